Source: an optimization exercise on an open RTL-to-GDS flow (aim: small area, a short achievable clock period and few clock cycles per item). Production flows keep margins and buffers that such runs may drop. In this exercise RTL edits were held to simulation tests only and were not proved equivalent to the original. The runs stand in the order in which they began. Some may have run side by side, so a run need not build on the results above it, and the first need not be the original design. Some runs may be left out. An edit can pass the tests and still lose a function that they never use.

==> flow/design.v <==
module two_link_ik_pd_joint_control (
	input  logic               clk,
	input  logic               arst_n,
	input  logic               in_valid,
	output logic               in_stall,
	input  logic signed [15:0] shoulder_angle,
	input  logic signed [15:0] elbow_angle,
	output logic               out_valid,
	input  logic               out_stall,
	output logic signed [23:0] shoulder_torque,
	output logic signed [23:0] elbow_torque,
	output logic signed [15:0] shoulder_target,
	output logic signed [15:0] elbow_target,
	output logic               target_reachable,
	input  logic               cfg_valid,
	output logic               cfg_ready,
	input  logic [2:0]         cfg_index,
	input  logic [15:0]        cfg_data
);
	localparam int CORDIC_STEPS = 16;
	localparam int ANGLE_WIDTH = 16;
	localparam int ZFRAC = ANGLE_WIDTH - 3;
	localparam int ZW = ZFRAC + 5;
	localparam int CIW = (CORDIC_STEPS > 1) ? $clog2(CORDIC_STEPS) : 1;
	localparam int RSH = (ZFRAC > 13) ? ZFRAC - 13 : 0;
	localparam int LSH = (ZFRAC < 13) ? 13 - ZFRAC : 0;
	localparam int RND = (1 << RSH) >> 1;
	localparam int C_FRAC = 28;
	localparam int ANGLE_LIMIT = 25736;
	localparam int TORQUE_MAX = 8388607;
	localparam int TORQUE_MIN = -8388608;
	localparam int MB_W = 32;
	localparam int DIGIT_W = 4;
	localparam int MUL_DIGITS = MB_W / DIGIT_W;
	localparam logic signed [ZW-1:0] PI_Z = ZW'(34'd3373259426 >> (30 - ZFRAC));
	typedef enum logic [2:0] {
		REG_TARGET_X    = 3'd0,
		REG_TARGET_Y    = 3'd1,
		REG_UPPER_LEN   = 3'd2,
		REG_LOWER_LEN   = 3'd3,
		REG_POS_GAIN    = 3'd4,
		REG_DAMP_GAIN   = 3'd5
	} cfg_reg_t;
	function automatic logic signed [ZW-1:0] cordic_angle(input logic [CIW-1:0] idx);
		logic [63:0] t;
		logic [ZW-1:0] r;
		case (idx)
			0: t = 32'h3243F6A8;
			1: t = 32'h1DAC6705;
			2: t = 32'h0FADBAFC;
			3: t = 32'h07F56EA6;
			4: t = 32'h03FEAB76;
			5: t = 32'h01FFD55B;
			6: t = 32'h00FFFAAA;
			7: t = 32'h007FFF55;
			8: t = 32'h003FFFEA;
			9: t = 32'h001FFFFD;
			10: t = 32'h000FFFFF;
			11: t = 32'h0007FFFF;
			12: t = 32'h0003FFFF;
			13: t = 32'h0001FFFF;
			14: t = 32'h0000FFFF;
			15: t = 32'h00007FFF;
			16: t = 32'h00003FFF;
			17: t = 32'h00001FFF;
			18: t = 32'h00000FFF;
			19: t = 32'h000007FF;
			20: t = 32'h000003FF;
			21: t = 32'h000001FF;
			22: t = 32'h000000FF;
			23: t = 32'h0000007F;
			default: t = 32'h0;
		endcase
		r = t[ZW-1+30-ZFRAC:30-ZFRAC];
		cordic_angle = r;
	endfunction
	typedef enum logic [3:0] {
		ST_IDLE, ST_LOAD, ST_MUL, ST_POST, ST_DIV, ST_SQRT,
		ST_CINIT, ST_CRUN, ST_CEND, ST_DONE
	} state_t;
	typedef enum logic [4:0] {
		OP_PX2, OP_PY2, OP_REACH, OP_L12, OP_NUM1, OP_NUM2, OP_C2SQ,
		OP_K1, OP_K2, OP_Y1, OP_Y2, OP_X1, OP_X2, OP_TS1, OP_TS2, OP_TE1, OP_TE2
	} op_t;
	localparam int MCW = $clog2(MUL_DIGITS);
	state_t state_q;
	op_t    op_q;
	logic signed [15:0] px_q, py_q;
	logic [13:0]        l1_q, l2_q, kp_q, kd_q;
	logic signed [15:0] as_q, ae_q, prev_s_q, prev_e_q;
	logic signed [63:0] ma_q, acc_q;
	logic [MB_W-1:0]    mb_q;
	logic [MCW-1:0]     mcnt_q;
	logic signed [63:0] r2_q, reach_q, k1_q, k2_q, y_q;
	logic [29:0]        den_q;
	logic               ok_q;
	logic [30:0]        rem_q;
	logic [C_FRAC-1:0]  quo_q;
	logic [4:0]         dcnt_q;
	logic               neg_q;
	logic signed [29:0] c2_q;
	logic [57:0]        sv_q, sr_q, sb_q;
	logic [28:0]        s_q;
	logic signed [63:0] cx_q, cy_q;
	logic signed [ZW-1:0] cz_q;
	logic [CIW-1:0]     ci_q;
	logic               czero_q, celbow_q;
	logic signed [15:0] th1_q, th2_q;
	logic signed [23:0] ts_q, te_q;
	logic               out_valid_q;
	logic signed [23:0] ost_q, oet_q;
	logic signed [15:0] osg_q, oeg_q;
	logic               ook_q;
	logic signed [31:0] l1_w, l2_w, lsum_w, px_w, py_w;
	logic signed [63:0] op_a, op_init;
	logic signed [31:0] op_b;
	assign l1_w   = 32'($signed({1'b0, l1_q}));
	assign l2_w   = 32'($signed({1'b0, l2_q}));
	assign lsum_w = l1_w + l2_w;
	assign px_w   = 32'(px_q);
	assign py_w   = 32'(py_q);
	always_comb begin
		op_a    = '0;
		op_b    = '0;
		op_init = '0;
		unique case (op_q)
			OP_PX2: begin op_a = 64'(px_w); op_b = px_w; end
			OP_PY2: begin op_a = 64'(py_w); op_b = py_w; op_init = acc_q; end
			OP_REACH: begin op_a = 64'(lsum_w); op_b = lsum_w; end
			OP_L12: begin op_a = 64'(l1_w); op_b = l2_w; end
			OP_NUM1: begin op_a = 64'(l1_w); op_b = -l1_w; op_init = r2_q; end
			OP_NUM2: begin op_a = 64'(l2_w); op_b = -l2_w; op_init = acc_q; end
			OP_C2SQ: begin op_a = 64'(c2_q); op_b = 32'(c2_q); end
			OP_K1: begin
				op_a    = 64'(c2_q);
				op_b    = l2_w;
				op_init = 64'(l1_w) <<< C_FRAC;
			end
			OP_K2: begin op_a = 64'($signed({1'b0, s_q})); op_b = -l2_w; end
			OP_Y1: begin op_a = k1_q; op_b = py_w; end
			OP_Y2: begin op_a = k2_q; op_b = -px_w; op_init = acc_q; end
			OP_X1: begin op_a = k1_q; op_b = px_w; end
			OP_X2: begin op_a = k2_q; op_b = py_w; op_init = acc_q; end
			OP_TS1: begin
				op_a = 64'($signed({1'b0, kp_q}));
				op_b = 32'(th1_q) - 32'(as_q);
			end
			OP_TS2: begin
				op_a    = 64'($signed({1'b0, kd_q}));
				op_b    = 32'(prev_s_q) - 32'(as_q);
				op_init = acc_q;
			end
			OP_TE1: begin
				op_a = 64'($signed({1'b0, kp_q}));
				op_b = 32'(th2_q) - 32'(ae_q);
			end
			OP_TE2: begin
				op_a    = 64'($signed({1'b0, kd_q}));
				op_b    = 32'(prev_e_q) - 32'(ae_q);
				op_init = acc_q;
			end
			default: ;
		endcase
	end
	logic               mlast;
	logic signed [4:0]  mdig;
	logic signed [63:0] mprod;
	assign mlast = (mcnt_q == MCW'(MUL_DIGITS - 1));
	assign mdig  = $signed({mlast & mb_q[DIGIT_W-1], mb_q[DIGIT_W-1:0]});
	assign mprod = ma_q * mdig;
	localparam logic signed [63:0] TQ_HI = TORQUE_MAX;
	localparam logic signed [63:0] TQ_LO = TORQUE_MIN;
	logic signed [63:0] tq_w;
	logic signed [23:0] tq_sat;
	assign tq_w = (acc_q + 64'sd128) >>> 8;
	always_comb begin
		if (tq_w > TQ_HI)
			tq_sat = 24'(TORQUE_MAX);
		else if (tq_w < TQ_LO)
			tq_sat = 24'(TORQUE_MIN);
		else
			tq_sat = tq_w[23:0];
	end
	logic signed [33:0] num_w, den_w;
	logic [30:0]        num_abs;
	assign num_w   = acc_q[33:0];
	assign den_w   = 34'($signed({1'b0, den_q}));
	assign num_abs = num_w[33] ? 31'(-num_w) : num_w[30:0];
	logic [31:0] rem_sh;
	logic        rem_ge;
	assign rem_sh = {rem_q, 1'b0};
	assign rem_ge = rem_sh >= {2'b0, den_q};
	logic [57:0] sqrt_rb, sqrt_r_nx;
	logic        sqrt_ge;
	assign sqrt_rb   = sr_q + sb_q;
	assign sqrt_ge   = sv_q >= sqrt_rb;
	assign sqrt_r_nx = sqrt_ge ? ((sr_q >> 1) + sb_q) : (sr_q >> 1);
	logic signed [63:0]    cxs, cys;
	logic signed [ZW-1:0]  cang;
	logic signed [ZW+15:0] czr;
	localparam logic signed [ZW+15:0] CZ_HI = ANGLE_LIMIT;
	localparam logic signed [ZW+15:0] CZ_LO = -ANGLE_LIMIT;
	logic signed [15:0]    cres;
	assign cxs  = cx_q >>> ci_q;
	assign cys  = cy_q >>> ci_q;
	assign cang = cordic_angle(ci_q);
	assign czr  = ((ZW+16)'(cz_q) + (ZW+16)'(RND)) >>> RSH <<< LSH;
	always_comb begin
		if (czero_q)
			cres = '0;
		else if (czr > CZ_HI)
			cres = 16'(ANGLE_LIMIT);
		else if (czr < CZ_LO)
			cres = -(16'(ANGLE_LIMIT));
		else
			cres = czr[15:0];
	end
	logic out_free;
	assign out_free = !out_valid_q || !out_stall;
	always_ff @(posedge clk or negedge arst_n) begin
		if (!arst_n) begin
			state_q     <= ST_IDLE;
			op_q        <= OP_PX2;
			px_q        <= 16'sd3277;
			py_q        <= '0;
			l1_q        <= 14'd1638;
			l2_q        <= 14'd1638;
			kp_q        <= 14'd2560;
			kd_q        <= 14'd256;
			prev_s_q    <= '0;
			prev_e_q    <= '0;
			as_q        <= '0;
			ae_q        <= '0;
			ma_q        <= '0;
			mb_q        <= '0;
			acc_q       <= '0;
			mcnt_q      <= '0;
			r2_q        <= '0;
			reach_q     <= '0;
			k1_q        <= '0;
			k2_q        <= '0;
			y_q         <= '0;
			den_q       <= '0;
			ok_q        <= 1'b0;
			rem_q       <= '0;
			quo_q       <= '0;
			dcnt_q      <= '0;
			neg_q       <= 1'b0;
			c2_q        <= '0;
			sv_q        <= '0;
			sr_q        <= '0;
			sb_q        <= '0;
			s_q         <= '0;
			cx_q        <= '0;
			cy_q        <= '0;
			cz_q        <= '0;
			ci_q        <= '0;
			czero_q     <= 1'b0;
			celbow_q    <= 1'b0;
			th1_q       <= '0;
			th2_q       <= '0;
			ts_q        <= '0;
			te_q        <= '0;
			out_valid_q <= 1'b0;
			ost_q       <= '0;
			oet_q       <= '0;
			osg_q       <= '0;
			oeg_q       <= '0;
			ook_q       <= 1'b0;
		end else begin
			if (out_valid_q && !out_stall)
				out_valid_q <= 1'b0;
			if (cfg_valid && cfg_ready) begin
				unique case (cfg_index)
					REG_TARGET_X:  px_q <= cfg_data;
					REG_TARGET_Y:  py_q <= cfg_data;
					REG_UPPER_LEN: l1_q <= cfg_data[13:0];
					REG_LOWER_LEN: l2_q <= cfg_data[13:0];
					REG_POS_GAIN:  kp_q <= cfg_data[13:0];
					REG_DAMP_GAIN: kd_q <= cfg_data[13:0];
					default: ;
				endcase
			end
			unique case (state_q)
				ST_IDLE: begin
					if (in_valid) begin
						as_q    <= shoulder_angle;
						ae_q    <= elbow_angle;
						op_q    <= OP_PX2;
						state_q <= ST_LOAD;
					end
				end
				ST_LOAD: begin
					ma_q    <= op_a;
					mb_q    <= op_b;
					acc_q   <= op_init;
					mcnt_q  <= '0;
					state_q <= ST_MUL;
				end
				ST_MUL: begin
					acc_q  <= acc_q + mprod;
					ma_q   <= ma_q <<< DIGIT_W;
					mb_q   <= mb_q >> DIGIT_W;
					if (mlast) begin
						mcnt_q  <= '0;
						state_q <= ST_POST;
					end else begin
						mcnt_q <= mcnt_q + 1'b1;
					end
				end
				ST_POST: begin
					state_q <= ST_LOAD;
					unique case (op_q)
						OP_PX2: op_q <= OP_PY2;
						OP_PY2: begin r2_q <= acc_q; op_q <= OP_REACH; end
						OP_REACH: begin reach_q <= acc_q; op_q <= OP_L12; end
						OP_L12: begin
							den_q <= 30'(acc_q <<< 1);
							ok_q  <= r2_q < reach_q;
							if (r2_q < reach_q) begin
								op_q <= OP_NUM1;
							end else begin
								th2_q    <= '0;
								cx_q     <= 64'(px_q);
								cy_q     <= 64'(py_q);
								celbow_q <= 1'b0;
								state_q  <= ST_CINIT;
							end
						end
						OP_NUM1: op_q <= OP_NUM2;
						OP_NUM2: begin
							op_q <= OP_C2SQ;
							if (den_q == '0 || num_w >= den_w) begin
								c2_q <= 30'sd1 <<< C_FRAC;
							end else if (num_w <= -den_w) begin
								c2_q <= -(30'sd1 <<< C_FRAC);
							end else begin
								rem_q   <= num_abs;
								neg_q   <= num_w[33];
								quo_q   <= '0;
								dcnt_q  <= '0;
								state_q <= ST_DIV;
							end
						end
						OP_C2SQ: begin
							sv_q    <= (58'd1 << 56) - 58'(acc_q);
							sr_q    <= '0;
							sb_q    <= 58'd1 << 56;
							state_q <= ST_SQRT;
						end
						OP_K1: begin k1_q <= acc_q; op_q <= OP_K2; end
						OP_K2: begin k2_q <= acc_q; op_q <= OP_Y1; end
						OP_Y1: op_q <= OP_Y2;
						OP_Y2: begin y_q <= acc_q; op_q <= OP_X1; end
						OP_X1: op_q <= OP_X2;
						OP_X2: begin
							cx_q     <= acc_q;
							cy_q     <= y_q;
							celbow_q <= 1'b0;
							state_q  <= ST_CINIT;
						end
						OP_TS1: op_q <= OP_TS2;
						OP_TS2: begin ts_q <= tq_sat; op_q <= OP_TE1; end
						OP_TE1: op_q <= OP_TE2;
						OP_TE2: begin te_q <= tq_sat; state_q <= ST_DONE; end
						default: state_q <= ST_IDLE;
					endcase
				end
				ST_DIV: begin
					if (dcnt_q == 5'(C_FRAC)) begin
						c2_q    <= neg_q ? -(30'($signed({1'b0, quo_q})))
						                 : 30'($signed({1'b0, quo_q}));
						state_q <= ST_LOAD;
					end else begin
						if (rem_ge) begin
							rem_q <= 31'(rem_sh - {2'b0, den_q});
							quo_q <= {quo_q[C_FRAC-2:0], 1'b1};
						end else begin
							rem_q <= rem_sh[30:0];
							quo_q <= {quo_q[C_FRAC-2:0], 1'b0};
						end
						dcnt_q <= dcnt_q + 1'b1;
					end
				end
				ST_SQRT: begin
					if (sqrt_ge)
						sv_q <= sv_q - sqrt_rb;
					sr_q <= sqrt_r_nx;
					sb_q <= sb_q >> 2;
					if (sb_q[0]) begin
						s_q      <= sqrt_r_nx[28:0];
						cx_q     <= 64'(c2_q);
						cy_q     <= 64'($signed({1'b0, sqrt_r_nx[28:0]}));
						celbow_q <= 1'b1;
						state_q  <= ST_CINIT;
					end
				end
				ST_CINIT: begin
					czero_q <= (cx_q == '0) && (cy_q == '0);
					ci_q    <= '0;
					if (cx_q < 0) begin
						cz_q <= (cy_q >= 0) ? PI_Z : -PI_Z;
						cx_q <= -cx_q;
						cy_q <= -cy_q;
					end else begin
						cz_q <= '0;
					end
					state_q <= ST_CRUN;
				end
				ST_CRUN: begin
					if (cy_q > 64'sd0) begin
						cx_q <= cx_q + cys;
						cy_q <= cy_q - cxs;
						cz_q <= cz_q + cang;
					end else begin
						cx_q <= cx_q - cys;
						cy_q <= cy_q + cxs;
						cz_q <= cz_q - cang;
					end
					ci_q <= ci_q + 1'b1;
					if (ci_q == CIW'(CORDIC_STEPS - 1))
						state_q <= ST_CEND;
				end
				ST_CEND: begin
					state_q <= ST_LOAD;
					if (celbow_q) begin
						th2_q <= -cres;
						op_q  <= OP_K1;
					end else begin
						th1_q <= cres;
						op_q  <= OP_TS1;
					end
				end
				ST_DONE: begin
					if (out_free) begin
						out_valid_q <= 1'b1;
						ost_q       <= ts_q;
						oet_q       <= te_q;
						osg_q       <= th1_q;
						oeg_q       <= th2_q;
						ook_q       <= ok_q;
						prev_s_q    <= as_q;
						prev_e_q    <= ae_q;
						state_q     <= ST_IDLE;
					end
				end
				default: state_q <= ST_IDLE;
			endcase
		end
	end
	assign in_stall         = (state_q != ST_IDLE);
	assign cfg_ready        = 1'b1;
	assign out_valid        = out_valid_q;
	assign shoulder_torque  = ost_q;
	assign elbow_torque     = oet_q;
	assign shoulder_target  = osg_q;
	assign elbow_target     = oeg_q;
	assign target_reachable = ook_q;
endmodule
==> flow/run.sh <==
#!/bin/bash
# synth_recipe.tcl (not shown) runs the flow's synth.tcl, then flattens the netlist and writes it again
# the make line also repeats each setting of config.mk as NAME=value (left out here)
make -C /OpenROAD-flow-scripts/flow DESIGN_CONFIG=/design/flow/config.mk WORK_HOME=/design/flow/orfs CLKGATE_MAP_FILE= SYNTH_SCRIPT=/design/flow/synth_recipe.tcl finish
==> flow/config.mk <==
export PLATFORM = sky130hd
export DESIGN_NAME = two_link_ik_pd_joint_control
export DESIGN_NICKNAME = two_link_ik_pd_joint_control
export VERILOG_FILES = /design/flow/design.v
export SDC_FILE = /design/flow/constraint.sdc
export NUM_CORES = 4
export LEC_CHECK = 0
export CAP_MARGIN = 20
export CORE_MARGIN = 2
export CORE_UTILIZATION = 40
export SLEW_MARGIN = 20
==> flow/constraint.sdc <==
create_clock -name core_clock -period 10.0 [get_ports {clk}]
set_input_delay 2.0000 -clock core_clock [delete_from_list [all_inputs] [get_ports {clk}]]
set_output_delay 2.0000 -clock core_clock [all_outputs]
set_load 0.01 [all_outputs]
==> results of run 1 <==
## synthesized netlist by cell type, drive strengths merged (140+ instances only)
library cell,instances
nand2,1321
mux2,631
a21oi,875
and2,281
nor3,252
o21ai,882
clkbuf,736
a21o,272
ha,643
nand3,255
nor2,852
dfrtp,1235
fa,252
inv,648
a31oi,172
xnor2,487
a221oi,150
mux2i,140
mux4,153
xor2,375
## routing by layer
metal	vias up	share of wire (%)	track usage, %
met4	16	5.9	15.8
li1	43886	-	-
met2	4292	43	44.8
met3	916	9.5	7.29
met5	-	0.026	0
met1	48146	41	39.1
## cell families (layout without fill, tap and decap cells)
kind of cell	Yosys count	after routing	share of synthesized area (%)
AO/OA/AOI/OAI	3274	3274	19.1
XOR/XNOR	862	862	6.97
adder cells (fa/ha/maj)	895	895	12.1
buffers and inverters	1504	1303	5.43
flip-flops	1257	1257	29.1
multiplexers	924	924	11.0
other	1	34	0.00346
AND/OR/NAND/NOR	3729	3729	16.3
## registers in the layout (all words and copies together), names as in the netlist, 28 cells and up
name / cells
acc_q: 64
c2_q: 30
cx_q: 64
cy_q: 64
den_q: 29
k1_q: 64
k2_q: 64
ma_q: 64
mb_q: 32
quo_q: 28
r2_q: 64
reach_q: 64
rem_q: 31
s_q: 29
sb_q: 29
sr_q: 58
sv_q: 58
y_q: 64
## layout make-up
cell class / count / area share [%]
clock inverters: 59 / 0.671
flip-flops and latches: 1257 / 26.6
repair buffers: 380 / 2.85
inverters: 649 / 2.06
multi-input cells: 9685 / 60.3
diodes: 33 / 0.0697
clock buffers: 215 / 3.73
well taps: 3570 / 3.77
## worst max-delay path: cells and delay by family (launching register included)
family / cells / cell delay (ns)
mux: 3 / 1.20
flops: 1 / 1.01
simple gates: 8 / 3.18
compound gates: 7 / 1.69
buf+inv: 3 / 0.54
fa+ha+maj: 1 / 0.43
xor+xnor: 1 / 0.18
## worst paths after layout
kind / endpoint / slack [ns] / cells past startpoint
worst max-delay path: cx_q[62] / 1.59 / 23
worst min-delay path: te_q[0] / 0.48 / 2
worst max register to register: cx_q[62] / 1.59 / 23
worst min register to register: te_q[0] / 0.48 / 2
max in group asynchronous: ma_q[27] / 6.58 / 3
min in group asynchronous: cx_q[56] / 1.13 / 1
## stage by stage
step	cells	setup slack [ns]
finish	15848	1.59
global route	15828	1.02
CTS	15815	1.80
detailed placement	15541	1.79
global placement	15539	1.86
floorplan	12446	2.10
==> run notes, run 1 <==
die boundary width=524 um; top library cells by usage in the layout, fill and taps aside=1310 x sky130_fd_sc_hd__nand2_1, 1226 x sky130_fd_sc_hd__dfrtp_1, 873 x sky130_fd_sc_hd__a21oi_1; combined area of all synthesized cells=108000 um2; Layout Area Growth over Synthesis=9.35%; Port Buffer Count=138; part of the cycle the worst path needs=~84%; proportion of synthesized flip-flops having asynchronous set or reset=100%; predominant post-synthesis flop cell=sky130_fd_sc_hd__dfrtp_1; die footprint=275000 um2; Critical Path AT=9.12 ns; total of warnings raised by yosys=1; maximum achievable frequency=0.119 GHz; Inserted Clock Buffers=157; synthesized netlist cell count=12446; Global Route Usage Sum=29.7%; crit path max-delay cell type=sky130_fd_sc_hd__dfrtp_4; count of flip-flops with a built-in enable after synthesis=0; number of clock sinks seen by CTS=approximately 1300; Vias per Instance=6.14; net count after synthesis=13397; largest net degree at the start of global routing=153; CTS tree=built; share of the yosys chip area belonging to registers=between 20% and 30%; final design area excluding fillers=118000 um2; Core Footprint=270000 um2; Worst R2R Start=ci_q[3]; initial standard-cell utilization of the core=between 40 and 50%; top-level port count=between 100 and 150; buffer cell driving the clock tree root=sky130_fd_sc_hd__clkbuf_16; HPWL after detailed placement=~320000 um; flip-flop and latch count after synthesis=1257; Yosys cell types=112; quantity of gates resized following cts=0; number of DRC violations after detailed-routing iteration 0=11194; remaining global-route overflow=0; antenna violations before repair=between 50 and 60; proportion of layout cells with a drive suffix above 1=12.0%; fraction of synthesized cell area taken by the top area cell type=28.5%; CTS H-Tree Depth=4; Final Net Count=13081; outcome=no timing/DRC/antenna violations; worst setup path startpoint=ci_q[3]; DRC violations left=0; Final GP Congestion=1.06; Worst Min Path Start=te_q[0]; first-pass detailed-route iteration total=10; via count=97256; CP Launch Type=flop; critical path cell sequence=buf_4 > mux2i_1 > mux2i_1 > mux4_2 > nor4_1 > and4bb_1 > and2_1 > inv_1 > nor2_1 > o21ai_0 > xor2_1 > ha_1 > inv_1 > or3_1 > or4_1 > or4_1 > a31o_2 > o21ai_1 > a311o_1 > a31oi_1 > nor3_1 > o21ai_0 > a221oi_1; count of nets left with antenna violations after detail routing=0; worst min-delay path class=flop to flop; global-route wire length before repair=621000 um; area occupied by multi-input gates=approximately 70000 um2; maximum clock insertion buffer count=4; FF/Latch Area=between 30000 and 40000 um2; vias in the first global route=91491; Slew Limit Fails=0; syn_area_per_cell=8.70 um2; Max FO, Critical Path=70; cts hold-fix bufs=0; number of buffers inserted to repair setup after CTS=0; latest clock arrival within the worst-skew pair=just under 0.9 ns; register clock-pin slew on the reported worst setup and hold paths=0.07 ns; minimum period implied by the final worst setup slack=8.41 ns; Critical Path Max Stage Delay=1.01 ns; number of core rows=between 150 and 200; Fill cells=26467; setup repair after global routing missed its margin=no; placed inst area=113000 um2; routed len/inst=around 27 um; setup tns final=0 ns; worst relative slew slack=between 15 and 20%; number of max-capacitance violations reported=0; Final setup violation count=0; kind of critical path=flop to flop; Fin. Hold Viols=0; endpoint kind of the worst setup timing path=flop; Hold Worst Slack=0.482 ns; final cell utilization of the core=43.9%; Synth area leader=sky130_fd_sc_hd__dfrtp_1; required time worst endpoint=10.71 ns; transition at the pin with the smallest max-transition slack=1.23 ns; Post-Route WL=421000 um; most common cell after layout, fill and taps aside=sky130_fd_sc_hd__nand2_1; final setup skew=0.119 ns; cells taking the most area after synthesis=sky130_fd_sc_hd__dfrtp_1 29%, sky130_fd_sc_hd__ha_1 7.4%, sky130_fd_sc_hd__mux2_2 6.5%; height of the die=524 um
Testbench counts, summed over its fixed seeds: cycles 305,713, items 1,271.
Power of run 1 is not shown: the default activity estimate is doubtful for this run.
==> run 2: changes to the inputs <==
==> flow/design.v (replaced) <==
module two_link_ik_pd_joint_control (
	input  logic               clk,
	input  logic               arst_n,
	input  logic               in_valid,
	output logic               in_stall,
	input  logic signed [15:0] shoulder_angle,
	input  logic signed [15:0] elbow_angle,
	output logic               out_valid,
	input  logic               out_stall,
	output logic signed [23:0] shoulder_torque,
	output logic signed [23:0] elbow_torque,
	output logic signed [15:0] shoulder_target,
	output logic signed [15:0] elbow_target,
	output logic               target_reachable,
	input  logic               cfg_valid,
	output logic               cfg_ready,
	input  logic [2:0]         cfg_index,
	input  logic [15:0]        cfg_data
);
	localparam int AW = 62;           
	localparam int CW = 61;           
	localparam int ANGLE_LIMIT = 25736;
	localparam logic signed [17:0] PI_Z = 18'sd25735;
	function automatic logic [12:0] atan_q13(input logic [3:0] i);
		case (i)
			4'd0:  atan_q13 = 13'd6433;
			4'd1:  atan_q13 = 13'd3798;
			4'd2:  atan_q13 = 13'd2006;
			4'd3:  atan_q13 = 13'd1018;
			4'd4:  atan_q13 = 13'd511;
			4'd5:  atan_q13 = 13'd255;
			4'd6:  atan_q13 = 13'd127;
			4'd7:  atan_q13 = 13'd63;
			4'd8:  atan_q13 = 13'd31;
			4'd9:  atan_q13 = 13'd15;
			4'd10: atan_q13 = 13'd7;
			4'd11: atan_q13 = 13'd3;
			4'd12: atan_q13 = 13'd1;
			default: atan_q13 = 13'd0;
		endcase
	endfunction
	logic signed [15:0] px_q, py_q;
	logic [13:0]        l1_q, l2_q, kp_q, kd_q;
	logic               cfg_we, ik_restart;
	assign cfg_we     = cfg_valid;
	assign ik_restart = cfg_we && (cfg_index[2:2] == 1'b0);
	always_ff @(posedge clk or negedge arst_n) begin
		if (!arst_n) begin
			px_q <= 16'sd3277;
			py_q <= 16'sd0;
			l1_q <= 14'd1638;
			l2_q <= 14'd1638;
			kp_q <= 14'd2560;
			kd_q <= 14'd256;
		end else if (cfg_we) begin
			case (cfg_index)
				3'd0: px_q <= cfg_data;
				3'd1: py_q <= cfg_data;
				3'd2: l1_q <= cfg_data[13:0];
				3'd3: l2_q <= cfg_data[13:0];
				3'd4: kp_q <= cfg_data[13:0];
				3'd5: kd_q <= cfg_data[13:0];
				default: ;
			endcase
		end
	end
	typedef enum logic [2:0] {
		S_IDLE, S_SQ, S_DIV, S_MSQ, S_SQRT, S_KXY
	} sstate_t;
	sstate_t            ss_q;
	logic [4:0]         sc_q;        
	logic               ik_valid_q;
	logic               ok_q;
	logic signed [15:0] th1_q, th2_q;
	logic signed [17:0] ma_q, mb_q;
	logic signed [35:0] mp_q;
	logic               t1_v, t1_init, t1_den, t2_v, t2_init, t2_den;
	logic [1:0]         t1_isel, t1_sh, t2_isel, t2_sh;
	logic signed [AW-1:0] acc_q;
	logic [29:0]        den_q;
	logic [32:0]        rem_q;
	logic [28:0]        qm_q;        
	logic [28:0]        rt_q;        
	logic               neg_q;       
	logic signed [43:0] k1_q, k2_q;
	logic signed [CW-1:0] xh_q;
	logic signed [CW-1:0] cx_q, cy_q;
	logic signed [17:0]   cz_q;
	logic [3:0]           ci_q;
	logic                 crun_q, cfin_q, czero_q, cdst_q;
	logic [2:0]         tp_q;        
	logic signed [15:0] as_q, ae_q, prev_s_q, prev_e_q;
	logic signed [23:0] ts_q, teh_q;
	logic               staged_q;
	logic               out_valid_q;
	logic signed [23:0] ost_q, oet_q;
	logic               t1_tq4_q, t2_tq4_q;    
	logic               t1_tq2_q, t2_tq2_q;    
	logic accept;
	assign in_stall = !(ik_valid_q && (tp_q == 3'd0 || tp_q == 3'd4) && !out_valid_q && !staged_q);
	assign accept   = in_valid && !in_stall;
	logic signed [17:0] op_a, op_b;
	logic               op_v, op_init, op_den;
	logic [1:0]         op_isel, op_sh;
	logic signed [29:0] c2_w;
	logic [11:0]        mh_w;
	logic [16:0]        ml_w;
	assign c2_w = neg_q ? -$signed({1'b0, qm_q}) : $signed({1'b0, qm_q});
	assign mh_w = qm_q[28:17];
	assign ml_w = qm_q[16:0];
	always_comb begin
		op_a    = '0;
		op_b    = '0;
		op_v    = 1'b0;
		op_init = 1'b0;
		op_den  = 1'b0;
		op_isel = 2'd0;
		op_sh   = 2'd0;
		if (tp_q != 3'd0) begin
			op_v = 1'b1;
			case (tp_q)
				3'd1: begin op_a = $signed({4'b0, kp_q}); op_b = 18'(th1_q) - 18'(as_q); op_init = 1'b1; op_isel = 2'd3; end
				3'd2: begin op_a = $signed({4'b0, kd_q}); op_b = 18'(prev_s_q) - 18'(as_q); end
				3'd3: begin op_a = $signed({4'b0, kp_q}); op_b = 18'(th2_q) - 18'(ae_q); op_init = 1'b1; op_isel = 2'd3; end
				default: begin op_a = $signed({4'b0, kd_q}); op_b = 18'(prev_e_q) - 18'(ae_q); end
			endcase
		end else begin
			case (ss_q)
				S_SQ: begin
					op_v = (sc_q <= 5'd4);
					case (sc_q)
						5'd0: begin op_a = $signed({4'b0, l1_q}); op_b = $signed({4'b0, l2_q}); op_den = 1'b1; end
						5'd1: begin op_a = 18'(px_q); op_b = 18'(px_q); op_init = 1'b1; end
						5'd2: begin op_a = 18'(py_q); op_b = 18'(py_q); end
						5'd3: begin op_a = $signed({4'b0, l1_q}); op_b = -$signed({4'b0, l1_q}); end
						default: begin op_a = $signed({4'b0, l2_q}); op_b = -$signed({4'b0, l2_q}); end
					endcase
				end
				S_MSQ: begin
					op_v = (sc_q <= 5'd2);
					case (sc_q)
						5'd0: begin op_a = $signed({6'b0, mh_w}); op_b = -$signed({6'b0, mh_w}); op_init = 1'b1; op_isel = 2'd1; op_sh = 2'd2; end
						5'd1: begin op_a = $signed({5'b0, mh_w, 1'b0}); op_b = -$signed({1'b0, ml_w}); op_sh = 2'd1; end
						default: begin op_a = $signed({1'b0, ml_w}); op_b = -$signed({1'b0, ml_w}); end
					endcase
				end
				S_KXY: begin
					op_v = (sc_q <= 5'd16) && (sc_q != 5'd4);
					case (sc_q)
						5'd0: begin op_a = $signed({4'b0, l2_q}); op_b = -$signed({1'b0, rt_q[16:0]}); op_init = 1'b1; end
						5'd1: begin op_a = $signed({4'b0, l2_q}); op_b = -$signed({6'b0, rt_q[28:17]}); op_sh = 2'd1; end
						5'd2: begin op_a = $signed({4'b0, l2_q}); op_b = $signed({1'b0, c2_w[16:0]}); op_init = 1'b1; op_isel = 2'd2; end
						5'd3: begin op_a = $signed({4'b0, l2_q}); op_b = 18'($signed(c2_w[29:17])); op_sh = 2'd1; end
						5'd5: begin op_a = $signed({1'b0, k2_q[16:0]}); op_b = 18'(py_q); op_init = 1'b1; end
						5'd6: begin op_a = $signed({1'b0, k2_q[33:17]}); op_b = 18'(py_q); op_sh = 2'd1; end
						5'd7: begin op_a = 18'($signed(k2_q[43:34])); op_b = 18'(py_q); op_sh = 2'd2; end
						5'd8: begin op_a = $signed({1'b0, k1_q[16:0]}); op_b = 18'(px_q); end
						5'd9: begin op_a = $signed({1'b0, k1_q[33:17]}); op_b = 18'(px_q); op_sh = 2'd1; end
						5'd10: begin op_a = 18'($signed(k1_q[43:34])); op_b = 18'(px_q); op_sh = 2'd2; end
						5'd11: begin op_a = $signed({1'b0, k2_q[16:0]}); op_b = -(18'(px_q)); op_init = 1'b1; end
						5'd12: begin op_a = $signed({1'b0, k2_q[33:17]}); op_b = -(18'(px_q)); op_sh = 2'd1; end
						5'd13: begin op_a = 18'($signed(k2_q[43:34])); op_b = -(18'(px_q)); op_sh = 2'd2; end
						5'd14: begin op_a = $signed({1'b0, k1_q[16:0]}); op_b = 18'(py_q); end
						5'd15: begin op_a = $signed({1'b0, k1_q[33:17]}); op_b = 18'(py_q); op_sh = 2'd1; end
						default: begin op_a = 18'($signed(k1_q[43:34])); op_b = 18'(py_q); op_sh = 2'd2; end
					endcase
				end
				default: ;
			endcase
		end
	end
	logic signed [AW-1:0] acc_base, acc_add, acc_next;
	always_comb begin
		if (t2_init) begin
			case (t2_isel)
				2'd0: acc_base = '0;
				2'd1: acc_base = AW'(1) <<< 56;
				2'd2: acc_base = $signed({1'b0, l1_q}) <<< 28;
				default: acc_base = AW'(128);
			endcase
		end else begin
			acc_base = acc_q;
		end
		case (t2_sh)
			2'd0: acc_add = AW'(mp_q);
			2'd1: acc_add = AW'(mp_q) <<< 17;
			default: acc_add = AW'(mp_q) <<< 34;
		endcase
		acc_next = acc_base + acc_add;
	end
	logic signed [23:0] tq_sat;
	always_comb begin
		if (acc_next[AW-1] == 1'b0 && acc_next[AW-2:31] != '0)
			tq_sat = 24'sh7FFFFF;
		else if (acc_next[AW-1] == 1'b1 && acc_next[AW-2:31] != '1)
			tq_sat = -24'sh800000;
		else
			tq_sat = acc_next[31:8];
	end
	logic [32:0] ds_r0, ds_r1, ds_r2, ds_d0, ds_d1;
	logic [28:0] ds_q1, ds_q2;
	logic        ds_ge0, ds_ge1, sq_mode;
	logic [33:0] ds_diff0, ds_diff1;
	assign sq_mode = (ss_q == S_SQRT);
	always_comb begin
		if (sq_mode) begin
			ds_r0 = {rem_q[30:0], acc_q[59:58]};
			ds_d0 = {2'b0, rt_q, 2'b01};
		end else begin
			ds_r0 = {rem_q[31:0], 1'b0};
			ds_d0 = {3'b0, den_q};
		end
		ds_diff0 = {1'b0, ds_r0} - {1'b0, ds_d0};
		ds_ge0   = !ds_diff0[33];
		ds_r1    = ds_ge0 ? ds_diff0[32:0] : ds_r0;
		ds_q1    = sq_mode ? {rt_q[27:0], ds_ge0} : {qm_q[27:0], ds_ge0};
		if (sq_mode) begin
			ds_r2 = {ds_r1[30:0], acc_q[57:56]};
			ds_d1 = {2'b0, ds_q1, 2'b01};
		end else begin
			ds_r2 = {ds_r1[31:0], 1'b0};
			ds_d1 = {3'b0, den_q};
		end
		ds_diff1 = {1'b0, ds_r2} - {1'b0, ds_d1};
		ds_ge1   = !ds_diff1[33];
		ds_q2    = {ds_q1[27:0], ds_ge1};
	end
	logic signed [33:0] num_w, den_w;
	assign num_w = acc_q[33:0];
	assign den_w = $signed({4'b0, den_q});
	logic                 cload;
	logic [1:0]           csrc;       
	logic signed [CW-1:0] sx_w, sy_w, cxs, cys, cx_n, cy_n;
	logic                 cpos;
	logic signed [17:0]   cres, cz12;
	always_comb begin
		case (csrc)
			2'd0: begin sx_w = CW'(c2_w); sy_w = $signed({1'b0, rt_q}); end
			2'd1: begin sx_w = xh_q; sy_w = acc_q[CW-1:0]; end
			default: begin sx_w = CW'(px_q); sy_w = CW'(py_q); end
		endcase
	end
	assign cxs  = cx_q >>> ci_q;
	assign cys  = cy_q >>> ci_q;
	assign cpos = (cy_q > 0);
	assign cx_n = cpos ? cx_q + cys : cx_q - cys;
	assign cy_n = cpos ? cy_q - cxs : cy_q + cxs;
	always_comb begin
		cz12 = cpos ? cz_q + 18'sd1 : cz_q - 18'sd1;
		if (czero_q)
			cres = '0;
		else if (cz12 > 18'sd25736)
			cres = 18'sd25736;
		else if (cz12 < -18'sd25736)
			cres = -18'sd25736;
		else
			cres = cz12;
	end
	always_comb begin
		cload = 1'b0;
		csrc  = 2'd0;
		case (ss_q)
			S_SQ: if (sc_q == 5'd7 && !(num_w < den_w)) begin cload = 1'b1; csrc = 2'd2; end
			S_KXY: begin
				if (sc_q == 5'd0) begin cload = 1'b1; csrc = 2'd0; end
				if (sc_q == 5'd19) begin cload = 1'b1; csrc = 2'd1; end
			end
			default: ;
		endcase
	end
	always_ff @(posedge clk or negedge arst_n) begin
		if (!arst_n) begin
			ss_q        <= S_IDLE;
			sc_q        <= '0;
			ik_valid_q  <= 1'b1;
			ok_q        <= 1'b0;
			th1_q       <= '0;
			th2_q       <= '0;
			t1_v        <= 1'b0;
			t2_v        <= 1'b0;
			t1_tq4_q    <= 1'b0;
			t2_tq4_q    <= 1'b0;
			t1_tq2_q    <= 1'b0;
			t2_tq2_q    <= 1'b0;
			crun_q      <= 1'b0;
			cfin_q      <= 1'b0;
			cdst_q      <= 1'b0;
			tp_q        <= '0;
			prev_s_q    <= '0;
			prev_e_q    <= '0;
			staged_q    <= 1'b0;
			out_valid_q <= 1'b0;
		end else begin
			if (ik_restart) begin
				ss_q       <= S_SQ;
				sc_q       <= '0;
				ik_valid_q <= 1'b0;
				crun_q     <= 1'b0;
				cfin_q     <= 1'b0;
			end else begin
				sc_q <= sc_q + 1'b1;
				case (ss_q)
					S_SQ: if (sc_q == 5'd7) begin
						sc_q <= '0;
						ok_q <= (num_w < den_w);
						if (!(num_w < den_w)) begin
							th2_q <= '0;
							ss_q  <= S_IDLE;
						end else if (den_q == '0 || num_w >= den_w || num_w <= -den_w) begin
							ss_q <= S_MSQ;
						end else begin
							ss_q <= S_DIV;
						end
					end
					S_DIV: if (sc_q == 5'd13) begin sc_q <= '0; ss_q <= S_MSQ; end
					S_MSQ: if (sc_q == 5'd4) begin sc_q <= '0; ss_q <= S_SQRT; end
					S_SQRT: if (sc_q == 5'd14) begin sc_q <= '0; ss_q <= S_KXY; end
					S_KXY: if (sc_q == 5'd19) begin sc_q <= '0; ss_q <= S_IDLE; end
					default: sc_q <= '0;
				endcase
				cfin_q <= 1'b0;
				if (cload) begin
					crun_q <= 1'b1;
					cdst_q <= (csrc != 2'd0);
				end else if (crun_q && ci_q == 4'd11) begin
					crun_q <= 1'b0;
					cfin_q <= 1'b1;
				end
				if (cfin_q) begin
					if (cdst_q) begin
						th1_q      <= 16'(cres);
						ik_valid_q <= 1'b1;
					end else begin
						th2_q <= -(16'(cres));
					end
				end
			end
			t1_v     <= op_v && !ik_restart;
			t2_v     <= t1_v && !ik_restart;
			t1_tq4_q <= (tp_q == 3'd4);
			t2_tq4_q <= t1_tq4_q;
			t1_tq2_q <= (tp_q == 3'd2);
			t2_tq2_q <= t1_tq2_q;
			if (accept)
				tp_q <= 3'd1;
			else if (tp_q != 3'd0)
				tp_q <= (tp_q == 3'd4) ? 3'd0 : tp_q + 1'b1;
			if (tp_q == 3'd2)
				prev_s_q <= as_q;
			if (tp_q == 3'd4)
				prev_e_q <= ae_q;
			if (out_valid_q && !out_stall)
				out_valid_q <= 1'b0;
			if (t2_v && t2_tq4_q) begin
				if (!out_valid_q || !out_stall) begin
					out_valid_q <= 1'b1;
				end else begin
					staged_q <= 1'b1;
				end
			end else if (staged_q && (!out_valid_q || !out_stall)) begin
				out_valid_q <= 1'b1;
				staged_q    <= 1'b0;
			end
		end
	end
	always_ff @(posedge clk) begin
		ma_q    <= op_a;
		mb_q    <= op_b;
		t1_init <= op_init;
		t1_isel <= op_isel;
		t1_sh   <= op_sh;
		t1_den  <= op_den;
		mp_q    <= ma_q * mb_q;
		t2_init <= t1_init;
		t2_isel <= t1_isel;
		t2_sh   <= t1_sh;
		t2_den  <= t1_den;
		if (accept) begin
			as_q <= shoulder_angle;
			ae_q <= elbow_angle;
		end
		if (t2_v && !t2_den)
			acc_q <= acc_next;
		else if (sq_mode)
			acc_q <= acc_q <<< 4;
		if (t2_v && t2_den)
			den_q <= 30'(mp_q) <<< 1;
		if (t2_v && t2_tq2_q)
			ts_q <= tq_sat;
		if (t2_v && t2_tq4_q)
			teh_q <= tq_sat;
		if (t2_v && t2_tq4_q && (!out_valid_q || !out_stall)) begin
			ost_q <= ts_q;
			oet_q <= tq_sat;
		end else if (staged_q && (!out_valid_q || !out_stall)) begin
			ost_q <= ts_q;
			oet_q <= teh_q;
		end
		if (ss_q == S_SQ && sc_q == 5'd7) begin
			rem_q <= {2'b0, num_w[33] ? 31'(-num_w) : num_w[30:0]};
			neg_q <= num_w[33];
			if (den_q == '0 || num_w >= den_w) begin
				qm_q  <= 29'd1 << 28;
				neg_q <= 1'b0;
			end else if (num_w <= -den_w) begin
				qm_q  <= 29'd1 << 28;
				neg_q <= 1'b1;
			end else begin
				qm_q <= '0;
			end
		end else if (ss_q == S_DIV) begin
			rem_q <= ds_diff1[33] ? ds_r2 : ds_diff1[32:0];
			qm_q  <= ds_q2;
		end else if (sq_mode) begin
			rem_q <= ds_diff1[33] ? ds_r2 : ds_diff1[32:0];
			rt_q  <= ds_q2;
		end
		if (ss_q == S_MSQ) begin
			rem_q <= '0;
			rt_q  <= '0;
		end
		if (ss_q == S_KXY && sc_q == 5'd4)
			k2_q <= acc_q[43:0];
		if (ss_q == S_KXY && sc_q == 5'd6)
			k1_q <= acc_q[43:0];
		if (ss_q == S_KXY && sc_q == 5'd13)
			xh_q <= acc_q[CW-1:0];
		if (cload) begin
			czero_q <= (sx_w == '0) && (sy_w == '0);
			ci_q    <= '0;
			if (sx_w < 0) begin
				cx_q <= -sx_w;
				cy_q <= -sy_w;
				cz_q <= (sy_w >= 0) ? PI_Z : -PI_Z;
			end else begin
				cx_q <= sx_w;
				cy_q <= sy_w;
				cz_q <= '0;
			end
		end else if (crun_q) begin
			ci_q <= ci_q + 1'b1;
			cx_q <= cx_n;
			cy_q <= cy_n;
			cz_q <= cpos ? cz_q + $signed({5'b0, atan_q13(ci_q)}) : cz_q - $signed({5'b0, atan_q13(ci_q)});
		end
	end
	assign cfg_ready        = 1'b1;
	assign out_valid        = out_valid_q;
	assign shoulder_torque  = ost_q;
	assign elbow_torque     = oet_q;
	assign shoulder_target  = th1_q;
	assign elbow_target     = th2_q;
	assign target_reachable = ok_q;
endmodule
==> run notes, run 2 <==
Critical Path AT=9.95 ns; FF-to-FF path depth=32; number of DRC violations after detailed-routing iteration 0=8611; first-pass detailed-route iteration total=8; worst min-delay path class=flop to flop; FF/Latch Area=23900 um2; maximum achievable frequency=0.108 GHz; fraction of synthesized cell area taken by the top area cell type=19.2%; cts hold-fix bufs=0; net count after synthesis=~10000; cells taking the most area after synthesis=sky130_fd_sc_hd__edfxtp_1 19%, sky130_fd_sc_hd__fa_1 8.0%, sky130_fd_sc_hd__ha_1 7.3%; Final setup violation count=0; Final Net Count=a little over 10000; Yosys cell types=between 100 and 150; number of cells on the worst hold path=0; count of flip-flops with a built-in enable after synthesis=539; Post-Route WL=345000 um; Synth area leader=sky130_fd_sc_hd__edfxtp_1; share of the yosys chip area belonging to registers=approximately 28%; kind of critical path=flop to flop; Vias per Instance=6.16; Routed met2 length=148000 um; CTS H-Tree Depth=3; proportion of layout cells with a drive suffix above 1=a little under a tenth; via count=76422; predominant post-synthesis flop cell=sky130_fd_sc_hd__edfxtp_1; area occupied by multi-input gates=56200 um2; proportion of synthesized flip-flops having asynchronous set or reset=20.1%; Worst Min Path Start=t1_isel[1]; transition at the pin with the smallest max-transition slack=1.25 ns; flip-flop and latch count after synthesis=877; syn_area_per_cell=8.80 um2; quantity of gates resized following cts=0; number of clock sinks seen by CTS=877; outcome=no timing/DRC/antenna violations; combined area of all synthesized cells=around 84000 um2; Hold Worst Slack=0.328 ns; total buffers and inverters traversed by the critical path=4; register bank with the most flops=acc_q; Critical Path Max Stage Delay=0.63 ns; Worst R2R Start=ss_q[2]; vias in the first global route=72972; Largest delay share family, worst path=compound AO/OA/AOI/OAI gates; buffer cell driving the clock tree root=sky130_fd_sc_hd__clkbuf_16; Max FO, Critical Path=30; final setup skew=about 0.10 ns; Layout Area Growth over Synthesis=10.3%; crit path max-delay cell type=sky130_fd_sc_hd__or3b_4; number of max-capacitance violations reported=0; endpoint kind of the worst setup timing path=flop; setup tns final=0 ns; endpoint of the worst register-to-register path=rem_q[1]; routed len/inst=27.8 um; most common cell after layout, fill and taps aside=sky130_fd_sc_hd__nand2_1; HPWL after detailed placement=268000 um; setup repair after global routing missed its margin=no; latest clock arrival within the worst-skew pair=0.85 ns; antenna violations before repair=30; sink of the worst hold path=t2_isel[1]; cell seen most often among critical-path stages=sky130_fd_sc_hd__o21ai_0; CP Launch Type=flop; Final GP Congestion=1.03; worst relative slew slack=between 15 and 20%; metal1 wirelength=146000 um; DRC violations left=0; Largest register FFs=62; die boundary width=463 um; Fill cells=20509; remaining global-route overflow=0; minimum period implied by the final worst setup slack=slightly above 9 ns; synthesized netlist cell count=9575; Core Footprint=210000 um2; Global Route Usage Sum=31.2%; top library cells by usage in the layout, fill and taps aside=1064 x sky130_fd_sc_hd__nand2_1, 758 x sky130_fd_sc_hd__a21oi_1, 651 x sky130_fd_sc_hd__o21ai_0; Fin. Hold Viols=0; worst setup slack for register-to-register paths=0.75 ns; highest routing layer actually used=met5; global-route wire length before repair=502000 um; CTS tree=built; count leader, synth=sky130_fd_sc_hd__nand2_1; register clock-pin slew on the reported worst setup and hold paths=~0.060 ns; most used standard cells in the synthesized netlist=1067 x sky130_fd_sc_hd__nand2_1, 763 x sky130_fd_sc_hd__a21oi_1, 653 x sky130_fd_sc_hd__o21ai_0; die footprint=~210000 um2; initial standard-cell utilization of the core=about two fifths; total of warnings raised by yosys=1; number of buffers inserted to repair setup after CTS=0; number of core rows=168; Port Buffer Count=approximately 140; maximum clock insertion buffer count=3; Inserted Clock Buffers=roughly 110; height of the die=463 um; largest net degree at the start of global routing=108; top-level port count=between 100 and 150; Slew Limit Fails=0; final cell utilization of the core=~44%; part of the cycle the worst path needs=92.5%; required time worst endpoint=10.69 ns; routed wl met3=30300 um; count of nets left with antenna violations after detail routing=0
==> run 2: cell families after synthesis <==
group                      after synthesis  share of synthesized area [%]
adders and majority gates              829                           15.3
DFF                                    877                           28.3
buffers and inverters                 1182                           5.36
and+or+nand+nor                       2932                           16.5
xor gates and xnor gates               685                           7.12
other                                    1                        0.00445
AOI/OAI and AO/OA                     2581                           19.1
muxes                                  488                           8.23
==> run 2: worst max-delay path by stage <==
stage,start,endpoint,cells after the start
2_1_floorplan,ss_q[2],rem_q[13],39
3_3_place_gp,ss_q[2],rem_q[1],32
3_5_place_dp,ss_q[2],rem_q[1],33
4_1_cts,ss_q[2],rem_q[1],33
5_1_grt,ss_q[1],rem_q[1],34
6_report,ss_q[2],rem_q[1],32
==> run 2: worst reg2reg max path, delay by kind of cell, from the launching register on <==
kind / cells / cell delay, ns
flops: 1 / 0.62
buf+inv: 4 / 1.12
fa+ha+maj: 2 / 0.70
compound gates: 17 / 4.26
simple gates: 9 / 2.50
==> run 2: metrics by stage <==
step / worst slack (ns) / instances / cell area, um2
3_5_place_dp: 0.914 / 12186 / 89000
2_1_floorplan: 1.07 / 9575 / 84300
5_1_grt: 0.0821 / 12408 / 92900
3_3_place_gp: 1.08 / 12185 / 88900
4_1_cts: 0.918 / 12392 / 92800
6_report: 0.749 / 12416 / 92900
==> run 2: final cells by class <==
type / count / area share (%)
Tap cell: 2805 / 3.78
Inverter: 642 / 2.60
Multi-Input combinational cell: 7516 / 60.5
Clock buffer: 136 / 3.17
Timing Repair Buffer: 347 / 3.23
Clock inverter: 70 / 1.02
Antenna cell: 23 / 0.0619
Sequential cell: 877 / 25.7
==> run 2: layer usage <==
layer	up-vias	global-route usage (%)
met5	-	0
met4	6	16.6
met3	658	5.42
met1	37777	43.2
li1	34280	-
met2	3701	46.3
Testbench counts for the RTL of run 2, summed over its fixed seeds: cycles 19,014, items 1,271.
Power of run 2 is left out: the tool's default activity adds up to more than one toggle a clock period on the data nets, which glitch-free logic cannot reach.
==> run 3: changes to the inputs <==
==> flow/design.v (replaced) <==
module two_link_ik_pd_joint_control (
	input  logic               clk,
	input  logic               arst_n,
	input  logic               in_valid,
	output logic               in_stall,
	input  logic signed [15:0] shoulder_angle,
	input  logic signed [15:0] elbow_angle,
	output logic               out_valid,
	input  logic               out_stall,
	output logic signed [23:0] shoulder_torque,
	output logic signed [23:0] elbow_torque,
	output logic signed [15:0] shoulder_target,
	output logic signed [15:0] elbow_target,
	output logic               target_reachable,
	input  logic               cfg_valid,
	output logic               cfg_ready,
	input  logic [2:0]         cfg_index,
	input  logic [15:0]        cfg_data
);
	localparam int AW = 62;           
	localparam int CW = 61;           
	localparam logic signed [17:0] PI_Z = 18'sd25735;
	function automatic logic [12:0] atan_q13(input logic [3:0] i);
		case (i)
			4'd0:  atan_q13 = 13'd6433;
			4'd1:  atan_q13 = 13'd3798;
			4'd2:  atan_q13 = 13'd2006;
			4'd3:  atan_q13 = 13'd1018;
			4'd4:  atan_q13 = 13'd511;
			4'd5:  atan_q13 = 13'd255;
			4'd6:  atan_q13 = 13'd127;
			4'd7:  atan_q13 = 13'd63;
			4'd8:  atan_q13 = 13'd31;
			4'd9:  atan_q13 = 13'd15;
			4'd10: atan_q13 = 13'd7;
			4'd11: atan_q13 = 13'd3;
			4'd12: atan_q13 = 13'd1;
			default: atan_q13 = 13'd0;
		endcase
	endfunction
	function automatic logic signed [32:0] bmul(input logic signed [16:0] x, input logic signed [15:0] y);
		logic [16:0] yy;
		logic [2:0]  g;
		logic [17:0] mag;
		logic        neg;
		logic [32:0] rows [8];
		logic [32:0] negs;
		logic [32:0] sum;
		yy   = {y, 1'b0};
		negs = '0;
		for (int i = 0; i < 8; i++) begin
			g   = yy[2*i +: 3];
			neg = g[2] & ~(g[1] & g[0]);
			case (g)
				3'b001, 3'b010, 3'b101, 3'b110: mag = {x[16], x};
				3'b011, 3'b100: mag = {x, 1'b0};
				default: mag = '0;
			endcase
			rows[i]     = 33'($signed(neg ? ~mag : mag)) << (2*i);
			negs[2*i] = neg;
		end
		sum  = rows[0] + rows[1] + rows[2] + rows[3] + rows[4] + rows[5] + rows[6] + rows[7] + negs;
		bmul = $signed(sum);
	endfunction
	logic signed [15:0] px_q, py_q;
	logic [13:0]        l1_q, l2_q, kp_q, kd_q;
	logic               ik_restart;
	assign ik_restart = cfg_valid && !cfg_index[2];
	always_ff @(posedge clk or negedge arst_n) begin
		if (!arst_n) begin
			px_q <= 16'sd3277;
			py_q <= 16'sd0;
			l1_q <= 14'd1638;
			l2_q <= 14'd1638;
			kp_q <= 14'd2560;
			kd_q <= 14'd256;
		end else if (cfg_valid) begin
			case (cfg_index)
				3'd0: px_q <= cfg_data;
				3'd1: py_q <= cfg_data;
				3'd2: l1_q <= cfg_data[13:0];
				3'd3: l2_q <= cfg_data[13:0];
				3'd4: kp_q <= cfg_data[13:0];
				3'd5: kd_q <= cfg_data[13:0];
				default: ;
			endcase
		end
	end
	typedef enum logic [2:0] {
		S_IDLE, S_SQ, S_DIV, S_MSQ, S_SQRT, S_KXY
	} sstate_t;
	sstate_t            ss_q;
	logic [4:0]         sc_q;        
	logic               div_q, sqrt_q;
	logic               ik_valid_q;
	logic               ok_q;
	logic signed [15:0] th1_q, th2_q;
	logic signed [16:0] a1_q, a2_q;
	logic signed [15:0] b1_q, b2_q;
	logic signed [32:0] p1_q, p2_q;
	logic               t1_v, t1_init, t1_den, t1_ts, t1_te;
	logic               t2_v, t2_init, t2_den, t2_ts, t2_te;
	logic [1:0]         t1_isel, t1_s1, t1_s2, t2_isel, t2_s1, t2_s2;
	logic signed [AW-1:0] acc_q;
	logic [29:0]        den_q;
	logic [32:0]        rem_q;
	logic [28:0]        qm_q;        
	logic [28:0]        rt_q;        
	logic               neg_q;       
	logic signed [43:0] k1_q, k2_q;
	logic signed [CW-1:0] xh_q;
	logic signed [CW-1:0] cx_q, cy_q;
	logic signed [17:0]   cz_q;
	logic [3:0]           ci_q;
	logic                 cl_q, crun_q, cfin_q, czero_q;
	logic                 cpos_q;     
	logic [1:0]           csrc_q;     
	logic [1:0]         tp_q;        
	logic signed [15:0] as_q, ae_q, prev_s_q, prev_e_q;
	logic signed [23:0] ts_q;
	logic [1:0]         inflight_q;  
	logic [1:0]         cnt_q;       
	logic signed [23:0] ost_q, oet_q, q1s_q, q1e_q, q2s_q, q2e_q;
	logic accept;
	assign in_stall = !(ik_valid_q && tp_q != 2'd1 && (2'(inflight_q + cnt_q) != 2'd3));
	assign accept   = in_valid && !in_stall;
	logic signed [16:0] op_a1, op_a2;
	logic signed [15:0] op_b1, op_b2;
	logic               op_v, op_init, op_den;
	logic [1:0]         op_isel, op_s1, op_s2;
	logic [1:0]         kc;          
	logic signed [15:0] k1c, k2c;
	logic signed [15:0] l2s_w;       
	assign l2s_w = neg_q ? -$signed({2'b0, l2_q}) : $signed({2'b0, l2_q});
	always_comb begin
		kc = (ss_q == S_KXY && sc_q >= 5'd8) ? 2'(sc_q - 5'd8) : 2'(sc_q - 5'd5);
		case (kc)
			2'd0: begin k1c = $signed({1'b0, k1_q[14:0]}); k2c = $signed({1'b0, k2_q[14:0]}); end
			2'd1: begin k1c = $signed({1'b0, k1_q[29:15]}); k2c = $signed({1'b0, k2_q[29:15]}); end
			default: begin k1c = 16'($signed(k1_q[43:30])); k2c = 16'($signed(k2_q[43:30])); end
		endcase
	end
	always_comb begin
		op_a1   = '0;
		op_b1   = '0;
		op_a2   = '0;
		op_b2   = '0;
		op_v    = 1'b0;
		op_init = 1'b0;
		op_den  = 1'b0;
		op_isel = 2'd0;
		op_s1   = 2'd0;
		op_s2   = 2'd0;
		if (tp_q == 2'd1) begin
			op_v    = 1'b1;
			op_a1   = 17'(th1_q) - 17'(as_q);
			op_b1   = $signed({2'b0, kp_q});
			op_a2   = 17'(prev_s_q) - 17'(as_q);
			op_b2   = $signed({2'b0, kd_q});
			op_init = 1'b1;
			op_isel = 2'd3;
		end else if (tp_q == 2'd2) begin
			op_v    = 1'b1;
			op_a1   = 17'(th2_q) - 17'(ae_q);
			op_b1   = $signed({2'b0, kp_q});
			op_a2   = 17'(prev_e_q) - 17'(ae_q);
			op_b2   = $signed({2'b0, kd_q});
			op_init = 1'b1;
			op_isel = 2'd3;
		end else begin
			case (ss_q)
				S_SQ: begin
					case (sc_q)
						5'd0: begin
							op_v = 1'b1; op_init = 1'b1; op_den = 1'b1; op_s1 = 2'd3;
							op_a1 = $signed({3'b0, l1_q}); op_b1 = $signed({2'b0, l2_q});
							op_a2 = 17'(px_q); op_b2 = px_q;
						end
						5'd1: begin
							op_v = 1'b1;
							op_a1 = 17'(py_q); op_b1 = py_q;
							op_a2 = $signed({3'b0, l1_q}); op_b2 = -$signed({2'b0, l1_q});
						end
						5'd2: begin
							op_v = 1'b1; op_s2 = 2'd3;
							op_a1 = $signed({3'b0, l2_q}); op_b1 = -$signed({2'b0, l2_q});
						end
						default: ;
					endcase
				end
				S_DIV: begin
					if (sc_q == 5'd7) begin
						op_v = 1'b1; op_init = 1'b1; op_isel = 2'd1; op_s1 = 2'd2; op_s2 = 2'd3;
						op_a1 = $signed({4'b0, qm_q[13:1]}); op_b1 = -$signed({3'b0, qm_q[13:1]});
					end
				end
				S_MSQ: begin
					if (sc_q == 5'd0) begin
						op_v = 1'b1; op_s1 = 2'd1;
						op_a1 = $signed({3'b0, qm_q[27:15], 1'b0}); op_b1 = -$signed({1'b0, qm_q[14:0]});
						op_a2 = $signed({2'b0, qm_q[14:0]}); op_b2 = -$signed({1'b0, qm_q[14:0]});
					end
				end
				S_KXY: begin
					case (sc_q)
						5'd0: begin
							op_v = 1'b1; op_init = 1'b1; op_s2 = 2'd1;
							op_a1 = $signed({2'b0, rt_q[14:0]}); op_b1 = -$signed({2'b0, l2_q});
							op_a2 = $signed({3'b0, rt_q[28:15]}); op_b2 = -$signed({2'b0, l2_q});
						end
						5'd1: begin
							op_v = 1'b1; op_init = 1'b1; op_isel = 2'd2; op_s2 = 2'd1;
							op_a1 = $signed({2'b0, qm_q[14:0]}); op_b1 = l2s_w;
							op_a2 = $signed({3'b0, qm_q[28:15]}); op_b2 = l2s_w;
						end
						5'd5, 5'd6, 5'd7: begin
							op_v = 1'b1; op_init = (sc_q == 5'd5); op_s1 = kc; op_s2 = kc;
							op_a1 = 17'(px_q); op_b1 = k1c;
							op_a2 = 17'(py_q); op_b2 = k2c;
						end
						5'd8, 5'd9, 5'd10: begin
							op_v = 1'b1; op_init = (sc_q == 5'd8); op_s1 = kc; op_s2 = kc;
							op_a1 = 17'(py_q); op_b1 = k1c;
							op_a2 = -(17'(px_q)); op_b2 = k2c;
						end
						default: ;
					endcase
				end
				default: ;
			endcase
		end
	end
	logic signed [AW-1:0] acc_base, acc_1, acc_2, acc_next;
	function automatic logic signed [AW-1:0] pshift(input logic signed [32:0] p, input logic [1:0] s);
		case (s)
			2'd0: pshift = AW'(p);
			2'd1: pshift = AW'(p) <<< 15;
			2'd2: pshift = AW'(p) <<< 30;
			default: pshift = '0;
		endcase
	endfunction
	always_comb begin
		if (t2_init) begin
			case (t2_isel)
				2'd0: acc_base = '0;
				2'd1: acc_base = AW'(1) <<< 56;
				2'd2: acc_base = $signed({1'b0, l1_q}) <<< 28;
				default: acc_base = AW'(128);
			endcase
		end else begin
			acc_base = acc_q;
		end
		acc_1    = pshift(p1_q, t2_s1);
		acc_2    = pshift(p2_q, t2_s2);
		acc_next = acc_base + acc_1 + acc_2;
	end
	logic signed [23:0] tq_sat;
	assign tq_sat = acc_next[31:8];
	localparam int DW = 36;
	logic [DW-1:0] ds_r0, ds_d0, ds_x, ds_e0, ds_e1a, ds_e1b;
	logic [DW-1:0] ds_diff0, ds_diff1a, ds_diff1b, ds_y, ds_rn;
	logic [28:0]   ds_q2;
	logic          ds_ge0, ds_ge1a, ds_ge1b;
	always_comb begin
		if (sqrt_q) begin
			ds_r0  = DW'({rem_q[30:0], acc_q[59:58]});
			ds_d0  = DW'({rt_q, 2'b01});
			ds_x   = DW'({rem_q[30:0], acc_q[59:56]});
			ds_e0  = DW'({rt_q, 4'b0100});
			ds_e1a = DW'({rt_q, 3'b101});
			ds_e1b = DW'({rt_q, 3'b001});
		end else begin
			ds_r0  = DW'({rem_q[31:0], 1'b0});
			ds_d0  = DW'(den_q);
			ds_x   = DW'({rem_q[31:0], 2'b0});
			ds_e0  = DW'({den_q, 1'b0});
			ds_e1a = DW'(den_q);
			ds_e1b = DW'(den_q);
		end
		ds_diff0  = ds_r0 - ds_d0;
		ds_diff1a = ds_x - ds_e0 - ds_e1a;
		ds_diff1b = ds_x - ds_e1b;
		ds_ge0    = !ds_diff0[DW-1];
		ds_ge1a   = !ds_diff1a[DW-1];
		ds_ge1b   = !ds_diff1b[DW-1];
		ds_y      = sqrt_q ? DW'({ds_diff0[30:0], acc_q[57:56]}) : DW'({ds_diff0[31:0], 1'b0});
		if (ds_ge0) begin
			ds_rn = ds_ge1a ? ds_diff1a : ds_y;
			ds_q2 = {(sqrt_q ? rt_q[26:0] : qm_q[26:0]), 1'b1, ds_ge1a};
		end else begin
			ds_rn = ds_ge1b ? ds_diff1b : ds_x;
			ds_q2 = {(sqrt_q ? rt_q[26:0] : qm_q[26:0]), 1'b0, ds_ge1b};
		end
	end
	logic signed [33:0] num_w, den_w;
	logic               reach_w, clamp_w;
	assign num_w   = acc_q[33:0];
	assign den_w   = $signed({4'b0, den_q});
	assign reach_w = (num_w < den_w);
	assign clamp_w = (den_q == '0) || (num_w >= den_w) || (num_w <= -den_w);
	logic signed [CW-1:0] sx_w, sy_w, xb_in, yb_in, xb, yb, xa, ya, cx_n, cy_n;
	logic                 cpos, sneg, xinv, yinv, cy_nz;
	logic signed [CW-1:0] yb_x;
	logic [3:0]           shamt;
	logic signed [17:0]   cres, cz12;
	always_comb begin
		case (csrc_q)
			2'd0: begin sx_w = $signed({1'b0, qm_q}); sy_w = $signed({1'b0, rt_q}); end
			2'd1: begin sx_w = xh_q; sy_w = acc_q[CW-1:0]; end
			default: begin sx_w = CW'(px_q); sy_w = CW'(py_q); end
		endcase
		sneg  = (csrc_q == 2'd0) ? neg_q : sx_w[CW-1];
		cpos  = cpos_q;
		shamt = cl_q ? 4'd0 : ci_q;
		xb_in = cl_q ? sx_w : cy_q;
		yb_in = cl_q ? sy_w : cx_q;
		xb    = xb_in >>> shamt;
		yb    = yb_in >>> shamt;
		xa    = cl_q ? '0 : cx_q;
		ya    = cl_q ? '0 : cy_q;
		xinv  = cl_q ? (sneg && csrc_q != 2'd0) : !cpos;
		yinv  = cl_q ? sneg : cpos;
		cx_n  = xa + (xb ^ {CW{xinv}}) + CW'(xinv);
		cy_n  = ya + (yb ^ {CW{yinv}}) + CW'(yinv);
		yb_x  = yb ^ {CW{yinv}};
		cy_nz = |((ya ^ yb_x) ^ {ya[CW-2:0] | yb_x[CW-2:0], yinv});
	end
	always_comb begin
		cz12 = cpos ? cz_q + 18'sd1 : cz_q - 18'sd1;
		if (czero_q)
			cres = '0;
		else if (cz12 > 18'sd25736)
			cres = 18'sd25736;
		else if (cz12 < -18'sd25736)
			cres = -18'sd25736;
		else
			cres = cz12;
	end
	sstate_t    ss_n;
	logic [4:0] sc_n;
	always_comb begin
		ss_n = ss_q;
		sc_n = sc_q + 1'b1;
		case (ss_q)
			S_SQ: if (sc_q == 5'd5) begin
				sc_n = '0;
				ss_n = !reach_w ? S_IDLE : (clamp_w ? S_KXY : S_DIV);
			end
			S_DIV: if (sc_q == 5'd13) begin sc_n = '0; ss_n = S_MSQ; end
			S_MSQ: if (sc_q == 5'd2) begin sc_n = '0; ss_n = S_SQRT; end
			S_SQRT: if (sc_q == 5'd14) begin sc_n = '0; ss_n = S_KXY; end
			S_KXY: if (sc_q == 5'd14) begin sc_n = '0; ss_n = S_IDLE; end
			default: sc_n = '0;
		endcase
		if (ik_restart) begin
			ss_n = S_SQ;
			sc_n = '0;
		end
	end
	logic take, land;
	logic [1:0] wpos;
	assign take = (cnt_q != 2'd0) && !out_stall;
	assign land = t2_v && t2_te;
	assign wpos = cnt_q - 2'(take);
	always_ff @(posedge clk or negedge arst_n) begin
		if (!arst_n) begin
			ss_q        <= S_IDLE;
			sc_q        <= '0;
			div_q       <= 1'b0;
			sqrt_q      <= 1'b0;
			ik_valid_q  <= 1'b1;
			ok_q        <= 1'b0;
			th1_q       <= '0;
			th2_q       <= '0;
			t1_v        <= 1'b0;
			t2_v        <= 1'b0;
			t1_ts       <= 1'b0;
			t2_ts       <= 1'b0;
			t1_te       <= 1'b0;
			t2_te       <= 1'b0;
			cl_q        <= 1'b0;
			csrc_q      <= 2'd0;
			crun_q      <= 1'b0;
			cfin_q      <= 1'b0;
			tp_q        <= '0;
			prev_s_q    <= '0;
			prev_e_q    <= '0;
			inflight_q  <= '0;
			cnt_q       <= '0;
		end else begin
			ss_q   <= ss_n;
			sc_q   <= sc_n;
			div_q  <= (ss_n == S_DIV);
			sqrt_q <= (ss_n == S_SQRT);
			cl_q   <= 1'b0;
			crun_q <= 1'b0;
			cfin_q <= 1'b0;
			if (ik_restart) begin
				ik_valid_q <= 1'b0;
			end else begin
				if (ss_q == S_SQ && sc_q == 5'd5) begin
					ok_q <= reach_w;
					if (!reach_w) begin
						th2_q  <= '0;
						cl_q   <= 1'b1;
						csrc_q <= 2'd2;
					end
				end
				if (ss_n == S_KXY && sc_n == 5'd0) begin
					cl_q   <= 1'b1;
					csrc_q <= 2'd0;
				end
				if (ss_q == S_KXY && sc_q == 5'd13) begin
					cl_q   <= 1'b1;
					csrc_q <= 2'd1;
				end
				crun_q <= cl_q || (crun_q && ci_q != 4'd11);
				cfin_q <= crun_q && ci_q == 4'd11;
				if (crun_q && ci_q == 4'd11 && csrc_q != 2'd0)
					ik_valid_q <= 1'b1;
				if (cfin_q) begin
					if (csrc_q != 2'd0) begin
						th1_q      <= 16'(cres);
					end else begin
						th2_q <= -(16'(cres));
					end
				end
			end
			t1_v  <= op_v && !ik_restart;
			t2_v  <= t1_v && !ik_restart;
			t1_ts <= (tp_q == 2'd1);
			t2_ts <= t1_ts;
			t1_te <= (tp_q == 2'd2);
			t2_te <= t1_te;
			if (accept)
				tp_q <= 2'd1;
			else
				tp_q <= (tp_q == 2'd1) ? 2'd2 : 2'd0;
			if (tp_q == 2'd1)
				prev_s_q <= as_q;
			if (tp_q == 2'd2)
				prev_e_q <= ae_q;
			inflight_q <= inflight_q + 2'(accept) - 2'(land);
			cnt_q      <= cnt_q - 2'(take) + 2'(land);
		end
	end
	always_ff @(posedge clk) begin
		a1_q    <= op_a1;
		b1_q    <= op_b1;
		a2_q    <= op_a2;
		b2_q    <= op_b2;
		t1_init <= op_init;
		t1_isel <= op_isel;
		t1_s1   <= op_s1;
		t1_s2   <= op_s2;
		t1_den  <= op_den;
		p1_q    <= bmul(a1_q, b1_q);
		p2_q    <= bmul(a2_q, b2_q);
		t2_init <= t1_init && t1_v;
		t2_isel <= t1_isel;
		t2_s1   <= t1_s1;
		t2_s2   <= t1_s2;
		t2_den  <= t1_den && t1_v;
		if (accept) begin
			as_q <= shoulder_angle;
			ae_q <= elbow_angle;
		end
		if (sqrt_q)
			acc_q <= acc_q <<< 4;
		else
			acc_q <= acc_next;
		if (t2_den)
			den_q <= 30'(p1_q) <<< 1;
		if (t2_v && t2_ts)
			ts_q <= tq_sat;
		if (take) begin
			ost_q <= q1s_q;
			oet_q <= q1e_q;
			q1s_q <= q2s_q;
			q1e_q <= q2e_q;
		end
		if (land) begin
			case (wpos)
				2'd0: begin ost_q <= ts_q; oet_q <= tq_sat; end
				2'd1: begin q1s_q <= ts_q; q1e_q <= tq_sat; end
				default: begin q2s_q <= ts_q; q2e_q <= tq_sat; end
			endcase
		end
		if (ss_q == S_SQ && sc_q == 5'd5) begin
			rem_q <= {2'b0, num_w[33] ? 31'(-num_w) : num_w[30:0]};
			neg_q <= num_w[33];
			rt_q  <= '0;
			if (den_q == '0 || num_w >= den_w) begin
				qm_q  <= 29'd1 << 28;
				neg_q <= 1'b0;
			end else if (num_w <= -den_w) begin
				qm_q  <= 29'd1 << 28;
				neg_q <= 1'b1;
			end else begin
				qm_q <= '0;
			end
		end else if (div_q) begin
			rem_q <= ds_rn[32:0];
			qm_q  <= ds_q2;
		end else if (sqrt_q) begin
			rem_q <= ds_rn[32:0];
			rt_q  <= ds_q2;
		end else if (ss_q == S_MSQ) begin
			rem_q <= '0;
		end
		if (ss_q == S_KXY && sc_q == 5'd3)
			k2_q <= acc_q[43:0];
		if (ss_q == S_KXY && sc_q == 5'd4)
			k1_q <= acc_q[43:0];
		if (ss_q == S_KXY && sc_q == 5'd10)
			xh_q <= acc_q[CW-1:0];
		cx_q   <= cx_n;
		cy_q   <= cy_n;
		cpos_q <= !cy_n[CW-1] && cy_nz;
		if (cl_q) begin
			ci_q <= '0;
			cz_q <= sneg ? (sy_w[CW-1] ? -PI_Z : PI_Z) : '0;
		end else begin
			ci_q <= ci_q + 1'b1;
			cz_q <= cpos ? cz_q + $signed({5'b0, atan_q13(ci_q)}) : cz_q - $signed({5'b0, atan_q13(ci_q)});
		end
		if (crun_q && ci_q == 4'd0)
			czero_q <= (cx_q == '0) && (cy_q == '0);
	end
	assign cfg_ready        = 1'b1;
	assign out_valid        = (cnt_q != 2'd0);
	assign shoulder_torque  = ost_q;
	assign elbow_torque     = oet_q;
	assign shoulder_target  = th1_q;
	assign elbow_target     = th2_q;
	assign target_reachable = ok_q;
endmodule
--- a/flow/config.mk
+++ b/flow/config.mk
@@ -8,4 +8,5 @@
 export CAP_MARGIN = 20
 export CORE_MARGIN = 2
 export CORE_UTILIZATION = 40
+export SETUP_SLACK_MARGIN = 5
 export SLEW_MARGIN = 20
==> run notes, run 3 <==
maximum clock insertion buffer count=3; synthesized netlist cell count=10534; Post-Route WL=388000 um; number of DRC violations after detailed-routing iteration 0=9841; Final Worst Setup Slack=approximately 4.2 ns; most common cell after layout, fill and taps aside=sky130_fd_sc_hd__nand2_1; CP Launch Type=flop; GR Layer Usage met2=48.8%; number of cells on the worst hold path=0; met3 demand-to-capacity share in global routing=6.56%; Fill cells=21314; latest clock arrival within the worst-skew pair=~0.84 ns; Worst R2R Start=csrc_q[0]; global-route wire length before repair=553000 um; sink of the worst hold path=t2_s1[1]; count of nets left with antenna violations after detail routing=0; top-level port count=140; required time worst endpoint=10.73 ns; Final GP Congestion=around 1.0; final cell count without fillers=13929; HPWL after detailed placement=roughly 280000 um; Inserted Clock Buffers=117; antenna violations before repair=29; top library cells by usage in the layout, fill and taps aside=1024 x sky130_fd_sc_hd__nand2_1, 755 x sky130_fd_sc_hd__a21oi_1, 744 x sky130_fd_sc_hd__inv_1; setup tns final=0 ns; routed len/inst=27.9 um; height of the die=480 um; endpoint of the worst register-to-register path=cx_q[58]; most used standard cells in the synthesized netlist=1052 x sky130_fd_sc_hd__nand2_1, 875 x sky130_fd_sc_hd__a21oi_1, 762 x sky130_fd_sc_hd__inv_1; largest net degree at the start of global routing=97; Max FO, Critical Path=6; flip-flop and latch count after synthesis=1017; Core Footprint=225000 um2; predominant post-synthesis flop cell=sky130_fd_sc_hd__dfxtp_1; area share of xor/xnor cells in the synthesized design=9.24%; net count after synthesis=11622; buffer cell driving the clock tree root=sky130_fd_sc_hd__clkbuf_16; total of warnings raised by yosys=3; setup repair after global routing missed its margin=yes; Global Route Usage Sum=32.2%; CTS H-Tree Depth=3; share of the yosys chip area belonging to registers=27.3%; area share of fa/ha/maj cells after synthesis=17.1%; outcome=no timing/DRC/antenna violations; count leader, synth=sky130_fd_sc_hd__nand2_1; die footprint=approximately 230000 um2; number of max-capacitance violations reported=0; GR Layer Usage met1=between 40% and 50%; syn_area_per_cell=8.61 um2; Layout Area Growth over Synthesis=20.4%; Yosys cell types=about 110; final setup skew=approximately 0.09 ns; proportion of synthesized flip-flops having asynchronous set or reset=17.7%; Hold Worst Slack=0.327 ns; Slew Limit Fails=0; Cells after DPL=13176; endpoint kind of the worst setup timing path=flop; initial standard-cell utilization of the core=40.3%; count of flip-flops with a built-in enable after synthesis=344; DRC violations left=0; combinational family with the most area after synthesis=compound AO/OA/AOI/OAI gates; mux cell area share after synthesis=6.31%; first-pass detailed-route iteration total=10; Port Buffer Count=roughly 140; minimum period implied by the final worst setup slack=5.78 ns; cells taking the most area after synthesis=sky130_fd_sc_hd__edfxtp_1 11%, sky130_fd_sc_hd__dfxtp_1 11%, sky130_fd_sc_hd__ha_1 9.5%; proportion of layout cells with a drive suffix above 1=a little under a fifth; CTS tree=built; fraction of synthesized cell area taken by the top area cell type=11.4%; transition at the pin with the smallest max-transition slack=roughly 1.2 ns; via count=84042; combined area of all synthesized cells=90700 um2; kind of critical path=flop to flop; Fin. Hold Viols=0; Critical Path AT=around 6.5 ns; Vias per Instance=around 6.0; remaining global-route overflow=0; busiest grt layer=met2; die boundary width=480 um; part of the cycle the worst path needs=57.8%; Synth area leader=sky130_fd_sc_hd__edfxtp_1; area fraction in compound gates after synthesis=20.3%; Worst Min Path Start=t1_s1[1]; Final Net Count=11910; Setup WS pre-CTS=between 2 and 3 ns; number of clock sinks seen by CTS=1017; FF-to-FF path depth=26; vias in the first global route=79867; Final setup violation count=0; worst setup slack for register-to-register paths=4.22 ns; worst min-delay path class=flop to flop; maximum achievable frequency=0.173 GHz; number of core rows=about 170; register clock-pin slew on the reported worst setup and hold paths=roughly 0.070 ns; simple-gate portion of the synthesized area=between 10% and 20%; worst relative slew slack=between 10% and 20%
-- run 3: cell count changes in the layout (fill, tap and decap cells not counted), moves of 80 or more --
cell | previous run | this run
sky130_fd_sc_hd__buf_4 | 204 | 512
sky130_fd_sc_hd__dfxtp_1 | 155 | 437
sky130_fd_sc_hd__edfxtp_1 | 539 | 344
sky130_fd_sc_hd__a22oi_1 | 58 | 225
sky130_fd_sc_hd__mux2i_1 | 152 | 308
sky130_fd_sc_hd__o21ai_0 | 651 | 499
sky130_fd_sc_hd__xnor2_1 | 417 | 561
sky130_fd_sc_hd__mux4_2 | 125 | 15
sky130_fd_sc_hd__inv_1 | 636 | 744
sky130_fd_sc_hd__a21oi_2 | 2 | 103
sky130_fd_sc_hd__and2_1 | 183 | 85
sky130_fd_sc_hd__buf_6 | 0 | 96
sky130_fd_sc_hd__ha_1 | 491 | 587
sky130_fd_sc_hd__xor2_1 | 265 | 345
-- run 3: layout make-up --
type                    count  area [um2]  share of cell area, %
well taps                2992        3740                   3.43
diodes                     10        25.0                 0.0229
flip-flops and latches   1017       24900                   22.8
clock inverters            69         792                  0.725
repair inverters            1        8.76                0.00802
multi-input cells        8094       65500                   60.0
repair buffers            822        8090                   7.41
clock buffers             155        3190                   2.92
inverters                 769        2970                   2.72
-- run 3: timing repair --
item	4_1_cts	5_1_grt
resized for setup	763	433
gates cloned	35	8
setup buffers	324	152
pin swaps	282	252
endpoints found under the setup margin	309	271
hold buffers	0	0
-- run 3: worst max-delay path, cell delays in order, from the launching register on --
cell and delay, ns:
sky130_fd_sc_hd__dfrtp_4 0.55, sky130_fd_sc_hd__buf_12 0.16, sky130_fd_sc_hd__clkbuf_16 0.16, sky130_fd_sc_hd__mux2i_1 0.12, sky130_fd_sc_hd__nand2_1 0.15, sky130_fd_sc_hd__a211oi_2 0.09, sky130_fd_sc_hd__a21oi_2 0.21, sky130_fd_sc_hd__mux2i_4 0.13
sky130_fd_sc_hd__mux2i_2 0.30, sky130_fd_sc_hd__mux2i_1 0.16, sky130_fd_sc_hd__xnor2_1 0.30, sky130_fd_sc_hd__ha_2 0.36, sky130_fd_sc_hd__a21oi_1 0.20, sky130_fd_sc_hd__o21ai_2 0.07, sky130_fd_sc_hd__a221o_1 0.44, sky130_fd_sc_hd__a21oi_2 0.19
sky130_fd_sc_hd__o211ai_1 0.21, sky130_fd_sc_hd__a311oi_2 0.28, sky130_fd_sc_hd__o211ai_1 0.13, sky130_fd_sc_hd__buf_4 0.18, sky130_fd_sc_hd__nand3_4 0.09, sky130_fd_sc_hd__a21oi_4 0.08, sky130_fd_sc_hd__o221a_4 0.25, sky130_fd_sc_hd__or4_4 0.43
sky130_fd_sc_hd__a31oi_4 0.21, sky130_fd_sc_hd__o31ai_2 0.09, sky130_fd_sc_hd__xor2_1 0.14
-- run 3: cells by family after synthesis --
group | Yosys count
AOI/OAI and AO/OA | 2874
xor gates and xnor gates | 956
adders and majority gates | 1032
buffers and inverters | 1441
DFF | 1017
muxes | 533
other | 1
and+or+nand+nor | 2680
-- run 3: routing by layer --
metal | part of all wire (%) | vias up
li1 | - | 37627
met1 | 42 | 41358
met2 | 43 | 4183
met3 | 9.6 | 858
met5 | 0.025 | -
met4 | 5.1 | 16
-- run 3: how the worst max path moves through the flow --
stage / endpoint / from / slack [ns] / cells after the start
global placement: cpos_q / cl_q / 2.80 / 22
floorplan: p1_q[31] / b1_q[1] / 4.53 / 27
global route: p1_q[32] / b1_q[1] / 3.99 / 27
finish: cx_q[58] / csrc_q[0] / 4.22 / 26
CTS: cx_q[58] / csrc_q[0] / 4.23 / 29
detailed placement: cpos_q / cl_q / 2.78 / 22
-- run 3: metrics by stage --
| step | util, % | cell area, um2 |
|---|---|---|
| floorplan | - | 91400 |
| global placement | 42.3 | 95300 |
| detailed placement | 42.3 | 95300 |
| CTS | 47.0 | 106000 |
| global route | 48.5 | 109000 |
| finish | 48.5 | 109000 |
Testbench counts for the RTL of run 3, summed over its fixed seeds: cycles 14,008, items 1,271.
Power of run 3 is left out for the same reason.
==> run 4: changes to the inputs <==
--- a/flow/design.v
+++ b/flow/design.v
@@ -107,7 +107,9 @@
 	logic [28:0]        qm_q;        
 	logic [28:0]        rt_q;        
 	logic               neg_q;       
-	logic signed [43:0] k1_q, k2_q;
+	logic signed [43:0] k1_w, k2_w;
+	assign k2_w = {rem_q, rt_q[10:0]};
+	assign k1_w = {qm_q, rt_q[25:11]};
 	logic signed [CW-1:0] xh_q;
 	logic signed [CW-1:0] cx_q, cy_q;
 	logic signed [17:0]   cz_q;
@@ -115,14 +117,16 @@
 	logic                 cl_q, crun_q, cfin_q, czero_q;
 	logic                 cpos_q;     
 	logic [1:0]           csrc_q;     
-	logic [1:0]         tp_q;        
-	logic signed [15:0] as_q, ae_q, prev_s_q, prev_e_q;
+	logic               tp_q;        
+	logic signed [15:0] ae_q, prev_s_q, prev_e_q;
 	logic signed [23:0] ts_q;
 	logic [1:0]         inflight_q;  
 	logic [1:0]         cnt_q;       
-	logic signed [23:0] ost_q, oet_q, q1s_q, q1e_q, q2s_q, q2e_q;
-	logic accept;
-	assign in_stall = !(ik_valid_q && tp_q != 2'd1 && (2'(inflight_q + cnt_q) != 2'd3));
+	logic signed [23:0] ost_q, oet_q, q1s_q, q1e_q;
+	logic accept, take, land;
+	logic signed [15:0] th1_w;       
+	assign take     = (cnt_q != 2'd0) && !out_stall;
+	assign in_stall = !(ik_valid_q && !tp_q && (2'(inflight_q + cnt_q - 2'(take)) <= 2'd1));
 	assign accept   = in_valid && !in_stall;
 	logic signed [16:0] op_a1, op_a2;
 	logic signed [15:0] op_b1, op_b2;
@@ -135,9 +139,9 @@
 	always_comb begin
 		kc = (ss_q == S_KXY && sc_q >= 5'd8) ? 2'(sc_q - 5'd8) : 2'(sc_q - 5'd5);
 		case (kc)
-			2'd0: begin k1c = $signed({1'b0, k1_q[14:0]}); k2c = $signed({1'b0, k2_q[14:0]}); end
-			2'd1: begin k1c = $signed({1'b0, k1_q[29:15]}); k2c = $signed({1'b0, k2_q[29:15]}); end
-			default: begin k1c = 16'($signed(k1_q[43:30])); k2c = 16'($signed(k2_q[43:30])); end
+			2'd0: begin k1c = $signed({1'b0, k1_w[14:0]}); k2c = $signed({1'b0, k2_w[14:0]}); end
+			2'd1: begin k1c = $signed({1'b0, k1_w[29:15]}); k2c = $signed({1'b0, k2_w[29:15]}); end
+			default: begin k1c = 16'($signed(k1_w[43:30])); k2c = 16'($signed(k2_w[43:30])); end
 		endcase
 	end
 	always_comb begin
@@ -151,15 +155,15 @@
 		op_isel = 2'd0;
 		op_s1   = 2'd0;
 		op_s2   = 2'd0;
-		if (tp_q == 2'd1) begin
+		if (accept) begin
 			op_v    = 1'b1;
-			op_a1   = 17'(th1_q) - 17'(as_q);
+			op_a1   = 17'(th1_w) - 17'(shoulder_angle);
 			op_b1   = $signed({2'b0, kp_q});
-			op_a2   = 17'(prev_s_q) - 17'(as_q);
+			op_a2   = 17'(prev_s_q) - 17'(shoulder_angle);
 			op_b2   = $signed({2'b0, kd_q});
 			op_init = 1'b1;
 			op_isel = 2'd3;
-		end else if (tp_q == 2'd2) begin
+		end else if (tp_q) begin
 			op_v    = 1'b1;
 			op_a1   = 17'(th2_q) - 17'(ae_q);
 			op_b1   = $signed({2'b0, kp_q});
@@ -298,10 +302,9 @@
 	assign den_w   = $signed({4'b0, den_q});
 	assign reach_w = (num_w < den_w);
 	assign clamp_w = (den_q == '0) || (num_w >= den_w) || (num_w <= -den_w);
-	logic signed [CW-1:0] sx_w, sy_w, xb_in, yb_in, xb, yb, xa, ya, cx_n, cy_n;
+	logic signed [CW-1:0] sx_w, sy_w, xb, yb, xa, ya, cx_n, cy_n;
 	logic                 cpos, sneg, xinv, yinv, cy_nz;
 	logic signed [CW-1:0] yb_x;
-	logic [3:0]           shamt;
 	logic signed [17:0]   cres, cz12;
 	always_comb begin
 		case (csrc_q)
@@ -311,11 +314,8 @@
 		endcase
 		sneg  = (csrc_q == 2'd0) ? neg_q : sx_w[CW-1];
 		cpos  = cpos_q;
-		shamt = cl_q ? 4'd0 : ci_q;
-		xb_in = cl_q ? sx_w : cy_q;
-		yb_in = cl_q ? sy_w : cx_q;
-		xb    = xb_in >>> shamt;
-		yb    = yb_in >>> shamt;
+		xb    = cl_q ? sx_w : (cy_q >>> ci_q);
+		yb    = cl_q ? sy_w : (cx_q >>> ci_q);
 		xa    = cl_q ? '0 : cx_q;
 		ya    = cl_q ? '0 : cy_q;
 		xinv  = cl_q ? (sneg && csrc_q != 2'd0) : !cpos;
@@ -325,6 +325,7 @@
 		yb_x  = yb ^ {CW{yinv}};
 		cy_nz = |((ya ^ yb_x) ^ {ya[CW-2:0] | yb_x[CW-2:0], yinv});
 	end
+	assign th1_w = (cfin_q && csrc_q != 2'd0) ? 16'(cres) : th1_q;
 	always_comb begin
 		cz12 = cpos ? cz_q + 18'sd1 : cz_q - 18'sd1;
 		if (czero_q)
@@ -357,11 +358,7 @@
 			sc_n = '0;
 		end
 	end
-	logic take, land;
-	logic [1:0] wpos;
-	assign take = (cnt_q != 2'd0) && !out_stall;
 	assign land = t2_v && t2_te;
-	assign wpos = cnt_q - 2'(take);
 	always_ff @(posedge clk or negedge arst_n) begin
 		if (!arst_n) begin
 			ss_q        <= S_IDLE;
@@ -382,7 +379,7 @@
 			csrc_q      <= 2'd0;
 			crun_q      <= 1'b0;
 			cfin_q      <= 1'b0;
-			tp_q        <= '0;
+			tp_q        <= 1'b0;
 			prev_s_q    <= '0;
 			prev_e_q    <= '0;
 			inflight_q  <= '0;
@@ -428,17 +425,14 @@
 			end
 			t1_v  <= op_v && !ik_restart;
 			t2_v  <= t1_v && !ik_restart;
-			t1_ts <= (tp_q == 2'd1);
+			t1_ts <= accept;
 			t2_ts <= t1_ts;
-			t1_te <= (tp_q == 2'd2);
+			t1_te <= tp_q;
 			t2_te <= t1_te;
+			tp_q <= accept;
 			if (accept)
-				tp_q <= 2'd1;
-			else
-				tp_q <= (tp_q == 2'd1) ? 2'd2 : 2'd0;
-			if (tp_q == 2'd1)
-				prev_s_q <= as_q;
-			if (tp_q == 2'd2)
+				prev_s_q <= shoulder_angle;
+			if (tp_q)
 				prev_e_q <= ae_q;
 			inflight_q <= inflight_q + 2'(accept) - 2'(land);
 			cnt_q      <= cnt_q - 2'(take) + 2'(land);
@@ -461,10 +455,8 @@
 		t2_s1   <= t1_s1;
 		t2_s2   <= t1_s2;
 		t2_den  <= t1_den && t1_v;
-		if (accept) begin
-			as_q <= shoulder_angle;
+		if (accept)
 			ae_q <= elbow_angle;
-		end
 		if (sqrt_q)
 			acc_q <= acc_q <<< 4;
 		else
@@ -476,15 +468,15 @@
 		if (take) begin
 			ost_q <= q1s_q;
 			oet_q <= q1e_q;
-			q1s_q <= q2s_q;
-			q1e_q <= q2e_q;
 		end
 		if (land) begin
-			case (wpos)
-				2'd0: begin ost_q <= ts_q; oet_q <= tq_sat; end
-				2'd1: begin q1s_q <= ts_q; q1e_q <= tq_sat; end
-				default: begin q2s_q <= ts_q; q2e_q <= tq_sat; end
-			endcase
+			if (cnt_q == 2'd0 || (cnt_q == 2'd1 && take)) begin
+				ost_q <= ts_q;
+				oet_q <= tq_sat;
+			end else begin
+				q1s_q <= ts_q;
+				q1e_q <= tq_sat;
+			end
 		end
 		if (ss_q == S_SQ && sc_q == 5'd5) begin
 			rem_q <= {2'b0, num_w[33] ? 31'(-num_w) : num_w[30:0]};
@@ -508,10 +500,14 @@
 		end else if (ss_q == S_MSQ) begin
 			rem_q <= '0;
 		end
-		if (ss_q == S_KXY && sc_q == 5'd3)
-			k2_q <= acc_q[43:0];
-		if (ss_q == S_KXY && sc_q == 5'd4)
-			k1_q <= acc_q[43:0];
+		if (ss_q == S_KXY && sc_q == 5'd3) begin
+			rem_q       <= acc_q[43:11];
+			rt_q[10:0]  <= acc_q[10:0];
+		end
+		if (ss_q == S_KXY && sc_q == 5'd4) begin
+			qm_q        <= acc_q[43:15];
+			rt_q[25:11] <= acc_q[14:0];
+		end
 		if (ss_q == S_KXY && sc_q == 5'd10)
 			xh_q <= acc_q[CW-1:0];
 		cx_q   <= cx_n;
--- a/flow/config.mk
+++ b/flow/config.mk
@@ -8,5 +8,6 @@
 export CAP_MARGIN = 20
 export CORE_MARGIN = 2
 export CORE_UTILIZATION = 40
-export SETUP_SLACK_MARGIN = 5
+export SETUP_SLACK_MARGIN = 4.5
 export SLEW_MARGIN = 20
+export TNS_END_PERCENT = 5
==> run notes, run 4 <==
setup repair after global routing missed its margin=yes; number of DRC violations after detailed-routing iteration 0=10388; final design area excluding fillers=100000 um2; FF-to-FF path depth=18; latest clock arrival within the worst-skew pair=0.82 ns; Global Route Usage Sum=between 30% and 40%; kind of critical path=flop to flop; Yosys cell types=about 110; Worst R2R Start=sqrt_q; DRC violations left=0; via count=83551; HPWL after detailed placement=~280000 um; top-level port count=140; antenna violations before repair=22; most used standard cells in the synthesized netlist=1237 x sky130_fd_sc_hd__nand2_1, 889 x sky130_fd_sc_hd__inv_1, 845 x sky130_fd_sc_hd__a21oi_1; Post-Route WL=373000 um; cells taking the most area after synthesis=sky130_fd_sc_hd__ha_1 9.7%, sky130_fd_sc_hd__dfxtp_1 9.5%, sky130_fd_sc_hd__edfxtp_1 9.1%; Final setup violation count=0; proportion of synthesized flip-flops having asynchronous set or reset=20.6%; largest net degree at the start of global routing=between 150 and 200; termination of the worst setup path=rem_q[19]; minimum period implied by the final worst setup slack=6.05 ns; endpoint of the worst register-to-register path=rem_q[19]; buffer cell driving the clock tree root=sky130_fd_sc_hd__clkbuf_16; number of core rows=between 150 and 200; outcome=no timing/DRC/antenna violations; Vias per Instance=6.12; cts hold-fix bufs=0; final setup skew=0.104 ns; register clock-pin slew on the reported worst setup and hold paths=~0.06 ns; Max FO, Critical Path=86; syn_area_per_cell=between 8 and 9 um2; share of the yosys chip area belonging to registers=23.6%; placed inst area=roughly 90000 um2; total of warnings raised by yosys=3; setup tns final=0 ns; Fin. Hold Viols=0; Inserted Clock Buffers=roughly 110; worst relative slew slack=21.9%; first-pass detailed-route iteration total=8; CTS H-Tree Depth=3; Critical Path AT=6.61 ns; die boundary width=474 um; Layout Area Growth over Synthesis=13.0%; Synth area leader=sky130_fd_sc_hd__ha_1; predominant post-synthesis flop cell=sky130_fd_sc_hd__dfxtp_1; count of nets left with antenna violations after detail routing=0; CP Launch Type=flop; combined area of all synthesized cells=88500 um2; maximum achievable frequency=0.165 GHz; Core Footprint=220000 um2; initial standard-cell utilization of the core=40.3%; Final Net Count=11678; worst min-delay path class=flop to flop; die footprint=about 230000 um2; number of max-capacitance violations reported=0; global-route wire length before repair=538000 um; count leader, synth=sky130_fd_sc_hd__nand2_1; synthesized netlist cell count=10685; maximum clock insertion buffer count=3; most common cell after layout, fill and taps aside=sky130_fd_sc_hd__nand2_1; vias in the first global route=79651; remaining global-route overflow=0; endpoint kind of the worst setup timing path=flop; height of the die=474 um; fraction of synthesized cell area taken by the top area cell type=9.67%; routed len/inst=27.3 um; flip-flop and latch count after synthesis=~860; transition at the pin with the smallest max-transition slack=1.17 ns; Port Buffer Count=138; Slew Limit Fails=0; part of the cycle the worst path needs=60.5%; count of flip-flops with a built-in enable after synthesis=between 200 and 300; worst setup slack for register-to-register paths=3.95 ns; required time worst endpoint=10.56 ns; top library cells by usage in the layout, fill and taps aside=1232 x sky130_fd_sc_hd__nand2_1, 874 x sky130_fd_sc_hd__inv_1, 816 x sky130_fd_sc_hd__a21oi_1; CTS tree=built; Final GP Congestion=1.02; net count after synthesis=11771; number of clock sinks seen by CTS=864; worst setup path startpoint=sqrt_q; proportion of layout cells with a drive suffix above 1=11.6%
run 4: metrics by stage:
step	util, %	hold WS, ns	cells	worst slack (ns)
final	45.5	0.328	13650	3.95
after floorplan	-	0.310	10685	3.91
after global routing	45.5	0.342	13646	3.80
after CTS	44.7	0.331	13551	3.97
after detailed placement	42.2	0.315	13273	2.95
after global placement	42.2	0.313	13272	2.80
run 4: worst min path at each step:
stage / startpoint / to / slack [ns] / cells past startpoint
3_5_place_dp: t1_isel[0] / t2_isel[0] / 0.32 / 0
3_3_place_gp: t1_s1[0] / t2_s1[0] / 0.31 / 0
6_report: t1_isel[0] / t2_isel[0] / 0.33 / 0
4_1_cts: t1_isel[0] / t2_isel[0] / 0.33 / 0
2_1_floorplan: t1_isel[0] / t2_isel[0] / 0.31 / 0
5_1_grt: t1_isel[0] / t2_isel[0] / 0.34 / 0
run 4: final cells by class:
cell class,instances,area (um2)
clock inverters,62,798
inverters,897,3460
repair inverters,2,17.5
well taps,2958,3700
repair buffers,487,4560
multi-input cells,8235,63500
fillers,21397,120000
clock buffers,138,2990
flip-flops and latches,864,21000
diodes,7,17.5
run 4: logic make-up after synthesis:
group	Yosys count	share of synthesized area, %
AOI/OAI and AO/OA	2959	21.3
xor gates and xnor gates	939	9.29
adders and majority gates	1030	17.5
buffers and inverters	1587	6.77
DFF	864	23.6
muxes	426	6.44
other	1	0.00424
and+or+nand+nor	2879	15.0
run 4: what timing repair did:
item,CTS,global route
setup buffers,74,87
setup endpoints to repair,207,164
gates cloned,4,4
pin swaps,72,103
gates resized for setup,220,233
hold endpoints to repair,0,0
run 4: layer usage:
| layer | GRT usage [%] | vias up | part of all wire [%] |
|---|---|---|---|
| met3 | 5.88 | 922 | 9.9 |
| li1 | - | 37352 | - |
| met1 | 43.1 | 40649 | 41 |
| met5 | 0.476 | - | 0.079 |
| met2 | 48.7 | 4608 | 43 |
| met4 | 16.1 | 20 | 6.0 |
run 4: critical path, stage by stage (launching register included):
cell and delay [ns]:
sky130_fd_sc_hd__dfrtp_4 0.77, sky130_fd_sc_hd__buf_16 0.34, sky130_fd_sc_hd__nor2_1 0.13, sky130_fd_sc_hd__a21oi_1 0.36
sky130_fd_sc_hd__inv_1 0.16, sky130_fd_sc_hd__fa_1 0.50, sky130_fd_sc_hd__inv_1 0.04, sky130_fd_sc_hd__ha_1 0.35
sky130_fd_sc_hd__and3_1 0.20, sky130_fd_sc_hd__nand3_1 0.08, sky130_fd_sc_hd__o211ai_1 0.26, sky130_fd_sc_hd__a221o_1 0.27
sky130_fd_sc_hd__nand4_1 0.24, sky130_fd_sc_hd__a31oi_1 0.40, sky130_fd_sc_hd__a31o_4 0.42, sky130_fd_sc_hd__buf_4 0.39
sky130_fd_sc_hd__o21a_1 0.23, sky130_fd_sc_hd__o21ai_0 0.16, sky130_fd_sc_hd__a221o_1 0.34
Testbench counts for the RTL of run 4, summed over its fixed seeds: cycles 13,816, items 1,271.
Power of run 4 is left out for the same reason.
==> run 5: changes to the inputs <==
--- a/flow/design.v
+++ b/flow/design.v
@@ -17,46 +17,31 @@
 	input  logic [2:0]         cfg_index,
 	input  logic [15:0]        cfg_data
 );
-	localparam int AW = 62;           
-	localparam int CW = 61;           
+	localparam int AW = 60;           
+	localparam int CW = 60;           
 	localparam logic signed [17:0] PI_Z = 18'sd25735;
-	function automatic logic [12:0] atan_q13(input logic [3:0] i);
-		case (i)
-			4'd0:  atan_q13 = 13'd6433;
-			4'd1:  atan_q13 = 13'd3798;
-			4'd2:  atan_q13 = 13'd2006;
-			4'd3:  atan_q13 = 13'd1018;
-			4'd4:  atan_q13 = 13'd511;
-			4'd5:  atan_q13 = 13'd255;
-			4'd6:  atan_q13 = 13'd127;
-			4'd7:  atan_q13 = 13'd63;
-			4'd8:  atan_q13 = 13'd31;
-			4'd9:  atan_q13 = 13'd15;
-			4'd10: atan_q13 = 13'd7;
-			4'd11: atan_q13 = 13'd3;
-			4'd12: atan_q13 = 13'd1;
-			default: atan_q13 = 13'd0;
-		endcase
-	endfunction
-	function automatic logic signed [32:0] bmul(input logic signed [16:0] x, input logic signed [15:0] y);
+	function automatic logic [23:0] benc(input logic signed [15:0] y);
 		logic [16:0] yy;
 		logic [2:0]  g;
+		yy = {y, 1'b0};
+		for (int i = 0; i < 8; i++) begin
+			g = yy[2*i +: 3];
+			benc[3*i+2] = g[2] & ~(g[1] & g[0]);
+			benc[3*i+1] = (g[1] ^ g[0]);
+			benc[3*i]   = (g == 3'b011) || (g == 3'b100);
+		end
+	endfunction
+	function automatic logic signed [32:0] bmul(input logic signed [16:0] x, input logic [23:0] e);
 		logic [17:0] mag;
 		logic        neg;
 		logic [32:0] rows [8];
 		logic [32:0] negs;
 		logic [32:0] sum;
-		yy   = {y, 1'b0};
 		negs = '0;
 		for (int i = 0; i < 8; i++) begin
-			g   = yy[2*i +: 3];
-			neg = g[2] & ~(g[1] & g[0]);
-			case (g)
-				3'b001, 3'b010, 3'b101, 3'b110: mag = {x[16], x};
-				3'b011, 3'b100: mag = {x, 1'b0};
-				default: mag = '0;
-			endcase
-			rows[i]     = 33'($signed(neg ? ~mag : mag)) << (2*i);
+			neg = e[3*i+2];
+			mag = e[3*i+1] ? {x[16], x} : (e[3*i] ? {x, 1'b0} : 18'd0);
+			rows[i]   = 33'($signed(neg ? ~mag : mag)) << (2*i);
 			negs[2*i] = neg;
 		end
 		sum  = rows[0] + rows[1] + rows[2] + rows[3] + rows[4] + rows[5] + rows[6] + rows[7] + negs;
@@ -96,7 +81,7 @@
 	logic               ok_q;
 	logic signed [15:0] th1_q, th2_q;
 	logic signed [16:0] a1_q, a2_q;
-	logic signed [15:0] b1_q, b2_q;
+	logic [23:0]        b1_q, b2_q;    
 	logic signed [32:0] p1_q, p2_q;
 	logic               t1_v, t1_init, t1_den, t1_ts, t1_te;
 	logic               t2_v, t2_init, t2_den, t2_ts, t2_te;
@@ -115,6 +100,7 @@
 	logic signed [17:0]   cz_q;
 	logic [3:0]           ci_q;
 	logic                 cl_q, crun_q, cfin_q, czero_q;
+	logic                 cdst_q;     
 	logic                 cpos_q;     
 	logic [1:0]           csrc_q;     
 	logic               tp_q;        
@@ -126,7 +112,9 @@
 	logic accept, take, land;
 	logic signed [15:0] th1_w;       
 	assign take     = (cnt_q != 2'd0) && !out_stall;
-	assign in_stall = !(ik_valid_q && !tp_q && (2'(inflight_q + cnt_q - 2'(take)) <= 2'd1));
+	logic okA_q, okB_q, ik_valid_n;
+	logic [1:0] inflight_n, cnt_n;
+	assign in_stall = !(okA_q || (okB_q && !out_stall));
 	assign accept   = in_valid && !in_stall;
 	logic signed [16:0] op_a1, op_a2;
 	logic signed [15:0] op_b1, op_b2;
@@ -267,9 +255,9 @@
 	logic          ds_ge0, ds_ge1a, ds_ge1b;
 	always_comb begin
 		if (sqrt_q) begin
-			ds_r0  = DW'({rem_q[30:0], acc_q[59:58]});
+			ds_r0  = DW'({rem_q[30:0], acc_q[55:54]});
 			ds_d0  = DW'({rt_q, 2'b01});
-			ds_x   = DW'({rem_q[30:0], acc_q[59:56]});
+			ds_x   = DW'({rem_q[30:0], acc_q[55:52]});
 			ds_e0  = DW'({rt_q, 4'b0100});
 			ds_e1a = DW'({rt_q, 3'b101});
 			ds_e1b = DW'({rt_q, 3'b001});
@@ -287,7 +275,7 @@
 		ds_ge0    = !ds_diff0[DW-1];
 		ds_ge1a   = !ds_diff1a[DW-1];
 		ds_ge1b   = !ds_diff1b[DW-1];
-		ds_y      = sqrt_q ? DW'({ds_diff0[30:0], acc_q[57:56]}) : DW'({ds_diff0[31:0], 1'b0});
+		ds_y      = sqrt_q ? DW'({ds_diff0[30:0], acc_q[53:52]}) : DW'({ds_diff0[31:0], 1'b0});
 		if (ds_ge0) begin
 			ds_rn = ds_ge1a ? ds_diff1a : ds_y;
 			ds_q2 = {(sqrt_q ? rt_q[26:0] : qm_q[26:0]), 1'b1, ds_ge1a};
@@ -305,7 +293,7 @@
 	logic signed [CW-1:0] sx_w, sy_w, xb, yb, xa, ya, cx_n, cy_n;
 	logic                 cpos, sneg, xinv, yinv, cy_nz;
 	logic signed [CW-1:0] yb_x;
-	logic signed [17:0]   cres, cz12;
+	logic signed [15:0]   cres;
 	always_comb begin
 		case (csrc_q)
 			2'd0: begin sx_w = $signed({1'b0, qm_q}); sy_w = $signed({1'b0, rt_q}); end
@@ -325,18 +313,34 @@
 		yb_x  = yb ^ {CW{yinv}};
 		cy_nz = |((ya ^ yb_x) ^ {ya[CW-2:0] | yb_x[CW-2:0], yinv});
 	end
-	assign th1_w = (cfin_q && csrc_q != 2'd0) ? 16'(cres) : th1_q;
-	always_comb begin
-		cz12 = cpos ? cz_q + 18'sd1 : cz_q - 18'sd1;
-		if (czero_q)
-			cres = '0;
-		else if (cz12 > 18'sd25736)
-			cres = 18'sd25736;
-		else if (cz12 < -18'sd25736)
-			cres = -18'sd25736;
+	assign th1_w = (cfin_q && cdst_q) ? cres : th1_q;
+	function automatic logic signed [15:0] zclamp(input logic signed [17:0] z);
+		if (z > 18'sd25736)
+			zclamp = 16'sd25736;
+		else if (z < -18'sd25736)
+			zclamp = -16'sd25736;
 		else
-			cres = cz12;
-	end
+			zclamp = 16'(z);
+	endfunction
+	logic signed [17:0] cz_n;
+	logic signed [15:0] zp_q, zm_q;
+	logic [12:0] atan_w;
+	assign atan_w = (ci_q == 4'd0)  ? 13'd6433 :
+	                (ci_q == 4'd1)  ? 13'd3798 :
+	                (ci_q == 4'd2)  ? 13'd2006 :
+	                (ci_q == 4'd3)  ? 13'd1018 :
+	                (ci_q == 4'd4)  ? 13'd511  :
+	                (ci_q == 4'd5)  ? 13'd255  :
+	                (ci_q == 4'd6)  ? 13'd127  :
+	                (ci_q == 4'd7)  ? 13'd63   :
+	                (ci_q == 4'd8)  ? 13'd31   :
+	                (ci_q == 4'd9)  ? 13'd15   :
+	                (ci_q == 4'd10) ? 13'd7    :
+	                (ci_q == 4'd11) ? 13'd3    :
+	                (ci_q == 4'd12) ? 13'd1    : 13'd0;
+	assign cz_n = cl_q ? (sneg ? (sy_w[CW-1] ? -PI_Z : PI_Z) : '0)
+	                   : (cpos ? cz_q + $signed({5'b0, atan_w}) : cz_q - $signed({5'b0, atan_w}));
+	assign cres = czero_q ? '0 : (cpos ? zp_q : zm_q);
 	sstate_t    ss_n;
 	logic [4:0] sc_n;
 	always_comb begin
@@ -349,8 +353,8 @@
 			end
 			S_DIV: if (sc_q == 5'd13) begin sc_n = '0; ss_n = S_MSQ; end
 			S_MSQ: if (sc_q == 5'd2) begin sc_n = '0; ss_n = S_SQRT; end
-			S_SQRT: if (sc_q == 5'd14) begin sc_n = '0; ss_n = S_KXY; end
-			S_KXY: if (sc_q == 5'd14) begin sc_n = '0; ss_n = S_IDLE; end
+			S_SQRT: if (sc_q == 5'd13) begin sc_n = '0; ss_n = S_KXY; end
+			S_KXY: if (sc_q == 5'd13) begin sc_n = '0; ss_n = S_IDLE; end
 			default: sc_n = '0;
 		endcase
 		if (ik_restart) begin
@@ -359,6 +363,9 @@
 		end
 	end
 	assign land = t2_v && t2_te;
+	assign inflight_n = inflight_q + 2'(accept) - 2'(land);
+	assign cnt_n      = cnt_q - 2'(take) + 2'(land);
+	assign ik_valid_n = ik_restart ? 1'b0 : ((crun_q && ci_q == 4'd11 && cdst_q) ? 1'b1 : ik_valid_q);
 	always_ff @(posedge clk or negedge arst_n) begin
 		if (!arst_n) begin
 			ss_q        <= S_IDLE;
@@ -379,11 +386,14 @@
 			csrc_q      <= 2'd0;
 			crun_q      <= 1'b0;
 			cfin_q      <= 1'b0;
+			cdst_q      <= 1'b0;
 			tp_q        <= 1'b0;
 			prev_s_q    <= '0;
 			prev_e_q    <= '0;
 			inflight_q  <= '0;
 			cnt_q       <= '0;
+			okA_q       <= 1'b1;
+			okB_q       <= 1'b0;
 		end else begin
 			ss_q   <= ss_n;
 			sc_q   <= sc_n;
@@ -407,19 +417,21 @@
 					cl_q   <= 1'b1;
 					csrc_q <= 2'd0;
 				end
-				if (ss_q == S_KXY && sc_q == 5'd13) begin
+				if (ss_q == S_KXY && sc_q == 5'd12) begin
 					cl_q   <= 1'b1;
 					csrc_q <= 2'd1;
 				end
 				crun_q <= cl_q || (crun_q && ci_q != 4'd11);
 				cfin_q <= crun_q && ci_q == 4'd11;
-				if (crun_q && ci_q == 4'd11 && csrc_q != 2'd0)
+				if (crun_q && ci_q == 4'd11 && cdst_q)
 					ik_valid_q <= 1'b1;
+				if (cl_q)
+					cdst_q <= (csrc_q != 2'd0);
 				if (cfin_q) begin
-					if (csrc_q != 2'd0) begin
-						th1_q      <= 16'(cres);
+					if (cdst_q) begin
+						th1_q      <= cres;
 					end else begin
-						th2_q <= -(16'(cres));
+						th2_q <= -cres;
 					end
 				end
 			end
@@ -434,15 +446,17 @@
 				prev_s_q <= shoulder_angle;
 			if (tp_q)
 				prev_e_q <= ae_q;
-			inflight_q <= inflight_q + 2'(accept) - 2'(land);
-			cnt_q      <= cnt_q - 2'(take) + 2'(land);
+			inflight_q <= inflight_n;
+			cnt_q      <= cnt_n;
+			okA_q      <= ik_valid_n && !accept && (3'(inflight_n) + 3'(cnt_n) <= 3'd1);
+			okB_q      <= ik_valid_n && !accept && (3'(inflight_n) + 3'(cnt_n) == 3'd2) && (cnt_n != 2'd0);
 		end
 	end
 	always_ff @(posedge clk) begin
 		a1_q    <= op_a1;
-		b1_q    <= op_b1;
+		b1_q    <= benc(op_b1);
 		a2_q    <= op_a2;
-		b2_q    <= op_b2;
+		b2_q    <= benc(op_b2);
 		t1_init <= op_init;
 		t1_isel <= op_isel;
 		t1_s1   <= op_s1;
@@ -499,6 +513,7 @@
 			rt_q  <= ds_q2;
 		end else if (ss_q == S_MSQ) begin
 			rem_q <= '0;
+			rt_q  <= 29'(qm_q == '0);
 		end
 		if (ss_q == S_KXY && sc_q == 5'd3) begin
 			rem_q       <= acc_q[43:11];
@@ -513,15 +528,12 @@
 		cx_q   <= cx_n;
 		cy_q   <= cy_n;
 		cpos_q <= !cy_n[CW-1] && cy_nz;
-		if (cl_q) begin
-			ci_q <= '0;
-			cz_q <= sneg ? (sy_w[CW-1] ? -PI_Z : PI_Z) : '0;
-		end else begin
-			ci_q <= ci_q + 1'b1;
-			cz_q <= cpos ? cz_q + $signed({5'b0, atan_q13(ci_q)}) : cz_q - $signed({5'b0, atan_q13(ci_q)});
-		end
-		if (crun_q && ci_q == 4'd0)
-			czero_q <= (cx_q == '0) && (cy_q == '0);
+		ci_q <= cl_q ? '0 : ci_q + 1'b1;
+		cz_q <= cz_n;
+		zp_q <= zclamp(cz_n + 18'sd1);
+		zm_q <= zclamp(cz_n - 18'sd1);
+		if (cl_q)
+			czero_q <= (csrc_q != 2'd0) && (px_q == '0) && (py_q == '0);
 	end
 	assign cfg_ready        = 1'b1;
 	assign out_valid        = (cnt_q != 2'd0);
--- a/flow/config.mk
+++ b/flow/config.mk
@@ -8,6 +8,6 @@
 export CAP_MARGIN = 20
 export CORE_MARGIN = 2
 export CORE_UTILIZATION = 40
-export SETUP_SLACK_MARGIN = 4.5
+export SETUP_SLACK_MARGIN = 5
 export SLEW_MARGIN = 20
 export TNS_END_PERCENT = 5
==> run notes, run 5 <==
outcome=no timing/DRC/antenna violations; combined area of all synthesized cells=88600 um2; syn_area_per_cell=8.41 um2; number of cells on the worst hold path=0; proportion of layout cells with a drive suffix above 1=12.8%; FF-to-FF path depth=26; Largest delay share family, worst path=buffers and inverters; antenna violations before repair=31; Critical Path Max Stage Delay=0.63 ns; total buffers and inverters traversed by the critical path=3; Cells after DPL=13144; Slew Limit Fails=0; simple-gate portion of the synthesized area=between 10% and 20%; setup repair after global routing missed its margin=yes; buffer cell driving the clock tree root=sky130_fd_sc_hd__clkbuf_16; required time worst endpoint=8.00 ns; CTS tree=built; count leader, synth=sky130_fd_sc_hd__nand2_1; total of warnings raised by yosys=3; transition at the pin with the smallest max-transition slack=about 1.2 ns; worst relative slew slack=21.0%; proportion of synthesized flip-flops having asynchronous set or reset=20.2%; first-pass detailed-route iteration total=8; Post-Route WL=356000 um; area share of xor/xnor cells in the synthesized design=9.49%; endpoint kind of the worst setup timing path=primary output; Critical Path AT=3.80 ns; CTS H-Tree Depth=3; flip-flop and latch count after synthesis=between 800 and 900; cts hold-fix bufs=0; Global Route Usage Sum=between 30% and 40%; number of core rows=172; count of flip-flops with a built-in enable after synthesis=267; CP Launch Type=input port; share of the yosys chip area belonging to registers=24.4%; Port Buffer Count=138; global-route wire length before repair=513000 um; part of the cycle the worst path needs=58.0%; critical path cell sequence=clkdlybuf4s50_1 > inv_1 > a21oi_2 > clkdlybuf4s50_1; Max FO, Critical Path=2; Fill cells=between 20000 and 25000; Inserted Clock Buffers=105; number of DRC violations after detailed-routing iteration 0=9693; setup tns final=0 ns; cells taking the most area after synthesis=sky130_fd_sc_hd__dfxtp_1 10%, sky130_fd_sc_hd__ha_1 9.5%, sky130_fd_sc_hd__edfxtp_1 9.0%; HPWL after detailed placement=approximately 270000 um; initial standard-cell utilization of the core=40.3%; mux cell area share after synthesis=7.16%; crit path max-delay cell type=sky130_fd_sc_hd__clkdlybuf4s50_1; top library cells by usage in the layout, fill and taps aside=1157 x sky130_fd_sc_hd__nand2_1, 866 x sky130_fd_sc_hd__inv_1, 675 x sky130_fd_sc_hd__a21oi_1; die boundary width=475 um; maximum clock insertion buffer count=3; fraction of synthesized cell area taken by the top area cell type=10.2%; height of the die=475 um; predominant post-synthesis flop cell=sky130_fd_sc_hd__dfxtp_1; remaining global-route overflow=0; area fraction in compound gates after synthesis=around a fifth; die footprint=approximately 230000 um2; area share of fa/ha/maj cells after synthesis=approximately 17%; cell seen most often among critical-path stages=sky130_fd_sc_hd__clkdlybuf4s50_1; Layout Area Growth over Synthesis=14.0%; number of max-capacitance violations reported=0; final setup skew=0.0871 ns; maximum achievable frequency=0.172 GHz; synthesized netlist cell count=about 11000; net count after synthesis=11608; via count=about 82000; final cell count without fillers=13579; latest clock arrival within the worst-skew pair=roughly 0.79 ns; combinational family with the most area after synthesis=compound AO/OA/AOI/OAI gates; largest net degree at the start of global routing=97; Final GP Congestion=between 1 and 1.5; Synth area leader=sky130_fd_sc_hd__dfxtp_1; number of clock sinks seen by CTS=898; worst min-delay path class=flop to flop; vias in the first global route=76355; register clock-pin slew on the reported worst setup and hold paths=0.06 ns; most used standard cells in the synthesized netlist=1164 x sky130_fd_sc_hd__nand2_1, 879 x sky130_fd_sc_hd__inv_1, 708 x sky130_fd_sc_hd__a21oi_1; most common cell after layout, fill and taps aside=sky130_fd_sc_hd__nand2_1; Fin. Hold Viols=0; DRC violations left=0; path length in cells of the critical path=4; Final setup violation count=0; routed len/inst=26.2 um; Yosys cell types=between 100 and 150; kind of critical path=input port to primary output; top-level port count=140; Vias per Instance=6.01; minimum period implied by the final worst setup slack=5.80 ns; Core Footprint=between 200000 and 250000 um2; count of nets left with antenna violations after detail routing=0; Final Net Count=11586
## run 5: final timing paths
path / startpoint / end / slack [ns]
setup / recovery: out_stall / in_stall / 4.20
hold / removal: t1_s2[1] / t2_s2[1] / 0.33
setup reg to reg: ci_q[0] / zp_q[3] / 4.22
hold reg to reg: t1_s2[1] / t2_s2[1] / 0.33
max in group asynchronous: arst_n / t2_v / 7.45
min in group asynchronous: arst_n / th1_q[12] / 1.21
## run 5: area by class of cell
cell class / instances / area [um2] / area share [%]
Antenna cell: 16 / 40.0 / 0.0396
Clock buffer: 132 / 2940 / 2.91
Clock inverter: 66 / 858 / 0.850
Inverter: 887 / 3370 / 3.34
Multi-Input combinational cell: 8077 / 63200 / 62.5
Sequential cell: 898 / 21800 / 21.6
Tap cell: 2958 / 3700 / 3.66
Timing Repair Buffer: 545 / 5140 / 5.09
## run 5: timing repair
| action | in CTS | in global routing |
|---|---|---|
| resized for setup | 248 | 280 |
| cloned | 2 | 12 |
| setup buffers | 99 | 107 |
| pin swaps | 51 | 100 |
| endpoints found under the setup margin | 288 | 276 |
## run 5: kinds of logic after synthesis
family                     count (synthesis)
AOI/OAI and AO/OA                       2824
and+or+nand+nor                         2810
buffers and inverters                   1561
adders and majority gates               1016
xor gates and xnor gates                 959
DFF                                      898
muxes                                    467
other                                      1
## run 5: routing by layer
| layer | GRT usage (%) | wire [um] |
|---|---|---|
| met1 | 42.1 | 151000 |
| met2 | 45.3 | 151000 |
| met3 | 5.62 | 34900 |
| met4 | 13.9 | 19000 |
| met5 | 0 | 84 |
## run 5: through the flow
| step | utilization, % | cell area [um2] | setup slack [ns] | hold WS [ns] |
|---|---|---|---|---|
| 2_1_floorplan | - | 89000 | 3.57 | 0.310 |
| 6_report | 45.9 | 101000 | 4.20 | 0.327 |
| 4_1_cts | 44.9 | 98700 | 4.12 | 0.328 |
| 3_5_place_dp | 42.3 | 93000 | 2.62 | 0.314 |
| 5_1_grt | 45.9 | 101000 | 4.01 | 0.330 |
| 3_3_place_gp | 42.3 | 93000 | 2.61 | 0.315 |
## run 5: worst reg2reg max path, cell delays in order, from the launching register on
cell and delay (ns):
sky130_fd_sc_hd__dfxtp_4 0.38, sky130_fd_sc_hd__buf_6 0.14, sky130_fd_sc_hd__ha_4 0.18, sky130_fd_sc_hd__or3_4 0.34
sky130_fd_sc_hd__a21oi_2 0.11, sky130_fd_sc_hd__or2_4 0.13, sky130_fd_sc_hd__and3_4 0.17, sky130_fd_sc_hd__or2_4 0.13
sky130_fd_sc_hd__ha_4 0.13, sky130_fd_sc_hd__and2_4 0.16, sky130_fd_sc_hd__a21oi_2 0.06, sky130_fd_sc_hd__xnor2_1 0.16
sky130_fd_sc_hd__ha_2 0.19, sky130_fd_sc_hd__or3_4 0.39, sky130_fd_sc_hd__buf_4 0.14, sky130_fd_sc_hd__a2111o_1 0.36
sky130_fd_sc_hd__and3_4 0.24, sky130_fd_sc_hd__or3_4 0.39, sky130_fd_sc_hd__nand4_1 0.11, sky130_fd_sc_hd__and3_4 0.25
sky130_fd_sc_hd__inv_6 0.06, sky130_fd_sc_hd__or2_0 0.24, sky130_fd_sc_hd__mux2i_2 0.18, sky130_fd_sc_hd__a31oi_2 0.15
sky130_fd_sc_hd__or2_4 0.29, sky130_fd_sc_hd__nand2_4 0.11, sky130_fd_sc_hd__or4b_1 0.44
Testbench counts for the RTL of run 5, summed over its fixed seeds: cycles 13,516, items 1,271.
Power of run 5 is left out for the same reason.
==> run 6: changes to the inputs <==
--- a/flow/config.mk
+++ b/flow/config.mk
@@ -7,7 +7,8 @@
 export LEC_CHECK = 0
 export CAP_MARGIN = 20
 export CORE_MARGIN = 2
-export CORE_UTILIZATION = 40
+export CORE_UTILIZATION = 55
+export PLACE_DENSITY = 0.65
 export SETUP_SLACK_MARGIN = 5
 export SLEW_MARGIN = 20
 export TNS_END_PERCENT = 5
==> run notes, run 6 <==
global-route wire length before repair=roughly 530000 um; Fill cells=approximately 14000; combined area of all synthesized cells=88600 um2; CTS tree=built; Port Buffer Count=138; initial standard-cell utilization of the core=55.3%; number of clock sinks seen by CTS=898; top-level port count=140; buffer cell driving the clock tree root=sky130_fd_sc_hd__clkbuf_16; Core Footprint=160000 um2; Vias per Instance=roughly 6.5; via count=83554; mux cell area share after synthesis=between 7 and 8%; die boundary width=405 um; area share of xor/xnor cells in the synthesized design=9.49%; height of the die=about 410 um; part of the cycle the worst path needs=about three fifths; die footprint=roughly 160000 um2; kind of critical path=flop to flop; HPWL after detailed placement=268000 um; syn_area_per_cell=8.41 um2; final setup skew=0.0681 ns; Final GP Congestion=approximately 1.1; proportion of layout cells with a drive suffix above 1=12.6%; Setup WS pre-CTS=2.48 ns; count of flip-flops with a built-in enable after synthesis=between 200 and 300; Inserted Clock Buffers=106; most used standard cells in the synthesized netlist=1164 x sky130_fd_sc_hd__nand2_1, 879 x sky130_fd_sc_hd__inv_1, 708 x sky130_fd_sc_hd__a21oi_1; CTS H-Tree Depth=3; total of warnings raised by yosys=3; area share of fa/ha/maj cells after synthesis=17.3%; count leader, synth=sky130_fd_sc_hd__nand2_1; number of core rows=147; share of the yosys chip area belonging to registers=24.4%; Post-Route WL=363000 um; vias in the first global route=78874; area fraction in compound gates after synthesis=20.4%; register clock-pin slew on the reported worst setup and hold paths=0.06 ns; Layout Area Growth over Synthesis=12.9%; Global Route Usage Sum=42.9%; Yosys cell types=117; maximum clock insertion buffer count=3; CP Launch Type=flop; endpoint kind of the worst setup timing path=flop; Critical Path AT=6.62 ns; Fin. Hold Viols=0; count of nets left with antenna violations after detail routing=0; number of DRC violations after detailed-routing iteration 0=around 12000; latest clock arrival within the worst-skew pair=0.80 ns; Final Worst Setup Slack=around 4.1 ns; Final Net Count=between 10000 and 15000; fraction of synthesized cell area taken by the top area cell type=10.2%; simple-gate portion of the synthesized area=14.7%; transition at the pin with the smallest max-transition slack=1.33 ns; largest net degree at the start of global routing=103; Synth area leader=sky130_fd_sc_hd__dfxtp_1; top library cells by usage in the layout, fill and taps aside=1154 x sky130_fd_sc_hd__nand2_1, 860 x sky130_fd_sc_hd__inv_1, 667 x sky130_fd_sc_hd__a21oi_1; outcome=no timing/DRC/antenna violations; crit path max-delay cell type=sky130_fd_sc_hd__dfxtp_4; Max FO, Critical Path=18; required time worst endpoint=10.73 ns; cells taking the most area after synthesis=sky130_fd_sc_hd__dfxtp_1 10%, sky130_fd_sc_hd__ha_1 9.5%, sky130_fd_sc_hd__edfxtp_1 9.0%; flip-flop and latch count after synthesis=between 800 and 900; synthesized netlist cell count=around 11000; worst min-delay path class=flop to flop; number of max-capacitance violations reported=0; first-pass detailed-route iteration total=8; minimum period implied by the final worst setup slack=around 6 ns; final cell utilization of the core=62.4%; remaining global-route overflow=0; DRC violations left=0; most common cell after layout, fill and taps aside=sky130_fd_sc_hd__nand2_1; predominant post-synthesis flop cell=sky130_fd_sc_hd__dfxtp_1; maximum achievable frequency=0.170 GHz; net count after synthesis=~12000; setup tns final=0 ns; setup repair after global routing missed its margin=yes; Slew Limit Fails=0; antenna violations before repair=24; proportion of synthesized flip-flops having asynchronous set or reset=20.2%; worst relative slew slack=between 10 and 15%; Final setup violation count=0; Critical Path Max Stage Delay=0.42 ns; combinational family with the most area after synthesis=compound AO/OA/AOI/OAI gates; routed len/inst=28.4 um; Hold Worst Slack=around 0.33 ns
==> run 6: cell counts after synthesis <==
Identical to the previous run, type by type.
==> run 6: through the flow <==
stage / area (um2) / cells
after floorplan: 89000 / 10536
after global placement: 92000 / 12344
after detailed placement: 92000 / 12344
after CTS: 98800 / 12717
after global routing: 100000 / 12776
final: 100000 / 12786
==> run 6: area by class of cell <==
| type | count | area, um2 | area share (%) |
|---|---|---|---|
| Multi-Input combinational cell | 8078 | 63000 | 63.0 |
| Sequential cell | 898 | 21800 | 21.8 |
| Antenna cell | 15 | 37.5 | 0.0375 |
| Timing Repair Buffer | 547 | 5410 | 5.41 |
| Timing Repair inverter | 1 | 8.76 | 0.00876 |
| Inverter | 887 | 3380 | 3.38 |
| Clock inverter | 62 | 774 | 0.774 |
| Tap cell | 2160 | 2700 | 2.70 |
| Clock buffer | 138 | 2920 | 2.92 |
==> run 6: metal layers <==
metal	wire, um	share of wire (%)	GRT usage [%]	vias to the layer above
met5	287	0.079	0.0595	-
met4	24100	6.7	23.0	14
met3	43700	12	11.8	1049
met2	148000	41	61.1	5272
met1	147000	40	59.0	40409
li1	-	-	-	36810
==> run 6: path summary, 6_finish.rpt <==
path | from | end | slack, ns | cells after the start
hold / removal | t1_isel[0] | t2_isel[0] | 0.33 | 0
hold reg to reg | t1_isel[0] | t2_isel[0] | 0.33 | 0
setup reg to reg | ci_q[1] | cx_q[58] | 4.11 | 25
min in group asynchronous | arst_n | prev_e_q[14] | 1.26 | 1
setup / recovery | ci_q[1] | cx_q[58] | 4.11 | 25
max in group asynchronous | arst_n | l1_q[11] | 7.57 | 2
==> run 6: critical path: cells and delay by family, from the launching register on <==
family                     cells  cell delay [ns]
DFF                            1             0.42
and+or+nand+nor                5             1.06
AOI/OAI and AO/OA             13             3.02
muxes                          1             0.12
adders and majority gates      1             0.41
xor gates and xnor gates       2             0.32
buffers and inverters          3             0.49
==> run 6: timing repair <==
action / CTS / global route
gates cloned: 19 / 4
gates resized for setup: 353 / 151
hold buffers: 0 / 0
pin swaps: 93 / 64
setup buffers: 154 / 49
endpoints found under the setup margin: 324 / 278
==> run 6: cells by family after synthesis <==
kind of cell    after synthesis
compound gates             2824
simple gates               2810
buf+inv                    1561
fa+ha+maj                  1016
xor+xnor                    959
flops                       898
mux                         467
other cells                   1
Power of run 6 is left out for the same reason.

## port drivers added, routing unchanged
In the flow no input, the clock included, has a driving cell. The finished layouts below were timed again as built, in two steps. Step 1 sets driving cells, clkbuf_16 on the clock port and buf_2 on the other inputs (assumed; they add their load-dependent delay and slew). Step 2 moves the port delays by t, midway between the first and last clock arrival at a register: inputs arrive t later, outputs are due t later. That takes back most of the time a late clock gives input paths. Three values: ideal ports, drivers, drivers and shift; two values: the first two.
| run | t (ns) | setup WS [ns] | latest minus earliest clock arrival (ns) | worst register clock-pin slew, ns |
|---|---|---|---|---|
| run 1 | 0.929 | 1.585 / 1.585 / 1.585 | 0.121 / 0.121 | 0.07 / 0.07 |
| run 2 | 0.883 | 0.749 / 0.749 / 0.749 | 0.101 / 0.101 | 0.07 / 0.07 |
| run 3 | 0.877 | 4.220 / 4.220 / 4.220 | 0.099 / 0.099 | 0.08 / 0.08 |
| run 4 | 0.864 | 3.954 / 3.954 / 3.915 | 0.104 / 0.105 | 0.08 / 0.08 |
| run 5 | 0.840 | 4.197 / 4.171 / 3.519 | 0.092 / 0.092 | 0.08 / 0.08 |
| run 6 | 0.851 | 4.106 / 4.106 / 3.443 | 0.070 / 0.070 | 0.07 / 0.07 |
After both steps every run listed still meets setup and hold. For run 5, which loses most, drivers alone change the setup slack by -0.026 ns; drivers and shift together by -0.678 ns.
